This design comes from an exercise in tuning for small area and a short achievable clock period on the open sky130 flow, not from production work.
At most, simulation tests tie the RTL to the original design; equivalence was not proved.
Order is by start time. A run may have started before the one above it ended, and the first run may already hold edits.
The series may have gaps, and a smaller design here may also do less where the tests do not look.
Only the layout flow was run in runs 3 and 4; the RTL was not checked for function there. The flow treats the clock pin as an ideal source, which a real chip does not have.

File: run.sh
#!/bin/bash
# synth_recipe.tcl (not shown) runs the flow's synth.tcl, then flattens the netlist and writes it again
# the make line also repeats each setting of config.mk as NAME=value (left out here)
make -C /OpenROAD-flow-scripts/flow DESIGN_CONFIG=/design/flow/config.mk WORK_HOME=/design/flow/orfs CLKGATE_MAP_FILE= SYNTH_SCRIPT=/design/flow/synth_recipe.tcl finish
File: config.mk
export PLATFORM = sky130hd
export DESIGN_NAME = adc_circ_buffer
export DESIGN_NICKNAME = adc_circ_buffer
export VERILOG_FILES = /design/flow/design.v
export SDC_FILE = /design/flow/constraint.sdc
export NUM_CORES = 4
export LEC_CHECK = 0
export CAP_MARGIN = 20
export CORE_MARGIN = 2
export CORE_UTILIZATION = 40
export SLEW_MARGIN = 20
File: constraint.sdc
create_clock -name core_clock -period 6.0 [get_ports {FASTCLK}]
set_input_delay 1.2000 -clock core_clock [delete_from_list [all_inputs] [get_ports {FASTCLK}]]
set_output_delay 1.2000 -clock core_clock [all_outputs]
set_load 0.01 [all_outputs]
File: design.v
package adc_pkg;
  localparam int ADC_DATA_W = 12;
  localparam int ADC_ADDR_W = 8;
  typedef enum logic [2:0] {
    IDLE,
    FILL,
    ARMED,
    POST,
    READOUT
  } state_t;
  function automatic logic [ADC_ADDR_W-1:0] ptr_add(input logic [ADC_ADDR_W-1:0] ptr,
                                                    input logic [ADC_ADDR_W-1:0] n);
    ptr_add = ptr + n;
  endfunction
endpackage
module circ_ram
#(
  parameter int DATA_W = adc_pkg::ADC_DATA_W,
  parameter int ADDR_W = adc_pkg::ADC_ADDR_W
) (
  input  logic              clk_i,
  input  logic              we_i,
  input  logic [ADDR_W-1:0] waddr_i,
  input  logic [DATA_W-1:0] wdata_i,
  input  logic              re_i,
  input  logic [ADDR_W-1:0] raddr_i,
  output logic [DATA_W-1:0] rdata_o
);
  localparam int DEPTH = 1 << ADDR_W;
  logic [DATA_W-1:0] mem_q [DEPTH];
  always_ff @(posedge clk_i) begin
    if (we_i) begin
      mem_q[waddr_i] <= wdata_i;
    end
    if (re_i) begin
      rdata_o <= mem_q[raddr_i];
    end
  end
endmodule
module adc_circ_buffer
#(
  parameter int DATA_W    = adc_pkg::ADC_DATA_W,
  parameter int ADDR_W    = adc_pkg::ADC_ADDR_W,
  parameter int POST_TRIG = 192
) (
  input  logic              FASTCLK,
  input  logic              RESET_n,
  input  logic [DATA_W-1:0] IN_DATA,
  input  logic              IN_WE,
  input  logic              ARM,
  input  logic              TRIG,
  input  logic              RD_READY,
  output logic [DATA_W-1:0] RD_DATA,
  output logic              RD_VALID,
  output logic              RD_LAST,
  output logic [ADDR_W-1:0] TRIG_ADDR,
  output logic              BUSY,
  output logic              TRIG_LOST
);
  localparam int DEPTH = 1 << ADDR_W;
  localparam int PRE   = DEPTH - POST_TRIG;
  localparam logic [ADDR_W:0] PRE_C  = (ADDR_W + 1)'(PRE);
  localparam logic [ADDR_W:0] POST_C = (ADDR_W + 1)'(POST_TRIG);
  localparam logic [ADDR_W:0] LAST_C = (ADDR_W + 1)'(DEPTH - 1);
  adc_pkg::state_t            state_q, state_d;
  logic [ADDR_W-1:0] wr_ptr_q, wr_ptr_d;
  logic [ADDR_W-1:0] rd_ptr_q, rd_ptr_d;
  logic [ADDR_W-1:0] trig_addr_q, trig_addr_d;
  logic [ADDR_W:0]   pre_cnt_q, pre_cnt_d;
  logic [ADDR_W:0]   post_cnt_q, post_cnt_d;
  logic [ADDR_W:0]   rd_cnt_q, rd_cnt_d;
  logic              trig_lost_q, trig_lost_d;
  logic              rd_valid_q, rd_valid_d;
  logic              ext_trig;
  logic              trig_hit;
  logic              wr_en;
  logic              rd_en;
  logic              xfer;
  logic [ADDR_W-1:0] rd_addr;
  logic [DATA_W-1:0] ram_rdata;
  assign ext_trig = TRIG;
  assign trig_hit = TRIG;
  assign wr_en = IN_WE && ((state_q == adc_pkg::FILL) || (state_q == adc_pkg::ARMED) || (state_q == adc_pkg::POST));
  assign xfer  = rd_valid_q && RD_READY;
  assign rd_en = (state_q == adc_pkg::READOUT);
  assign rd_addr = xfer ? adc_pkg::ptr_add(rd_ptr_q, ADDR_W'(1)) : rd_ptr_q;
  circ_ram #(
    .DATA_W(DATA_W),
    .ADDR_W(ADDR_W)
  ) u_ram (
    .clk_i  (FASTCLK),
    .we_i   (wr_en),
    .waddr_i(wr_ptr_q),
    .wdata_i(IN_DATA),
    .re_i   (rd_en),
    .raddr_i(rd_addr),
    .rdata_o(ram_rdata)
  );
  always_comb begin
    state_d     = state_q;
    wr_ptr_d    = wr_ptr_q;
    rd_ptr_d    = rd_ptr_q;
    trig_addr_d = trig_addr_q;
    pre_cnt_d   = pre_cnt_q;
    post_cnt_d  = post_cnt_q;
    rd_cnt_d    = rd_cnt_q;
    trig_lost_d = trig_lost_q;
    rd_valid_d  = rd_valid_q;
    if (wr_en) begin
      wr_ptr_d = adc_pkg::ptr_add(wr_ptr_q, ADDR_W'(1));
    end
    case (state_q)
      adc_pkg::IDLE: begin
        if (ARM) begin
          state_d     = adc_pkg::FILL;
          pre_cnt_d   = '0;
          trig_lost_d = 1'b0;
        end
      end
      adc_pkg::FILL: begin
        if (ext_trig) begin
          trig_lost_d = 1'b1;
        end
        if (IN_WE) begin
          pre_cnt_d = pre_cnt_q + 1'b1;
          if (pre_cnt_d == PRE_C) begin
            state_d = adc_pkg::ARMED;
          end
        end
      end
      adc_pkg::ARMED: begin
        if (trig_hit) begin
          state_d     = adc_pkg::POST;
          trig_addr_d = wr_ptr_q;
          post_cnt_d  = IN_WE ? (ADDR_W + 1)'(1) : '0;
          if (IN_WE && (post_cnt_d == POST_C)) begin
            state_d  = adc_pkg::READOUT;
            rd_ptr_d = wr_ptr_d;
            rd_cnt_d = '0;
          end
        end
      end
      adc_pkg::POST: begin
        if (IN_WE) begin
          post_cnt_d = post_cnt_q + 1'b1;
          if (post_cnt_d == POST_C) begin
            state_d  = adc_pkg::READOUT;
            rd_ptr_d = wr_ptr_d;
            rd_cnt_d = '0;
          end
        end
      end
      adc_pkg::READOUT: begin
        rd_valid_d = 1'b1;
        if (xfer) begin
          rd_ptr_d = adc_pkg::ptr_add(rd_ptr_q, ADDR_W'(1));
          rd_cnt_d = rd_cnt_q + 1'b1;
          if (rd_cnt_q == LAST_C) begin
            state_d    = adc_pkg::IDLE;
            rd_valid_d = 1'b0;
          end
        end
      end
      default: state_d = adc_pkg::IDLE;
    endcase
  end
  always_ff @(posedge FASTCLK) begin
    if (!RESET_n) begin
      state_q     <= adc_pkg::IDLE;
      wr_ptr_q    <= '0;
      rd_ptr_q    <= '0;
      trig_addr_q <= '0;
      pre_cnt_q   <= '0;
      post_cnt_q  <= '0;
      rd_cnt_q    <= '0;
      trig_lost_q <= 1'b0;
      rd_valid_q  <= 1'b0;
    end else begin
      state_q     <= state_d;
      wr_ptr_q    <= wr_ptr_d;
      rd_ptr_q    <= rd_ptr_d;
      trig_addr_q <= trig_addr_d;
      pre_cnt_q   <= pre_cnt_d;
      post_cnt_q  <= post_cnt_d;
      rd_cnt_q    <= rd_cnt_d;
      trig_lost_q <= trig_lost_d;
      rd_valid_q  <= rd_valid_d;
    end
  end
  assign RD_VALID  = rd_valid_q;
  assign RD_DATA   = rd_valid_q ? ram_rdata : '0;
  assign RD_LAST   = rd_valid_q && (rd_cnt_q == LAST_C);
  assign TRIG_ADDR = trig_addr_q;
  assign BUSY      = (state_q != adc_pkg::IDLE);
  assign TRIG_LOST = trig_lost_q;
endmodule
==> reports/results.ini, run 1 <==
[synthesis]
synth_ff_type=edfxtp_1
synth-seq-cells=3140
synth_edf_count=3084
syn_area_per_cell_um2=15.0
synth_cells=8656
synthArstFlopShare_pct=0
ys_warn_count=2
ys_seq_area_share_pct=72.1
synth_nets=8683
syn_area_um2=130000
synth.distinct_cells=97

[sta]
maxSlewViolCount=0
period_needed_ps=5650
clock.fmax_mhz=177
worst_pin_slew_ps=1250
setup_tns_ps=0
hold_violations=0
skew_ps=55.7
finalSetupViolCount=0
post-route-period-util_pct=94.1
whs_ps=455
finalWorstSetupSlack_ps=354
relSlewSlack_pct=15.5
rsz0062_at_grt=false

[setup_path]
critPathKind=register to register
setup.worst_path.end_class=register
crit_arrival_ps=6300
cp_max_fo=28
required_ps=6660
start_kind=register

[floorplanning]
start_util_pct=40.1
die-area_um2=329000
die_width_um=574
die_height_um=574
rows=209
core_um2=324000
pin_count=42

[placed_design]
portBuffers=41
gp_congestion=0.938
dpl_cell_area_um2=138000
dp.final_hpwl_mm=267
dp_slack_ps=-415

[clock_tree]
cts_setup_buffers=0
postCtsResizedCells=0
clk_latency_ps=900
clkSlewWorstSetupHoldPaths_ps=70
cts_max_path_buffers=4
h-tree-depth=5
cts.sinks=3140
numCtsBuffers=321
cts-root-buf=clkbuf_16
cts_tree=done
holdBufCountCts=0

[final_layout]
layout_commonest_cell=edfxtp_1
fin_area_um2=148000
fillers=28200
area_growth_pct=14.0
finalNetCount=9007
drive_gt1_share_pct=15.0
final_cell_mix=3,084 x edfxtp_1, 1,274 x nand2_1, 686 x mux2i_1

[global_routing]
grtUsageTotal_pct=24.9
gr-total-overflow=0
grt_pass1_wl_mm=596
grt_pass1_vias=79400
antenna_found_initial=22
grt_max_degree=145

[drt]
wirelength_mm=424
vias=82800
wire_per_inst_um=31.3
dr.first_iter.drc_count=11800
dr.pass1.iters=6
viasPerCell=6.11
ant_nets=0
drcViolationCount=0

[outcome]
status=timing/DRC/antenna clean

[job]
timing.max_cap.violations=0

[min_path]
hold_path.class=register to register

-- metrics by stage --
step,utilization [%],instances
2_1_floorplan,-,8656
3_3_place_gp,42.6,13000
3_5_place_dp,42.7,13000
4_1_cts,45.7,13500
5_1_grt,45.7,13600
6_report,45.7,13600
-- routing by layer --
layer  GRT usage (%)  routed length [µm]  up-vias
li1                -                   -    34700
met1            34.0              165000    42400
met2            38.5              192000     4908
met3            5.38               45400      881
met4            11.0               21200       10
met5               0                  82        -
-- final cells by class --
cell class | count | area [µm²] | share of cell area (%)
Antenna cell | 10 | 25.0 | 0.0169
Clock buffer | 400 | 8530 | 5.76
Clock inverter | 169 | 1280 | 0.863
Inverter | 12 | 45.0 | 0.0304
Multi-Input combinational cell | 4882 | 33200 | 22.4
Sequential cell | 3140 | 93700 | 63.3
Tap cell | 4325 | 5410 | 3.65
Timing Repair Buffer | 623 | 5850 | 3.95
-- critical path, cell delays in order (launching register included) --
cell       delay [ps]
dfxtp_2           990
nand3_2           320
xnor2_4           330
buf_12            220
buf_12            160
nor2_4            160
buf_12            250
buf_4             330
a32oi_1           110
a311oi_1          600
nor4_1            180
buf_4             220
a2111oi_1        1010
buf_4             310
o31ai_1            80
-- logic make-up after synthesis --
group / synth area share [%]
AOI/OAI and AO/OA: 8.17
xor gates and xnor gates: 0.155
adders and majority gates: 0.0867
buffers and inverters: 2.70
DFF: 72.1
muxes: 8.46
and+or+nand+nor: 8.29
-- cells in the mapped netlist, types with 31 or more instances --
library cell  count  area share [%]
nand2_1        1275             3.7
a221oi_1        184             1.2
nor3_1           45            0.17
o22ai_1         103            0.50
buf_2           278             1.1
edfxtp_1       3084              71
mux4_2          177             3.1
nand3_1         388             1.5
a32oi_1         158             1.1
o21ai_0         207            0.80
nor2b_1          93            0.45
dfxtp_1          56            0.86
clkbuf_1        165            0.48
a31oi_1         163            0.78
and3_1           73            0.35
nor2_1          384             1.1
a21oi_1         277             1.1
nand4_1          69            0.33
buf_6            47            0.41
a211oi_1        158            0.91
mux2i_1         686             5.3
buf_4           105            0.61
a22oi_1          73            0.42
nor4_1           31            0.15
-- flip-flops by register name (all words and copies together), names as in the netlist --
register,flops
post_cnt_q,9
wr_ptr_q,8
pre_cnt_q,9
state_q,3
trig_lost_q,1
rd_ptr_q,8
u_ram.rdata_o,12
rd_valid_q,1
trig_addr_q,8
u_ram.mem_q,3072
rd_cnt_q,9
-- worst paths after layout --
| path | from | cells after the start | slack (ps) | end |
|---|---|---|---|---|
| max | rd_valid_q | 14 | 350 | u_ram.rdata_o[3] |
| max reg2reg | rd_valid_q | 14 | 350 | u_ram.rdata_o[3] |
| min | trig_addr_q[0] | 2 | 450 | trig_addr_q[0] |
| min reg2reg | trig_addr_q[0] | 2 | 450 | trig_addr_q[0] |
Power of run 1 is not shown: the default activity estimate is doubtful for this run.
==> run 2: changes to the inputs <==
==> design.v (replaced) <==
package adc_pkg;
  localparam int ADC_DATA_W = 12;
  localparam int ADC_ADDR_W = 8;
  typedef enum logic [2:0] {
    IDLE,
    FILL,
    ARMED,
    POST,
    READOUT
  } state_t;
  function automatic logic [ADC_ADDR_W-1:0] ptr_add(input logic [ADC_ADDR_W-1:0] ptr,
                                                    input logic [ADC_ADDR_W-1:0] n);
    ptr_add = ptr + n;
  endfunction
endpackage
module circ_ram
#(
  parameter int DATA_W = adc_pkg::ADC_DATA_W,
  parameter int DEPTH  = 255
) (
  input  logic              clk_i,
  input  logic              shift_i,
  input  logic [DATA_W-1:0] wdata_i,
  output logic [DATA_W-1:0] rdata_o
);
  logic [DATA_W-1:0] sr_q [DEPTH];
  always_ff @(posedge clk_i) begin
    if (shift_i) begin
      sr_q[0] <= wdata_i;
      for (int i = 1; i < DEPTH; i++) begin
        sr_q[i] <= sr_q[i-1];
      end
    end
  end
  assign rdata_o = sr_q[DEPTH-1];
endmodule
module adc_circ_buffer
#(
  parameter int DATA_W    = adc_pkg::ADC_DATA_W,
  parameter int ADDR_W    = adc_pkg::ADC_ADDR_W,
  parameter int POST_TRIG = 192
) (
  input  logic              FASTCLK,
  input  logic              RESET_n,
  input  logic [DATA_W-1:0] IN_DATA,
  input  logic              IN_WE,
  input  logic              ARM,
  input  logic              TRIG,
  input  logic              RD_READY,
  output logic [DATA_W-1:0] RD_DATA,
  output logic              RD_VALID,
  output logic              RD_LAST,
  output logic [ADDR_W-1:0] TRIG_ADDR,
  output logic              BUSY,
  output logic              TRIG_LOST
);
  localparam int DEPTH = 1 << ADDR_W;
  localparam int PRE   = DEPTH - POST_TRIG;
  localparam logic [ADDR_W-1:0] PRE_END  = ADDR_W'(PRE - 1);
  localparam logic [ADDR_W-1:0] POST_END = ADDR_W'(POST_TRIG - 1);
  localparam logic [ADDR_W-1:0] RD_END   = ADDR_W'(DEPTH - 2);
  logic s_fill_q, s_armed_q, s_post_q, s_read_q, busy_q;
  logic s_fill_d, s_armed_d, s_post_d, s_read_d, busy_d;
  logic [ADDR_W-1:0] wr_ptr_q, wr_ptr_d;
  logic [ADDR_W-1:0] trig_addr_q, trig_addr_d;
  logic [ADDR_W-1:0] cnt_q, cnt_d;
  logic              trig_lost_q, trig_lost_d;
  logic              rd_valid_q, rd_valid_d;
  logic              rd_last_q, rd_last_d;
  logic [DATA_W-1:0] rd_data_q, rd_data_d;
  logic [DATA_W-1:0] wd_q;
  logic              wv_q;
  logic              wr_en;
  logic              xfer;
  logic              shift;
  logic [DATA_W-1:0] sr_out;
  assign wr_en = IN_WE && (s_fill_q || s_armed_q || s_post_q);
  assign xfer  = rd_valid_q && RD_READY;
  assign shift = wv_q || xfer;
  circ_ram #(
    .DATA_W(DATA_W),
    .DEPTH (DEPTH - 1)
  ) u_ram (
    .clk_i  (FASTCLK),
    .shift_i(shift),
    .wdata_i(wd_q),
    .rdata_o(sr_out)
  );
  always_ff @(posedge FASTCLK) begin
    wd_q <= IN_DATA;
    wv_q <= wr_en;
  end
  always_comb begin
    s_fill_d    = s_fill_q;
    s_armed_d   = s_armed_q;
    s_post_d    = s_post_q;
    s_read_d    = s_read_q;
    wr_ptr_d    = wr_en ? wr_ptr_q + 1'b1 : wr_ptr_q;
    trig_addr_d = trig_addr_q;
    cnt_d       = cnt_q;
    trig_lost_d = trig_lost_q;
    if (!busy_q) begin
      if (ARM) begin
        s_fill_d    = 1'b1;
        cnt_d       = '0;
        trig_lost_d = 1'b0;
      end
    end
    if (s_fill_q) begin
      if (TRIG) trig_lost_d = 1'b1;
      if (IN_WE) begin
        cnt_d = cnt_q + 1'b1;
        if (cnt_q == PRE_END) begin
          s_fill_d  = 1'b0;
          s_armed_d = 1'b1;
        end
      end
    end
    if (s_armed_q) begin
      if (TRIG) begin
        s_armed_d   = 1'b0;
        s_post_d    = 1'b1;
        trig_addr_d = wr_ptr_q;
        cnt_d       = {{(ADDR_W-1){1'b0}}, IN_WE};
      end
    end
    if (s_post_q) begin
      if (IN_WE) begin
        cnt_d = cnt_q + 1'b1;
        if (cnt_q == POST_END) begin
          s_post_d = 1'b0;
          s_read_d = 1'b1;
          cnt_d    = '0;
        end
      end
    end
    if (s_read_q) begin
      if (xfer) begin
        cnt_d = cnt_q + 1'b1;
        if (rd_last_q) s_read_d = 1'b0;
      end
    end
  end
  assign busy_d     = s_fill_d || s_armed_d || s_post_d || s_read_d;
  assign rd_valid_d = s_read_q && !(xfer && rd_last_q);
  assign rd_last_d  = s_read_q && (xfer ? (cnt_q == RD_END) : rd_last_q);
  assign rd_data_d  = (s_read_q && (!rd_valid_q || RD_READY)) ?
                      (rd_last_q ? '0 : sr_out) : rd_data_q;
  always_ff @(posedge FASTCLK) begin
    if (!RESET_n) begin
      s_fill_q    <= 1'b0;
      s_armed_q   <= 1'b0;
      s_post_q    <= 1'b0;
      s_read_q    <= 1'b0;
      busy_q      <= 1'b0;
      wr_ptr_q    <= '0;
      trig_addr_q <= '0;
      cnt_q       <= '0;
      trig_lost_q <= 1'b0;
      rd_valid_q  <= 1'b0;
      rd_last_q   <= 1'b0;
      rd_data_q   <= '0;
    end else begin
      s_fill_q    <= s_fill_d;
      s_armed_q   <= s_armed_d;
      s_post_q    <= s_post_d;
      s_read_q    <= s_read_d;
      busy_q      <= busy_d;
      wr_ptr_q    <= wr_ptr_d;
      trig_addr_q <= trig_addr_d;
      cnt_q       <= cnt_d;
      trig_lost_q <= trig_lost_d;
      rd_valid_q  <= rd_valid_d;
      rd_last_q   <= rd_last_d;
      rd_data_q   <= rd_data_d;
    end
  end
  assign RD_VALID  = rd_valid_q;
  assign RD_DATA   = rd_data_q;
  assign RD_LAST   = rd_last_q;
  assign TRIG_ADDR = trig_addr_q;
  assign BUSY      = busy_q;
  assign TRIG_LOST = trig_lost_q;
endmodule
==> reports/results.ini, run 2 <==
[clock_tree]
holdBufCountCts=0
numCtsBuffers=308
cts.sinks=3117
postCtsResizedCells=0
clkSlewWorstSetupHoldPaths_ps=60
cts_setup_buffers=0
clk_latency_ps=890
cts-root-buf=clkbuf_16
cts_max_path_buffers=4
cts_tree=done
h-tree-depth=5

[final_layout]
fin_area_um2=108000
final_cell_mix=3,060 x edfxtp_1, 315 x clkbuf_16, 68 x clkbuf_1
area_growth_pct=15.2
largest_reg_flops=3060
finalNetCount=3713
largestRegisters=u_ram.sr_q (3060), rd_data_q (12), wd_q (12)
drive_gt1_share_pct=11.4
largest-register=u_ram.sr_q
layout_commonest_cell=edfxtp_1

[floorplanning]
start_util_pct=40.1
die-area_um2=239000
die_height_um=489
pin_count=42
rows=178
die_width_um=489
core_um2=235000

[synthesis]
ys_warn_count=3
synthTopCellsByArea=edfxtp_1 98%, dfxtp_1 1.2%, nor2b_1 0.19%
synth-seq-cells=3117
synth_nets=3323
yosysTopAreaCellShare_pct=97.5
synth_edf_count=3060
synth_cells=3301
synth_ff_type=edfxtp_1
syn_area_um2=94200
ys_seq_area_share_pct=98.8
synthArstFlopShare_pct=0
yosys.cell_count.top_type=edfxtp_1
synth_largest_area_cell=edfxtp_1
synth.distinct_cells=44
syn_area_per_cell_um2=28.5
synth_common_cells=3,060 x edfxtp_1, 57 x dfxtp_1, 29 x nand2_1, 28 x nor2b_1

[sta]
rsz0062_at_grt=false
post-route-period-util_pct=57.0
relSlewSlack_pct=30.7
worst_pin_slew_ps=1040
maxSlewViolCount=0
clock.fmax_mhz=292
period_needed_ps=3420
hold_violations=0
skew_ps=48.7
setup_tns_ps=0
finalSetupViolCount=0

[global_routing]
grtUsageTotal_pct=8.55
grtUsageMet3_pct=2.41
grt_pass1_vias=30200
grt_pass1_wl_mm=167
grt_max_degree=185
met2_usage_pct=10.3
gr-total-overflow=0
use_met1_pct=14.1
antenna_found_initial=2
busiest_layer=met1

[setup_path]
r2r_slack_ps=3410
setup.worst_path.end_class=primary output
cp_cell_sequence=clkdlybuf4s50_1
required_ps=4800
cp.buffers_inverters=1
r2r-start=rd_valid_q
cp_max_fo=15
crit_path_start=rd_last_q
r2r_end=u_ram.sr_q[22][2]
path_delay_family=flip-flops
crit_arrival_ps=2220
crit_slowest_cell=dfxtp_1
ff2ff_path_depth=4
start_kind=register
critPathKind=register to primary output
slowest_delay_ps=680

[placed_design]
gp_congestion=0.688
dp.final_hpwl_mm=41.7
dpl_cell_area_um2=99100
portBuffers=41

[outcome]
status=timing/DRC/antenna clean

[job]
timing.max_cap.violations=0

[drt]
ant_nets=0
drcViolationCount=0
wire_per_inst_um=15.1
viasPerCell=4.41
wirelength_mm=106
dr.pass1.iters=5
dr.first_iter.drc_count=3386
vias=31100

[min_path]
hold_path.class=register to register
min_from=u_ram.sr_q[193][10]
hold_path_depth=0
hold_end=u_ram.sr_q[194][10]

run 2: stage by stage:
stage | instances | util, % | worst slack, ps | hold WS, ps
6_report | 7054 | 46.2 | 2580 | 389
2_1_floorplan | 3301 | - | -17120 | 386
5_1_grt | 7054 | 46.2 | 2390 | 395
3_5_place_dp | 6531 | 42.2 | 2000 | 389
4_1_cts | 7053 | 46.2 | 2400 | 394
3_3_place_gp | 6531 | 42.2 | 2030 | 389
run 2: cell type report:
| class | instances | area (µm²) |
|---|---|---|
| tap | 3150 | 3940 |
| clock buffer | 383 | 8140 |
| timing repair buffer | 88 | 996 |
| antenna | 1 | 2.50 |
| sequential | 3117 | 93000 |
| clock inverter | 139 | 1220 |
| fill | 18900 | 126000 |
| multi-input combinational | 172 | 1150 |
| inverter | 4 | 15.0 |
run 2: cell families after synthesis:
| kind of cell | after synthesis | share of synthesized area, % |
|---|---|---|
| adder cells (fa/ha/maj) | 4 | 0.0531 |
| buffers and inverters | 12 | 0.0491 |
| multiplexers | 12 | 0.128 |
| AND/OR/NAND/NOR | 102 | 0.602 |
| AO/OA/AOI/OAI | 48 | 0.356 |
| flip-flops | 3117 | 98.8 |
| XOR/XNOR | 6 | 0.0558 |
run 2: worst max path at each step:
stage | slack (ps) | depth (start not counted) | to
2_1_floorplan | -17120 | 2 | u_ram.sr_q[0][0]
3_3_place_gp | 2030 | 5 | u_ram.sr_q[4][2]
3_5_place_dp | 2000 | 5 | u_ram.sr_q[22][2]
4_1_cts | 2400 | 1 | RD_LAST
5_1_grt | 2390 | 1 | RD_LAST
6_report | 2580 | 1 | RD_LAST
run 2: metal layers:
metal  part of all wire [%]  vias up  wire (µm)
met5                      0        -          0
met4                    3.1        0       3260
met3                    4.5      277       4810
met2                     38      520      40400
met1                     54    16100      57800
li1                       -    14200          -
run 2: worst register-to-register path: stages, from the launching register on:
cell,delay (ps)
dfxtp_1,500
nand2_8,90
nand2b_4,480
buf_12,370
buf_4,730
Power of run 2 is not shown: the default activity estimate is doubtful for this run.
==> run 3: changes to the inputs <==
--- a/design.v
+++ b/design.v
@@ -68,4 +68,7 @@
   logic              rd_valid_q, rd_valid_d;
   logic              rd_last_q, rd_last_d;
+  logic              rv_q, rv_d;
+  logic              last_q, last_d;
+  logic              idle;
   logic [DATA_W-1:0] rd_data_q, rd_data_d;
   logic [DATA_W-1:0] wd_q;
@@ -76,5 +79,6 @@
   logic [DATA_W-1:0] sr_out;
   assign wr_en = IN_WE && (s_fill_q || s_armed_q || s_post_q);
-  assign xfer  = rd_valid_q && RD_READY;
+  assign xfer  = rv_q && RD_READY;
+  assign idle  = !(s_fill_q || s_armed_q || s_post_q || s_read_q);
   assign shift = wv_q || xfer;
   circ_ram #(
@@ -100,5 +104,5 @@
     cnt_d       = cnt_q;
     trig_lost_d = trig_lost_q;
-    if (!busy_q) begin
+    if (idle) begin
       if (ARM) begin
         s_fill_d    = 1'b1;
@@ -138,13 +142,15 @@
       if (xfer) begin
         cnt_d = cnt_q + 1'b1;
-        if (rd_last_q) s_read_d = 1'b0;
+        if (last_q) s_read_d = 1'b0;
       end
     end
   end
   assign busy_d     = s_fill_d || s_armed_d || s_post_d || s_read_d;
-  assign rd_valid_d = s_read_q && !(xfer && rd_last_q);
+  assign rd_valid_d = s_read_q && !(xfer && last_q);
   assign rd_last_d  = s_read_q && (xfer ? (cnt_q == RD_END) : rd_last_q);
-  assign rd_data_d  = (s_read_q && (!rd_valid_q || RD_READY)) ?
-                      (rd_last_q ? '0 : sr_out) : rd_data_q;
+  assign rv_d       = s_read_q && s_read_d;
+  assign last_d     = s_read_d && (cnt_d == '1);
+  assign rd_data_d  = (s_read_q && (!rv_q || RD_READY)) ?
+                      (last_q ? '0 : sr_out) : rd_data_q;
   always_ff @(posedge FASTCLK) begin
     if (!RESET_n) begin
@@ -160,4 +166,6 @@
       rd_valid_q  <= 1'b0;
       rd_last_q   <= 1'b0;
+      rv_q        <= 1'b0;
+      last_q      <= 1'b0;
       rd_data_q   <= '0;
     end else begin
@@ -173,4 +181,6 @@
       rd_valid_q  <= rd_valid_d;
       rd_last_q   <= rd_last_d;
+      rv_q        <= rv_d;
+      last_q      <= last_d;
       rd_data_q   <= rd_data_d;
     end
--- a/config.mk
+++ b/config.mk
@@ -8,4 +8,5 @@
 export CAP_MARGIN = 20
 export CORE_MARGIN = 2
-export CORE_UTILIZATION = 40
+export CORE_UTILIZATION = 65
+export SETUP_SLACK_MARGIN = 3.5
 export SLEW_MARGIN = 20
==> reports/results.ini, run 3 <==
[synthesis]
synth_nets=3342
synth_common_cells=3,060 x edfxtp_1, 59 x dfxtp_1, 35 x nor2_1, 31 x nand2_1, 24 x a21oi_1
ys_warn_count=3
synth-seq-cells=3119
ys_seq_area_share_pct=98.7
yosys.cell_count.top_type=edfxtp_1
synthArstFlopShare_pct=0
synth_edf_count=3060
synth_largest_area_cell=edfxtp_1
synth_cells=3321
synth_ff_type=edfxtp_1
synthTopCellsByArea=edfxtp_1 97%, dfxtp_1 1.3%, nor2_1 0.14%
yosysTopAreaCellShare_pct=97.5
syn_area_um2=94300
synth.distinct_cells=56
syn_area_per_cell_um2=28.4

[setup_path]
setup.worst_path.end_class=register
cp_cell_sequence=clkdlybuf4s50_1 -> nor2b_2 -> a211oi_4 -> nand2_2 -> o32a_1 -> or4_4 -> nor4_4
r2r_slack_ps=3530
cp.buffers_inverters=1
r2r-start=cnt_q[1]
required_ps=6750
r2r_end=last_q
start_kind=primary input
critPathKind=primary input to register
path_delay_family=simple AND/OR/NAND/NOR gates
crit_arrival_ps=3310
ff2ff_path_depth=7
cp_max_fo=4
crit_slowest_cell=or4_4
slowest_delay_ps=560

[sta]
period_needed_ps=2560
maxSlewViolCount=0
setup_tns_ps=0
clock.fmax_mhz=391
rsz0062_at_grt=true
post-route-period-util_pct=42.7
skew_ps=27.6
relSlewSlack_pct=42.9
hold_violations=0
worst_pin_slew_ps=857
finalSetupViolCount=0

[final_layout]
area_growth_pct=13.7
utilization_pct=74.5
ff_latch_area_um2=93100
drive_gt1_share_pct=13.7
fillers=7502
multi_input_area_um2=1160
final_cell_mix=3,060 x edfxtp_1, 308 x clkbuf_16, 61 x clkinv_1
largest_reg_flops=3060
largest-register=u_ram.sr_q
finalNetCount=3749
n_antenna_cell=0
fin_cells=5843
largestRegisters=u_ram.sr_q (3060), rd_data_q (12), wd_q (12)
layout_commonest_cell=edfxtp_1

[global_routing]
grt_pass1_vias=30400
grtUsageTotal_pct=14.5
grt_max_degree=152
antenna_found_initial=2
gr-total-overflow=0
grt_pass1_wl_mm=168

[clock_tree]
cts_tree=done
clkSlewWorstSetupHoldPaths_ps=60
cts.sinks=3119
numCtsBuffers=302
h-tree-depth=5
cts_max_path_buffers=4
cts-root-buf=clkbuf_16
clk_latency_ps=870

[floorplanning]
rows=139
start_util_pct=65.5
core_um2=144000
die_width_um=385
pin_count=42
die-area_um2=148000
die_height_um=385

[outcome]
status=timing/DRC/antenna clean

[drt]
wire_per_inst_um=18.5
ant_nets=0
viasPerCell=5.35
dr.pass1.iters=5
dr.first_iter.drc_count=2636
wirelength_mm=108
drcViolationCount=0
vias=31300

[placed_design]
dpl.cell_count=5311
gp_congestion=0.795
portBuffers=41
dp.final_hpwl_mm=44.6

[min_path]
hold_path_depth=0
min_from=wd_q[7]
hold_end=u_ram.sr_q[0][7]
hold_path.class=register to register

[job]
timing.max_cap.violations=0

[run 3: cell count changes after synthesis, moves of 4 or more]
cell and change:
nor2_1 +30, nor2b_1 -25, a21oi_1 +14, nor3b_1 +13, a21boi_0 -11, mux2i_1 -11
and2_1 -7, a211oi_1 -4, nand2_2 +4, nand3_1 +4, nand4_1 -4, xor2_1 +4
[run 3: metrics by stage]
| stage | area, µm² | setup WS, ps | hold WS (ps) |
|---|---|---|---|
| global route | 107000 | 3410 | 400 |
| global placement | 97700 | 2170 | 394 |
| detailed placement | 97700 | 2080 | 391 |
| CTS | 107000 | 3430 | 400 |
| floorplan | 94300 | -17130 | 386 |
| finish | 107000 | 3440 | 402 |
[run 3: worst max-delay path by stage]
stage	startpoint	to	slack [ps]	cells after the start
after floorplan	RD_READY	u_ram.sr_q[0][0]	-17130	2
after global placement	RD_READY	u_ram.sr_q[15][0]	2170	5
after detailed placement	RD_READY	u_ram.sr_q[16][0]	2080	5
after CTS	trig_addr_q[4]	TRIG_ADDR[4]	3430	1
after global routing	RD_READY	last_q	3410	7
final	ARM	last_q	3440	7
[run 3: per-layer routing]
metal  up-vias  GRT usage [%]  wire, µm
li1      14300              -         -
met4         0           6.06      3240
met5         -              0         0
met3       285           3.06      4020
met1     16100           24.3     55600
met2       571           18.8     45300
[run 3: cell type report]
cell class	instances	area share (%)
flip-flops and latches	3119	86.9
clock buffers	369	7.44
well taps	1903	2.22
repair buffers	112	1.20
clock inverters	147	1.12
multi-input cells	185	1.09
inverters	7	0.0280
repair inverters	1	0.00467
[run 3: kinds of logic after synthesis]
family                   synth area share, %
flip-flops                              98.7
AND/OR/NAND/NOR                        0.644
AO/OA/AOI/OAI                          0.411
buffers and inverters                 0.0889
XOR/XNOR                              0.0743
adder cells (fa/ha/maj)               0.0398
multiplexers                          0.0106
[run 3: timing repair]
item / in CTS / in global routing
cloned: 2 / 0
pin swaps: 1 / 3
setup endpoints to repair: 2660 / 25
setup buffers: 12 / 2
resized for setup: 150 / 6
hold buffers: 0 / 0
Power of run 3 is not shown: the default activity estimate is doubtful for this run.
==> run 4: changes to the inputs <==
--- a/config.mk
+++ b/config.mk
@@ -9,4 +9,5 @@
 export CORE_MARGIN = 2
 export CORE_UTILIZATION = 65
+export CTS_BUF_LIST = sky130_fd_sc_hd__clkbuf_4 sky130_fd_sc_hd__clkbuf_8
 export SETUP_SLACK_MARGIN = 3.5
 export SLEW_MARGIN = 20
==> reports/results.ini, run 4 <==
[outcome]
status=timing/DRC/antenna clean

[synthesis]
synth_nets=3342
synth_edf_count=3060
yosysTopAreaCellShare_pct=97.5
synthTopCellsByArea=edfxtp_1 97%, dfxtp_1 1.3%, nor2_1 0.14%
synthArstFlopShare_pct=0
syn_area_um2=94300
synth_ff_type=edfxtp_1
synth.distinct_cells=56
synth_cells=3321
synth_common_cells=3,060 x edfxtp_1, 59 x dfxtp_1, 35 x nor2_1, 31 x nand2_1, 24 x a21oi_1
synth-seq-cells=3119
syn_area_per_cell_um2=28.4
synth_largest_area_cell=edfxtp_1
ys_warn_count=3
ys_seq_area_share_pct=98.7
yosys.cell_count.top_type=edfxtp_1

[sta]
hold_violations=0
relSlewSlack_pct=43.1
period_needed_ps=2600
worst_pin_slew_ps=854
clock.fmax_mhz=384
maxSlewViolCount=0
finalSetupViolCount=0
skew_ps=36.4
setup_tns_ps=0
whs_ps=395
post-route-period-util_pct=43.4
rsz0062_at_grt=true

[drt]
dr.first_iter.drc_count=2646
routed.top_layer=met4
route.met2.wl_mm=46.4
ant_nets=0
drcViolationCount=0
met3_length_mm=4.84
wire_per_inst_um=18.0
dr.pass1.iters=7
vias=32400
wirelength_mm=111
viasPerCell=5.27
met1_length_mm=56.4

[final_layout]
largestRegisters=u_ram.sr_q (3060), rd_data_q (12), wd_q (12)
largest-register=u_ram.sr_q
drive_gt1_share_pct=19.8
finalNetCount=3911
largest_reg_flops=3060
fin_cells=6136
final_cell_mix=3,060 x edfxtp_1, 487 x clkbuf_8, 164 x clkbuf_4
layout_commonest_cell=edfxtp_1
area_growth_pct=13.2

[setup_path]
path_delay_family=flip-flops
slowest_delay_ps=350
cp.depth=1
ff2ff_path_depth=7
cp_max_fo=2
r2r_slack_ps=3590
r2r-start=cnt_q[0]
setup.worst_path.end_class=primary output
cp_cell_sequence=buf_6
crit_slowest_cell=dfxtp_2
start_kind=register
critPathKind=register to primary output
required_ps=4800
crit_arrival_ps=1400
r2r_end=last_q
cp.buffers_inverters=1

[placed_design]
dp.final_hpwl_mm=44.6
dpl.cell_count=5311
gp_congestion=0.795
portBuffers=41

[min_path]
min_from=u_ram.sr_q[158][2]
hold_path_depth=0
hold_path.class=register to register
hold_end=u_ram.sr_q[159][2]

[clock_tree]
cts-root-buf=clkbuf_8
cts_tree=done
cts_max_path_buffers=4
holdBufCountCts=0
cts.sinks=3119
h-tree-depth=5
clk_latency_ps=990
clkSlewWorstSetupHoldPaths_ps=60
numCtsBuffers=463

[floorplanning]
die-area_um2=148000
core_um2=144000
die_height_um=385
pin_count=42
start_util_pct=65.5
die_width_um=385
rows=139

[global_routing]
grtUsageTotal_pct=14.8
grt_pass1_wl_mm=173
grt_pass1_vias=32000
grt_max_degree=152
gr-total-overflow=0
antenna_found_initial=2

[job]
timing.max_cap.violations=0

## run 4: routing by layer
metal | track usage, % | vias to the layer above
li1 | - | 14700
met1 | 24.3 | 16700
met2 | 19.1 | 707
met3 | 3.73 | 282
met4 | 6.58 | 0
met5 | 0 | -
## run 4: kinds of logic (layout without fill, tap and decap cells)
kind of cell / count (synthesis) / in the layout / synth area share, %
xor gates and xnor gates: 8 / 8 / 0.0743
adders and majority gates: 3 / 3 / 0.0398
and+or+nand+nor: 118 / 119 / 0.644
other: 0 / 2 / 0
AOI/OAI and AO/OA: 54 / 54 / 0.411
buffers and inverters: 18 / 927 / 0.0889
muxes: 1 / 1 / 0.0106
DFF: 3119 / 3119 / 98.7
## run 4: final cells by class
class                           instances  area, µm²
Antenna cell                            2       5.00
Clock buffer                          651       7930
Clock inverter                        155        776
Fill cell                            7582      37100
Inverter                                7       30.0
Multi-Input combinational cell        185       1160
Sequential cell                      3119      93100
Tap cell                             1903       2380
Timing Repair Buffer                  113       1320
Timing Repair inverter                  1       5.00
## run 4: repair_timing
action                     in CTS  in global routing
gates resized for setup       148                  7
setup buffers                  13                  2
setup endpoints to repair    2073                 25
pin swaps                       0                  2
cloned                          2                  0
## run 4: worst max-delay path by stage
stage	slack, ps	end	from
finish	3400	RD_DATA[2]	rd_data_q[2]
global route	3280	RD_LAST	rd_last_q
CTS	3280	RD_DATA[4]	rd_data_q[4]
detailed placement	2080	u_ram.sr_q[16][0]	RD_READY
global placement	2170	u_ram.sr_q[15][0]	RD_READY
floorplan	-17130	u_ram.sr_q[0][0]	RD_READY
## run 4: stage by stage
step / setup slack, ps / utilization (%) / area, µm²
floorplan: -17130 / - / 94300
global placement: 2170 / 68.0 / 97700
detailed placement: 2080 / 68.0 / 97700
CTS: 3280 / 74.2 / 107000
global route: 3280 / 74.2 / 107000
finish: 3400 / 74.2 / 107000
Power of run 4 is not shown: the default activity estimate is doubtful for this run.
==> run 5: changes to the inputs <==
--- a/design.v
+++ b/design.v
@@ -21,17 +21,18 @@
   input  logic              clk_i,
   input  logic              shift_i,
+  input  logic              hold_i,
   input  logic [DATA_W-1:0] wdata_i,
-  output logic [DATA_W-1:0] rdata_o
+  output logic [DATA_W-1:0] tail_o,
+  output logic [DATA_W-1:0] tail1_o
 );
   logic [DATA_W-1:0] sr_q [DEPTH];
   always_ff @(posedge clk_i) begin
-    if (shift_i) begin
-      sr_q[0] <= wdata_i;
-      for (int i = 1; i < DEPTH; i++) begin
-        sr_q[i] <= sr_q[i-1];
-      end
+    sr_q[0] <= (wdata_i & {DATA_W{shift_i}}) | (sr_q[0] & {DATA_W{hold_i}});
+    for (int i = 1; i < DEPTH; i++) begin
+      sr_q[i] <= (sr_q[i-1] & {DATA_W{shift_i}}) | (sr_q[i] & {DATA_W{hold_i}});
     end
   end
-  assign rdata_o = sr_q[DEPTH-1];
+  assign tail_o  = sr_q[DEPTH-1];
+  assign tail1_o = sr_q[DEPTH-2];
 endmodule
 module adc_circ_buffer
@@ -73,13 +74,12 @@
   logic [DATA_W-1:0] rd_data_q, rd_data_d;
   logic [DATA_W-1:0] wd_q;
-  logic              wv_q;
+  logic              shift_q, hold_q;
+  logic              pend_q;
   logic              wr_en;
   logic              xfer;
-  logic              shift;
-  logic [DATA_W-1:0] sr_out;
+  logic [DATA_W-1:0] sr_tail, sr_tail1;
   assign wr_en = IN_WE && (s_fill_q || s_armed_q || s_post_q);
   assign xfer  = rv_q && RD_READY;
   assign idle  = !(s_fill_q || s_armed_q || s_post_q || s_read_q);
-  assign shift = wv_q || xfer;
   circ_ram #(
     .DATA_W(DATA_W),
@@ -87,11 +87,15 @@
   ) u_ram (
     .clk_i  (FASTCLK),
-    .shift_i(shift),
+    .shift_i(shift_q),
+    .hold_i (hold_q),
     .wdata_i(wd_q),
-    .rdata_o(sr_out)
+    .tail_o (sr_tail),
+    .tail1_o(sr_tail1)
   );
   always_ff @(posedge FASTCLK) begin
-    wd_q <= IN_DATA;
-    wv_q <= wr_en;
+    wd_q    <= IN_DATA;
+    shift_q <= wr_en || xfer;
+    hold_q  <= !(wr_en || xfer);
+    pend_q  <= xfer;
   end
   always_comb begin
@@ -150,7 +154,7 @@
   assign rd_last_d  = s_read_q && (xfer ? (cnt_q == RD_END) : rd_last_q);
   assign rv_d       = s_read_q && s_read_d;
-  assign last_d     = s_read_d && (cnt_d == '1);
+  assign last_d     = s_read_q && ((RD_READY && rv_q) ? (cnt_q == RD_END) : last_q);
   assign rd_data_d  = (s_read_q && (!rv_q || RD_READY)) ?
-                      (last_q ? '0 : sr_out) : rd_data_q;
+                      (last_q ? '0 : (pend_q ? sr_tail1 : sr_tail)) : rd_data_q;
   always_ff @(posedge FASTCLK) begin
     if (!RESET_n) begin
--- a/config.mk
+++ b/config.mk
@@ -9,5 +9,4 @@
 export CORE_MARGIN = 2
 export CORE_UTILIZATION = 65
-export CTS_BUF_LIST = sky130_fd_sc_hd__clkbuf_4 sky130_fd_sc_hd__clkbuf_8
 export SETUP_SLACK_MARGIN = 3.5
 export SLEW_MARGIN = 20
==> reports/results.ini, run 5 <==
[sta]
maxSlewViolCount=0
clock.fmax_mhz=390
worst_pin_slew_ps=1160
whs_ps=439
relSlewSlack_pct=23.0
rsz0062_at_grt=true
finalSetupViolCount=0
setup_tns_ps=0
skew_ps=25.2
period_needed_ps=2560
post-route-period-util_pct=42.7
hold_violations=0

[final_layout]
layout_commonest_cell=dfxtp_1
largestRegisters=u_ram.sr_q (3060), rd_data_q (12), wd_q (12)
largest_reg_flops=3060
finalNetCount=6822
area_growth_pct=11.3
n_antenna_cell=0
fin_cells=8914
drive_gt1_share_pct=8.26
fillers=9654
utilization_pct=72.7
multi_input_area_um2=28000
final_cell_mix=3,095 x dfxtp_1, 3,060 x a22o_1, 316 x clkbuf_16
ff_latch_area_um2=62500
largest-register=u_ram.sr_q

[job]
timing.max_cap.violations=0

[setup_path]
required_ps=4800
crit_slowest_cell=dfxtp_4
path_delay_family=flip-flops
slowest_delay_ps=370
crit_arrival_ps=1360
critPathKind=register to primary output
ff2ff_path_depth=3
cp_cell_sequence=buf_2
cp.buffers_inverters=1
start_kind=register
setup.worst_path.end_class=primary output
r2r_end=u_ram.sr_q[17][10]
r2r-start=shift_q
cp_max_fo=2
r2r_slack_ps=3650

[clock_tree]
clkSlewWorstSetupHoldPaths_ps=60
cts_max_path_buffers=4
h-tree-depth=5
numCtsBuffers=305
cts-root-buf=clkbuf_16
clk_latency_ps=870
cts_tree=done
holdBufCountCts=0
cts.sinks=3121

[synthesis]
synth-seq-cells=3121
synthArstFlopShare_pct=0
ys_warn_count=3
synth_largest_area_cell=dfxtp_1
yosysTopAreaCellShare_pct=66.8
yosys.cell_count.top_type=dfxtp_1
synthTopCellsByArea=dfxtp_1 67%, a22o_1 29%, buf_2 1.7%
syn_area_per_cell_um2=13.2
synth_common_cells=3,121 x dfxtp_1, 3,060 x a22o_1, 322 x clkbuf_1, 309 x buf_2, 63 x buf_1
synth.distinct_cells=49
synth_cells=7081
syn_area_um2=93600
ys_seq_area_share_pct=66.8
synth_ff_type=dfxtp_1
synth_edf_count=0
synth_nets=7102

[floorplanning]
start_util_pct=65.3
die_height_um=383
die-area_um2=147000
die_width_um=383
core_um2=143000
pin_count=42
rows=139

[drt]
vias=53800
dr.first_iter.drc_count=3272
wirelength_mm=141
dr.pass1.iters=5
viasPerCell=6.04
wire_per_inst_um=15.8
ant_nets=0
drcViolationCount=0

[min_path]
hold_end=u_ram.sr_q[0][9]
hold_path_depth=1
hold_path.class=register to register
min_from=wd_q[9]

[global_routing]
grtUsageTotal_pct=18.4
gr-total-overflow=0
grt_pass1_vias=52000
grt_max_degree=250
grt_pass1_wl_mm=243
antenna_found_initial=1

[placed_design]
dp.final_hpwl_mm=68.7
gp_congestion=0.715
portBuffers=41
dpl.cell_count=8388

[outcome]
status=timing/DRC/antenna clean

==> run 5: repair_timing <==
action                                  CTS  global route
endpoints found under the setup margin  106           711
gates cloned                              0             1
resized for setup                       157             6
hold endpoints to repair                  0             0
pin swaps                                 0             0
setup buffers                             3             5
==> run 5: cells by family (layout without fill, tap and decap cells) <==
logic type / count (synthesis) / count (layout) / synth area share, %
AOI/OAI and AO/OA: 3117 / 3117 / 29.1
xor gates and xnor gates: 7 / 7 / 0.0655
adders and majority gates: 3 / 3 / 0.0401
buffers and inverters: 707 / 637 / 3.26
DFF: 3121 / 3121 / 66.8
muxes: 25 / 25 / 0.273
and+or+nand+nor: 101 / 101 / 0.497
==> run 5: cell type report <==
class                           instances  area share, %
Inverter                               10         0.0384
Tap cell                             1903           2.29
Clock buffer                          434           8.51
Clock inverter                         83          0.881
Multi-Input combinational cell       3253           26.9
Timing Repair Buffer                  110           1.33
Sequential cell                      3121           60.0
==> run 5: through the flow <==
step                      instance area (µm²)  setup WS, ps
after floorplan                         93600          3700
after global placement                  94200          2220
after detailed placement                94200          2210
after CTS                              104000          3160
after global routing                   104000          3380
final                                  104000          3440
==> run 5: worst max path at each step <==
stage | start | end | slack (ps) | depth (start not counted)
3_3_place_gp | RESET_n | busy_q | 2220 | 4
5_1_grt | rd_last_q | RD_LAST | 3380 | 1
4_1_cts | rd_last_q | RD_LAST | 3160 | 1
2_1_floorplan | RD_READY | cnt_q[4] | 3700 | 5
6_report | rd_last_q | RD_LAST | 3440 | 1
3_5_place_dp | RESET_n | busy_q | 2210 | 4
==> run 5: metal layers <==
metal	part of all wire (%)	global-route usage [%]
met2	44	29.4
met5	0.0093	0
met3	2.7	3.18
met1	51	25.6
met4	2.2	5.97
Power of run 5 is not shown: the default activity estimate is doubtful for this run.
==> run 6: changes to the inputs <==
--- a/config.mk
+++ b/config.mk
@@ -9,4 +9,6 @@
 export CORE_MARGIN = 2
 export CORE_UTILIZATION = 65
+export CTS_CLUSTER_DIAMETER = 100
+export CTS_CLUSTER_SIZE = 30
 export SETUP_SLACK_MARGIN = 3.5
 export SLEW_MARGIN = 20
==> reports/results.ini, run 6 <==
[drt]
wire_per_inst_um=15.8
wirelength_mm=134
dr.first_iter.drc_count=3422
dr.pass1.iters=6
vias=52500
ant_nets=0
drcViolationCount=0
viasPerCell=6.16

[clock_tree]
numCtsBuffers=114
cts_tree=done
clk_latency_ps=750
h-tree-depth=3
cts_max_path_buffers=3
clkSlewWorstSetupHoldPaths_ps=100
cts-root-buf=clkbuf_16
cts.sinks=3121

[synthesis]
synth_edf_count=0
synth_largest_area_cell=dfxtp_1
synth_cells=7081
syn_area_um2=93600
synthTopCellsByArea=dfxtp_1 67%, a22o_1 29%, buf_2 1.7%
synth.distinct_cells=49
synth_nets=7102
synth_common_cells=3,121 x dfxtp_1, 3,060 x a22o_1, 322 x clkbuf_1, 309 x buf_2, 63 x buf_1
synthArstFlopShare_pct=0
ys_seq_area_share_pct=66.8
ys_warn_count=3
synth_ff_type=dfxtp_1
yosysTopAreaCellShare_pct=66.8
yosys.cell_count.top_type=dfxtp_1
synth-seq-cells=3121
syn_area_per_cell_um2=13.2

[sta]
worst_pin_slew_ps=1240
maxSlewViolCount=0
clock.fmax_mhz=401
whs_ps=448
finalSetupViolCount=0
post-route-period-util_pct=41.6
relSlewSlack_pct=17.1
period_needed_ps=2490
rsz0062_at_grt=true
finalWorstSetupSlack_ps=3510
skew_ps=30.9
setup_tns_ps=0
hold_violations=0

[setup_path]
slowest_delay_ps=390
critPathKind=register to primary output
cp_max_fo=2
cp.buffers_inverters=1
required_ps=4800
crit_slowest_cell=dfxtp_2
crit_arrival_ps=1290
path_delay_family=flip-flops
cp_cell_sequence=clkbuf_2
setup.worst_path.end_class=primary output
start_kind=register

[floorplanning]
die-area_um2=147000
start_util_pct=65.3
core_um2=143000
die_width_um=383
rows=139
pin_count=42
die_height_um=383

[final_layout]
area_growth_pct=4.01
drive_gt1_share_pct=3.70
finalNetCount=6628
largest-register=u_ram.sr_q
utilization_pct=67.9
layout_commonest_cell=dfxtp_1
fillers=10400
multi_input_area_um2=28000
n_antenna_cell=0
ff_latch_area_um2=62500
largestRegisters=u_ram.sr_q (3060), rd_data_q (12), wd_q (12)
final_cell_mix=3,095 x dfxtp_1, 3,060 x a22o_1, 117 x clkbuf_16
largest_reg_flops=3060

[global_routing]
antenna_found_initial=1
grt_max_degree=250
grt_pass1_vias=50100
grt_pass1_wl_mm=234
gr-total-overflow=0
grtUsageTotal_pct=17.6

[outcome]
status=timing/DRC/antenna clean

[min_path]
hold_path.class=register to register

[placed_design]
portBuffers=41
dp.final_hpwl_mm=68.7
gp_congestion=0.715
dp_slack_ps=2210

[job]
timing.max_cap.violations=0

==> run 6: changes by cell type in the layout (fill, tap and decap cells not counted), moves of 2 or more <==
cell	change
clkbuf_16	-199
clkbuf_1	-63
clkinv_2	-55
clkbuf_8	-53
bufinv_16	-19
clkinvlp_4	-6
buf_4	-2
==> run 6: worst paths after layout <==
kind | startpoint | endpoint | slack [ps] | cells past startpoint
setup reg to reg | shift_q | u_ram.sr_q[152][3] | 3540 | 3
hold / removal | wd_q[9] | u_ram.sr_q[0][9] | 450 | 1
setup / recovery | rd_last_q | RD_LAST | 3510 | 1
hold reg to reg | wd_q[9] | u_ram.sr_q[0][9] | 450 | 1
==> run 6: cell type report <==
type,count,share of cell area (%)
flip-flops and latches,3121,64.2
multi-input cells,3253,28.8
clock buffers,120,3.02
well taps,1903,2.45
repair buffers,107,1.39
clock inverters,3,0.0488
inverters,10,0.0411
==> run 6: timing repair <==
action | in CTS | in global routing
hold endpoints to repair | 0 | 0
setup buffers | 3 | 3
resized for setup | 156 | 8
setup endpoints to repair | 119 | 98
hold buffers | 0 | 0
pin swaps | 0 | 0
==> run 6: metal layers <==
layer / share of wire, % / vias up / track usage [%]
met2: 43 / 281 / 29.1
met3: 2.0 / 146 / 2.30
met1: 53 / 25900 / 25.0
li1: - / 26200 / -
met5: 0.015 / - / 0
met4: 1.7 / 2 / 3.67
==> run 6: cells by family after synthesis <==
kind of cell | after synthesis | synth area share [%]
simple gates | 101 | 0.497
compound gates | 3117 | 29.1
flops | 3121 | 66.8
mux | 25 | 0.273
buf+inv | 707 | 3.26
fa+ha+maj | 3 | 0.0401
xor+xnor | 7 | 0.0655
==> run 6: through the flow <==
step / area (µm²) / std cells
after CTS: 97300 / 8514
after global placement: 94200 / 8388
after global routing: 97300 / 8517
final: 97300 / 8517
after detailed placement: 94200 / 8388
after floorplan: 93600 / 7081
Power of run 6 is not shown: the default activity estimate is doubtful for this run.
==> run 7: changes to the inputs <==
--- a/config.mk
+++ b/config.mk
@@ -11,4 +11,4 @@
 export CTS_CLUSTER_DIAMETER = 100
 export CTS_CLUSTER_SIZE = 30
-export SETUP_SLACK_MARGIN = 3.5
+export SETUP_SLACK_MARGIN = 3.8
 export SLEW_MARGIN = 20
==> reports/results.ini, run 7 <==
[outcome]
status=timing/DRC/antenna clean

[setup_path]
crit_path_start=trig_lost_q
critPathKind=register to primary output
r2r-start=shift_q
cp.buffers_inverters=1
crit_slowest_cell=dfxtp_4
start_kind=register
setup.worst_path.end_class=primary output
cp_max_fo=2
required_ps=4800
path_delay_family=flip-flops
cp_cell_sequence=buf_6
slowest_delay_ps=400
crit_arrival_ps=1280

[final_layout]
largestRegisters=u_ram.sr_q (3060), rd_data_q (12), wd_q (12)
fillers=10300
area_growth_pct=4.28
drive_gt1_share_pct=3.95
finalNetCount=6640
final_cell_mix=3,095 x dfxtp_1, 3,060 x a22o_1, 118 x clkbuf_16
utilization_pct=68.1
largest_reg_flops=3060
layout_commonest_cell=dfxtp_1
largest-register=u_ram.sr_q
n_antenna_cell=0

[global_routing]
grtUsageTotal_pct=17.9
grt_pass1_wl_mm=236
gr-total-overflow=0
grt_pass1_vias=50300
grt_max_degree=273
antenna_found_initial=0

[clock_tree]
clk_latency_ps=760
h-tree-depth=3
cts.sinks=3121
cts_tree=done
holdBufCountCts=0
numCtsBuffers=114
cts_max_path_buffers=3
cts-root-buf=clkbuf_16
clkSlewWorstSetupHoldPaths_ps=110

[sta]
setup_tns_ps=0
worst_pin_slew_ps=1230
maxSlewViolCount=0
relSlewSlack_pct=17.9
finalSetupViolCount=0
post-route-period-util_pct=41.4
period_needed_ps=2480
skew_ps=28.8
hold_violations=0
clock.fmax_mhz=403
rsz0062_at_grt=true

[synthesis]
synthTopCellsByArea=dfxtp_1 67%, a22o_1 29%, buf_2 1.7%
synth_cells=7081
ys_seq_area_share_pct=66.8
synth_largest_area_cell=dfxtp_1
ys_warn_count=3
synth_common_cells=3,121 x dfxtp_1, 3,060 x a22o_1, 322 x clkbuf_1, 309 x buf_2, 63 x buf_1
synth_edf_count=0
syn_area_um2=93600
syn_area_per_cell_um2=13.2
synth_nets=7102
synthArstFlopShare_pct=0
synth-seq-cells=3121
synth.distinct_cells=49
yosys.cell_count.top_type=dfxtp_1
synth_ff_type=dfxtp_1
yosysTopAreaCellShare_pct=66.8

[floorplanning]
core_um2=143000
die-area_um2=147000
pin_count=42
start_util_pct=65.3
die_width_um=383
rows=139
die_height_um=383

[drt]
ant_nets=0
drcViolationCount=0
wirelength_mm=137
dr.pass1.iters=5
viasPerCell=6.19
wire_per_inst_um=16.1
dr.first_iter.drc_count=3704
vias=52800

[job]
timing.max_cap.violations=0

[placed_design]
gp_congestion=0.719
portBuffers=41
dp.final_hpwl_mm=69.2

[min_path]
min_from=wd_q[9]
hold_path.class=register to register

run 7: final cells by class:
class	count	area [µm²]	area share, %
clock inverters	7	93.8	0.0962
inverters	10	37.5	0.0385
flip-flops and latches	3121	62500	64.1
clock buffers	117	2890	2.96
well taps	1903	2380	2.44
multi-input cells	3253	28100	28.8
repair buffers	119	1590	1.63
run 7: stage by stage:
step           instance area (µm²)  setup slack [ps]  cells  hold slack, ps
6_report                     97600              3520   8530             449
3_3_place_gp                 94100              3040   8386             420
2_1_floorplan                93600              3800   7081             416
3_5_place_dp                 94100              2890   8386             425
4_1_cts                      97400              3450   8521             451
5_1_grt                      97600              3450   8530             479
run 7: what timing repair did:
action / in CTS / in global routing
gates resized for setup: 177 / 7
cloned: 3 / 3
setup buffers: 8 / 5
setup endpoints to repair: 1847 / 883
run 7: final timing paths:
kind              cells after the start           endpoint  slack [ps]
hold / removal                        1   u_ram.sr_q[0][9]         450
hold reg to reg                       1   u_ram.sr_q[0][9]         450
setup / recovery                      1          TRIG_LOST        3520
setup reg to reg                      2  u_ram.sr_q[35][2]        3860
run 7: cell families after synthesis:
group,after synthesis,share of synthesized area (%)
AO/OA/AOI/OAI,3117,29.1
XOR/XNOR,7,0.0655
adder cells (fa/ha/maj),3,0.0401
buffers and inverters,707,3.26
flip-flops,3121,66.8
multiplexers,25,0.273
AND/OR/NAND/NOR,101,0.497
run 7: per-layer routing:
metal	track usage, %	routed length (µm)	vias up
met5	0	0	-
li1	-	-	26200
met4	3.73	2420	0
met1	25.7	72000	26100
met3	2.30	2800	142
met2	29.1	59800	349
Power of run 7 is not shown: the default activity estimate is doubtful for this run.
==> run 8: changes to the inputs <==
--- a/config.mk
+++ b/config.mk
@@ -9,6 +9,6 @@
 export CORE_MARGIN = 2
 export CORE_UTILIZATION = 65
-export CTS_CLUSTER_DIAMETER = 100
-export CTS_CLUSTER_SIZE = 30
+export CTS_CLUSTER_DIAMETER = 60
+export CTS_CLUSTER_SIZE = 20
 export SETUP_SLACK_MARGIN = 3.8
 export SLEW_MARGIN = 20
==> reports/results.ini, run 8 <==
[sta]
whs_ps=445
setup_tns_ps=0
relSlewSlack_pct=20.6
rsz0062_at_grt=true
clock.fmax_mhz=401
skew_ps=23.8
finalWorstSetupSlack_ps=3510
maxSlewViolCount=0
worst_pin_slew_ps=1190
hold_violations=0
period_needed_ps=2490
post-route-period-util_pct=41.5
finalSetupViolCount=0

[global_routing]
gr-total-overflow=0
antenna_found_initial=1
grt_pass1_vias=51000
grtUsageTotal_pct=18.2
grt_max_degree=273
grt_pass1_wl_mm=240

[synthesis]
synth_fa_ha_area_share_pct=0.0401
synth.distinct_cells=49
syn_area_um2=93600
synth_cells=7081
synth_common_cells=3,121 x dfxtp_1, 3,060 x a22o_1, 322 x clkbuf_1, 309 x buf_2, 63 x buf_1
syn_area_per_cell_um2=13.2
synth-seq-cells=3121
ys_warn_count=3
synth_simple_gate_area_share_pct=0.497
yosysTopAreaCellShare_pct=66.8
yosys.cell_count.top_type=dfxtp_1
synthTopCellsByArea=dfxtp_1 67%, a22o_1 29%, buf_2 1.7%
synth_largest_area_cell=dfxtp_1
synthXorXnorAreaFrac_pct=0.0655
synth_mux_area_share_pct=0.273
synth_compound_area_share_pct=29.1
synthArstFlopShare_pct=0
synth_nets=7102
synth_comb_area_leader=compound AO/OA/AOI/OAI gates
ys_seq_area_share_pct=66.8
synth_edf_count=0
synth_ff_type=dfxtp_1

[drt]
vias=53200
wire_per_inst_um=16.2
drcViolationCount=0
viasPerCell=6.16
dr.first_iter.drc_count=3576
dr.pass1.iters=5
wirelength_mm=140
ant_nets=0

[floorplanning]
die-area_um2=147000
die_height_um=383
pin_count=42
start_util_pct=65.3
die_width_um=383
rows=139
core_um2=143000

[final_layout]
finalNetCount=6701
n_antenna_cell=0
drive_gt1_share_pct=5.26
multi_input_area_um2=28100
utilization_pct=69.6
final_cell_mix=3,095 x dfxtp_1, 3,060 x a22o_1, 190 x clkbuf_16
largestRegisters=u_ram.sr_q (3060), rd_data_q (12), wd_q (12)
largest-register=u_ram.sr_q
area_growth_pct=6.53
fillers=10100
ff_latch_area_um2=62500
layout_commonest_cell=dfxtp_1
largest_reg_flops=3060

[clock_tree]
numCtsBuffers=179
cts-root-buf=clkbuf_16
cts_max_path_buffers=3
clkSlewWorstSetupHoldPaths_ps=80
cts_tree=done
holdBufCountCts=0
h-tree-depth=4
clk_latency_ps=790
cts.sinks=3121

[setup_path]
crit_arrival_ps=1290
setup.worst_path.end_class=primary output
required_ps=4800
cp_max_fo=2
path_delay_family=flip-flops
critPathKind=register to primary output
cp.buffers_inverters=1
start_kind=register
slowest_delay_ps=390
cp_cell_sequence=buf_6
crit_slowest_cell=dfxtp_4

[outcome]
status=timing/DRC/antenna clean

[placed_design]
dp.final_hpwl_mm=69.2
portBuffers=41
dp_slack_ps=2890
gp_congestion=0.719

[min_path]
hold_path.class=register to register

[job]
timing.max_cap.violations=0

## run 8: cell counts after synthesis
No cell type changed its count.
## run 8: repair_timing
| item | in CTS | in global routing |
|---|---|---|
| gates cloned | 3 | 3 |
| setup buffers | 7 | 2 |
| setup endpoints to repair | 1840 | 803 |
| gates resized for setup | 177 | 6 |
## run 8: final timing paths
check             depth (start not counted)                end  slack, ps   startpoint
setup / recovery                          1          TRIG_LOST       3510  trig_lost_q
hold / removal                            1   u_ram.sr_q[0][9]        440      wd_q[9]
setup reg to reg                          2  u_ram.sr_q[35][2]       3900      shift_q
hold reg to reg                           1   u_ram.sr_q[0][9]        440      wd_q[9]
## run 8: through the flow
stage                     cells  area [µm²]
after global routing       8633       99700
after CTS                  8627       99600
after global placement     8386       94100
after floorplan            7081       93600
after detailed placement   8386       94100
final                      8633       99700
## run 8: metal layers
| metal | global-route usage, % | vias up | routed length, µm |
|---|---|---|---|
| met5 | 0 | - | 0 |
| met3 | 2.91 | 179 | 3680 |
| met2 | 29.4 | 412 | 61000 |
| met1 | 25.7 | 26200 | 72600 |
| met4 | 4.55 | 0 | 2390 |
| li1 | - | 26400 | - |
## run 8: layout make-up
cell class / count / area share, %
sequential: 3121 / 62.7
multi-input combinational: 3253 / 28.1
clock buffer: 208 / 4.86
tap: 1903 / 2.39
timing repair buffer: 115 / 1.57
clock inverter: 23 / 0.280
inverter: 10 / 0.0377
## run 8: cell families (layout without fill, tap and decap cells)
| family | Yosys count | after routing |
|---|---|---|
| XOR/XNOR | 7 | 7 |
| multiplexers | 25 | 25 |
| flip-flops | 3121 | 3121 |
| AND/OR/NAND/NOR | 101 | 101 |
| adder cells (fa/ha/maj) | 3 | 3 |
| buffers and inverters | 707 | 356 |
| AO/OA/AOI/OAI | 3117 | 3117 |
## run 8: worst reg2reg max path, stage by stage (launching register included)
cell and delay, ps:
dfxtp_4 720, buf_12 680, a22o_1 640
Power of run 8 is not shown: the default activity estimate is doubtful for this run.
==> run 9: changes to the inputs <==
--- a/config.mk
+++ b/config.mk
@@ -8,7 +8,7 @@
 export CAP_MARGIN = 20
 export CORE_MARGIN = 2
-export CORE_UTILIZATION = 65
-export CTS_CLUSTER_DIAMETER = 60
-export CTS_CLUSTER_SIZE = 20
+export CORE_UTILIZATION = 80
+export CTS_CLUSTER_DIAMETER = 100
+export CTS_CLUSTER_SIZE = 30
 export SETUP_SLACK_MARGIN = 3.8
 export SLEW_MARGIN = 20
==> reports/results.ini, run 9 <==
[synthesis]
yosys.cell_count.top_type=dfxtp_1
synth_largest_area_cell=dfxtp_1
synth-seq-cells=3121
synth.distinct_cells=49
synth_nets=7102
synth_edf_count=0
synthArstFlopShare_pct=0
synth_common_cells=3,121 x dfxtp_1, 3,060 x a22o_1, 322 x clkbuf_1, 309 x buf_2, 63 x buf_1
synthTopCellsByArea=dfxtp_1 67%, a22o_1 29%, buf_2 1.7%
ys_seq_area_share_pct=66.8
synth_cells=7081
syn_area_um2=93600
synth_ff_type=dfxtp_1
syn_area_per_cell_um2=13.2
yosysTopAreaCellShare_pct=66.8
ys_warn_count=3

[clock_tree]
holdBufCountCts=0
cts-root-buf=clkbuf_16
numCtsBuffers=114
clk_latency_ps=750
cts_max_path_buffers=3
clkSlewWorstSetupHoldPaths_ps=110
h-tree-depth=3
cts.sinks=3121
cts_tree=done

[setup_path]
start_kind=register
required_ps=4800
setup.worst_path.end_class=primary output
r2r-start=shift_q
r2r_end=u_ram.sr_q[55][7]
path_delay_family=flip-flops
cp_cell_sequence=buf_6
r2r_slack_ps=3890
cp_max_fo=2
ff2ff_path_depth=3
crit_slowest_cell=dfxtp_4
crit_arrival_ps=1250
cp.buffers_inverters=1
critPathKind=register to primary output
slowest_delay_ps=380

[drt]
drcViolationCount=0
wirelength_mm=145
viasPerCell=6.55
vias=53400
wire_per_inst_um=17.8
dr.pass1.iters=5
dr.first_iter.drc_count=4182
ant_nets=0

[outcome]
status=timing/DRC/antenna clean

[final_layout]
final_cell_mix=3,096 x dfxtp_1, 3,060 x a22o_1, 117 x clkbuf_16
area_growth_pct=3.61
fillers=6348
drive_gt1_share_pct=3.87
n_antenna_cell=0
finalNetCount=6636
largest_reg_flops=3060
layout_commonest_cell=dfxtp_1
largest-register=u_ram.sr_q
largestRegisters=u_ram.sr_q (3060), rd_data_q (12), wd_q (12)

[sta]
post-route-period-util_pct=40.8
hold_violations=0
setup_tns_ps=0
period_needed_ps=2450
clock.fmax_mhz=408
maxSlewViolCount=0
skew_ps=29.1
relSlewSlack_pct=31.4
rsz0062_at_grt=true
finalSetupViolCount=0
worst_pin_slew_ps=1030

[global_routing]
grt_pass1_vias=50400
grt_max_degree=299
gr-total-overflow=0
grt_pass1_wl_mm=247
antenna_found_initial=1
grtUsageTotal_pct=23.3

[placed_design]
portBuffers=41
dp.final_hpwl_mm=76.8
gp_congestion=0.737

[min_path]
hold_path_depth=1
hold_end=u_ram.sr_q[0][10]
hold_path.class=register to register
min_from=wd_q[10]

[floorplanning]
rows=125
die_width_um=346
die_height_um=346
die-area_um2=120000
core_um2=116000
start_util_pct=80.6
pin_count=42

[job]
timing.max_cap.violations=0

[run 9: worst max path at each step]
stage | startpoint | to | slack (ps) | cells past startpoint
2_1_floorplan | RD_READY | cnt_q[4] | 3800 | 5
3_3_place_gp | RESET_n | busy_q | 2250 | 4
3_5_place_dp | RESET_n | busy_q | 2210 | 4
4_1_cts | rd_data_q[6] | RD_DATA[6] | 3510 | 1
5_1_grt | trig_lost_q | TRIG_LOST | 3520 | 1
6_report | trig_lost_q | TRIG_LOST | 3550 | 1
[run 9: logic make-up (layout without fill, tap and decap cells)]
kind of cell    after synthesis  after routing  synth area share (%)
compound gates             3117           3117                  29.1
xor+xnor                      7              7                0.0655
fa+ha+maj                     3              3                0.0401
buf+inv                     707            246                  3.26
flops                      3121           3121                  66.8
mux                          25             25                 0.273
simple gates                101            101                 0.497
[run 9: per-layer routing]
metal,global-route usage (%),up-vias,routed length (µm)
met2,37.3,441,68000
met1,34.2,26600,71300
met5,0,-,7
met4,5.50,2,2370
li1,-,26100,-
met3,2.66,158,3330
[run 9: per-stage QoR]
step	instance area, µm²	std cells	util, %	hold WS (ps)	setup slack, ps
global placement	93600	8008	80.7	420	2250
CTS	96800	8138	83.4	450	3510
floorplan	93600	7081	-	416	3800
finish	97000	8144	83.5	448	3550
global route	97000	8144	83.5	465	3520
detailed placement	93600	8008	80.7	432	2210
[run 9: area by class of cell]
cell class	instances	area [µm²]	area share (%)
clock inverter	4	61.3	0.0632
tap	1524	1910	1.97
sequential	3121	62500	64.5
multi-input combinational	3253	28100	29.0
inverter	10	42.5	0.0439
clock buffer	117	2910	3.00
timing repair buffer	115	1440	1.49
[run 9: worst register-to-register path, cell delays in order, from the launching register on]
cell	delay, ps
dfxtp_4	720
buf_12	470
buf_4	590
a22o_1	260
[run 9: what timing repair did]
item | 4_1_cts | 5_1_grt
resized for setup | 168 | 8
endpoints found under the setup margin | 1943 | 174
setup buffers | 9 | 4
gates cloned | 0 | 1
Power of run 9 is not shown: the default activity estimate is doubtful for this run.
==> run 10: changes to the inputs <==
--- a/config.mk
+++ b/config.mk
@@ -8,5 +8,5 @@
 export CAP_MARGIN = 20
 export CORE_MARGIN = 2
-export CORE_UTILIZATION = 80
+export CORE_UTILIZATION = 90
 export CTS_CLUSTER_DIAMETER = 100
 export CTS_CLUSTER_SIZE = 30
==> reports/results.ini, run 10 <==
[synthesis]
synthArstFlopShare_pct=0
synth_largest_area_cell=dfxtp_1
synth_edf_count=0
synth_cells=7081
syn_area_um2=93600
syn_area_per_cell_um2=13.2
yosys.cell_count.top_type=dfxtp_1
synth.distinct_cells=49
synthTopCellsByArea=dfxtp_1 67%, a22o_1 29%, buf_2 1.7%
synth_nets=7102
synth-seq-cells=3121
yosysTopAreaCellShare_pct=66.8
ys_seq_area_share_pct=66.8
synth_ff_type=dfxtp_1
synth_common_cells=3,121 x dfxtp_1, 3,060 x a22o_1, 322 x clkbuf_1, 309 x buf_2, 63 x buf_1
ys_warn_count=3

[clock_tree]
cts.sinks=3121
postCtsResizedCells=166
h-tree-depth=3
numCtsBuffers=114
cts_setup_buffers=16
holdBufCountCts=0
cts-root-buf=clkbuf_16
cts_max_path_buffers=3

[floorplanning]
start_util_pct=90.5
die_height_um=326
die_width_um=326
pin_count=42
rows=118

[placed_design]
dp.final_hpwl_mm=101
gp_congestion=0.740
portBuffers=41

[outcome]
stop_stage=clock tree synthesis (4_1_cts)
stop_error=[ERROR DPL-0033] detailed placement checks failed during check placement.
status=aborted with a tool error

-- run 10: cells by family after synthesis --
logic type	count (synthesis)	synth area share, %
buffers and inverters	707	3.26
AO/OA/AOI/OAI	3117	29.1
flip-flops	3121	66.8
AND/OR/NAND/NOR	101	0.497
multiplexers	25	0.273
XOR/XNOR	7	0.0655
adder cells (fa/ha/maj)	3	0.0401
-- run 10: through the flow --
stage,instances,setup slack (ps),instance area (µm²)
after floorplan,7081,3800,93600
after global placement,7868,2930,93500
after detailed placement,7868,2930,93500
-- run 10: how the worst max path moves through the flow --
stage	to	from	slack (ps)	cells after the start
floorplan	cnt_q[4]	RD_READY	3800	5
global placement	busy_q	RESET_n	2930	5
detailed placement	busy_q	RESET_n	2930	5
==> run 11: changes to the inputs <==
--- a/design.v
+++ b/design.v
@@ -28,7 +28,7 @@
   logic [DATA_W-1:0] sr_q [DEPTH];
   always_ff @(posedge clk_i) begin
-    sr_q[0] <= (wdata_i & {DATA_W{shift_i}}) | (sr_q[0] & {DATA_W{hold_i}});
+    sr_q[0] <= ~(({DATA_W{shift_i}} | sr_q[0]) & ({DATA_W{hold_i}} | wdata_i));
     for (int i = 1; i < DEPTH; i++) begin
-      sr_q[i] <= (sr_q[i-1] & {DATA_W{shift_i}}) | (sr_q[i] & {DATA_W{hold_i}});
+      sr_q[i] <= ~(({DATA_W{shift_i}} | sr_q[i]) & ({DATA_W{hold_i}} | sr_q[i-1]));
     end
   end
@@ -76,4 +76,6 @@
   logic              shift_q, hold_q;
   logic              pend_q;
+  logic              pol_q;
+  logic [DATA_W-1:0] sr_next;
   logic              wr_en;
   logic              xfer;
@@ -94,5 +96,6 @@
   );
   always_ff @(posedge FASTCLK) begin
-    wd_q    <= IN_DATA;
+    pol_q   <= RESET_n && !pol_q;
+    wd_q    <= IN_DATA ^ {DATA_W{!pol_q}};
     shift_q <= wr_en || xfer;
     hold_q  <= !(wr_en || xfer);
@@ -151,4 +154,5 @@
   end
   assign busy_d     = s_fill_d || s_armed_d || s_post_d || s_read_d;
+  assign sr_next    = (pend_q ? sr_tail1 : sr_tail) ^ {DATA_W{pol_q}};
   assign rd_valid_d = s_read_q && !(xfer && last_q);
   assign rd_last_d  = s_read_q && (xfer ? (cnt_q == RD_END) : rd_last_q);
@@ -156,5 +160,5 @@
   assign last_d     = s_read_q && ((RD_READY && rv_q) ? (cnt_q == RD_END) : last_q);
   assign rd_data_d  = (s_read_q && (!rv_q || RD_READY)) ?
-                      (last_q ? '0 : (pend_q ? sr_tail1 : sr_tail)) : rd_data_q;
+                      (last_q ? '0 : sr_next) : rd_data_q;
   always_ff @(posedge FASTCLK) begin
     if (!RESET_n) begin
--- a/config.mk
+++ b/config.mk
@@ -8,5 +8,5 @@
 export CAP_MARGIN = 20
 export CORE_MARGIN = 2
-export CORE_UTILIZATION = 90
+export CORE_UTILIZATION = 80
 export CTS_CLUSTER_DIAMETER = 100
 export CTS_CLUSTER_SIZE = 30
==> reports/results.ini, run 11 <==
[final_layout]
largest-register=u_ram.sr_q
largest_reg_flops=3060
finalNetCount=6657
layout_commonest_cell=dfxtp_1
drive_gt1_share_pct=3.95
area_growth_pct=4.47
utilization_pct=84.0
fillers=5771
largestRegisters=u_ram.sr_q (3060), rd_data_q (12), wd_q (12)
final_cell_mix=3,095 x dfxtp_1, 3,060 x o22ai_1, 121 x clkbuf_16
n_antenna_cell=0

[drt]
vias=51900
ant_nets=0
wire_per_inst_um=17.0
viasPerCell=6.46
dr.pass1.iters=6
drcViolationCount=0
wirelength_mm=137
dr.first_iter.drc_count=3371

[synthesis]
synth_cells=7098
synth_ff_type=dfxtp_1
synth_common_cells=3,122 x dfxtp_1, 3,060 x o22ai_1, 609 x clkbuf_1, 69 x buf_1, 31 x nand2_1
yosys.cell_count.top_type=dfxtp_1
synthArstFlopShare_pct=0
synth_nets=7119
synth_edf_count=0
synthTopCellsByArea=dfxtp_1 73%, o22ai_1 22%, clkbuf_1 2.7%
ys_warn_count=3
syn_area_um2=85700
ys_seq_area_share_pct=72.9
yosysTopAreaCellShare_pct=72.9
synth_largest_area_cell=dfxtp_1
synth-seq-cells=3122
syn_area_per_cell_um2=12.1
synth.distinct_cells=48

[placed_design]
dp.final_hpwl_mm=73.0
portBuffers=41
gp_congestion=0.774

[sta]
finalSetupViolCount=0
worst_pin_slew_ps=1130
maxSlewViolCount=0
hold_violations=0
skew_ps=45.4
clock.fmax_mhz=406
post-route-period-util_pct=41.1
setup_tns_ps=0
period_needed_ps=2470
rsz0062_at_grt=true
relSlewSlack_pct=24.4

[floorplanning]
die_width_um=331
die-area_um2=110000
die_height_um=331
start_util_pct=80.4
core_um2=107000
rows=120
pin_count=42

[setup_path]
slowest_delay_ps=420
crit_arrival_ps=1270
r2r_end=u_ram.sr_q[17][4]
setup.worst_path.end_class=primary output
crit_slowest_cell=dfxtp_4
cp_max_fo=2
critPathKind=register to primary output
start_kind=register
required_ps=4800
cp.buffers_inverters=1
path_delay_family=flip-flops
cp_cell_sequence=buf_6
r2r_slack_ps=3810
crit_path_start=rd_data_q[7]
r2r-start=hold_q
ff2ff_path_depth=3

[clock_tree]
numCtsBuffers=114
cts-root-buf=clkbuf_16
clkSlewWorstSetupHoldPaths_ps=100
cts.sinks=3122
cts_max_path_buffers=3
cts_tree=done
h-tree-depth=3
holdBufCountCts=0
clk_latency_ps=740

[global_routing]
grt_pass1_wl_mm=228
grt_max_degree=291
grtUsageTotal_pct=23.5
gr-total-overflow=0
use_met1_pct=34.3
grtUsageMet3_pct=2.87
grt_pass1_vias=48100
met2_usage_pct=38.1
busiest_layer=met2
antenna_found_initial=0

[outcome]
status=timing/DRC/antenna clean

[min_path]
hold_end=u_ram.sr_q[0][0]
hold_path_depth=1
min_from=wd_q[0]
hold_path.class=register to register

[job]
timing.max_cap.violations=0

## run 11: through the flow
step | setup slack, ps | area (µm²) | instances | hold slack, ps
2_1_floorplan | 3760 | 85700 | 7098 | 399
3_3_place_gp | 2440 | 86000 | 7902 | 404
3_5_place_dp | 2350 | 86000 | 7902 | 409
4_1_cts | 3490 | 89200 | 8028 | 424
5_1_grt | 3480 | 89500 | 8044 | 432
6_report | 3530 | 89500 | 8044 | 425
## run 11: worst max path at each step
stage	cells past startpoint	endpoint
floorplan	4	cnt_q[0]
global placement	4	busy_q
detailed placement	4	busy_q
CTS	1	RD_DATA[7]
global route	1	RD_DATA[7]
finish	1	RD_DATA[7]
## run 11: logic make-up after synthesis
kind of cell / after synthesis / synth area share (%)
XOR/XNOR: 30 / 0.307
flip-flops: 3122 / 72.9
adder cells (fa/ha/maj): 3 / 0.0438
AO/OA/AOI/OAI: 3127 / 22.9
AND/OR/NAND/NOR: 95 / 0.534
buffers and inverters: 708 / 3.14
multiplexers: 13 / 0.152
## run 11: routing by layer
| layer | vias up | wire length [µm] |
|---|---|---|
| met5 | - | 0 |
| met4 | 0 | 2180 |
| met3 | 154 | 2950 |
| met2 | 459 | 65100 |
| met1 | 24900 | 66700 |
| li1 | 26400 | - |
## run 11: layout make-up
class | count | area [µm²] | share of cell area (%)
Tap cell | 1403 | 1760 | 1.96
Sequential cell | 3122 | 62600 | 69.9
Clock buffer | 119 | 2960 | 3.30
Timing Repair Buffer | 120 | 1590 | 1.78
Inverter | 10 | 42.5 | 0.0475
Multi-Input combinational cell | 3268 | 20600 | 23.0
Clock inverter | 2 | 46.3 | 0.0517
## run 11: repair_timing
item                       4_1_cts  5_1_grt
setup buffers                    5       11
resized for setup              181       11
setup endpoints to repair     2288      958
cloned                           0        3
Power of run 11 is not shown: the default activity estimate is doubtful for this run.
==> run 12: changes to the inputs <==
--- a/config.mk
+++ b/config.mk
@@ -8,5 +8,5 @@
 export CAP_MARGIN = 20
 export CORE_MARGIN = 2
-export CORE_UTILIZATION = 80
+export CORE_UTILIZATION = 85
 export CTS_CLUSTER_DIAMETER = 100
 export CTS_CLUSTER_SIZE = 30
==> reports/results.ini, run 12 <==
[synthesis]
synth.distinct_cells=48
yosysTopAreaCellShare_pct=72.9
synth_cells=7098
synthArstFlopShare_pct=0
ys_seq_area_share_pct=72.9
synth_ff_type=dfxtp_1
synth_nets=7119
synth_common_cells=3,122 x dfxtp_1, 3,060 x o22ai_1, 609 x clkbuf_1, 69 x buf_1, 31 x nand2_1
synth_edf_count=0
synthTopCellsByArea=dfxtp_1 73%, o22ai_1 22%, clkbuf_1 2.7%
synth-seq-cells=3122
syn_area_um2=85700
yosys.cell_count.top_type=dfxtp_1
syn_area_per_cell_um2=12.1
ys_warn_count=3
synth_largest_area_cell=dfxtp_1

[global_routing]
grt_pass1_wl_mm=245
gr-total-overflow=0
grtUsageTotal_pct=27.5
antenna_found_initial=0
grt_max_degree=276
grt_pass1_vias=50600

[floorplanning]
core_um2=100000
die_height_um=322
die_width_um=322
die-area_um2=103000
start_util_pct=85.7
rows=116
pin_count=42

[clock_tree]
h-tree-depth=3
numCtsBuffers=114
cts_tree=done
holdBufCountCts=0
clk_latency_ps=730
cts.sinks=3122
cts_max_path_buffers=3
cts-root-buf=clkbuf_16
clkSlewWorstSetupHoldPaths_ps=110

[setup_path]
cp_max_fo=2
start_kind=register
setup.worst_path.end_class=primary output
cp.buffers_inverters=1
critPathKind=register to primary output
slowest_delay_ps=400
ff2ff_path_depth=3
r2r_slack_ps=3880
crit_slowest_cell=dfxtp_4
r2r_end=u_ram.sr_q[110][4]
crit_arrival_ps=1240
cp_cell_sequence=buf_6
required_ps=4800
r2r-start=shift_q
path_delay_family=flip-flops

[sta]
hold_violations=0
setup_tns_ps=0
post-route-period-util_pct=40.7
finalSetupViolCount=0
skew_ps=33.9
period_needed_ps=2440
rsz0062_at_grt=true
worst_pin_slew_ps=1130
relSlewSlack_pct=25.0
clock.fmax_mhz=410
maxSlewViolCount=0

[drt]
dr.pass1.iters=6
viasPerCell=6.75
dr.first_iter.drc_count=4007
drcViolationCount=0
ant_nets=0
vias=53600
wirelength_mm=151
wire_per_inst_um=19.0

[final_layout]
fin_cells=7943
largestRegisters=u_ram.sr_q (3060), rd_data_q (12), wd_q (12)
final_cell_mix=3,097 x dfxtp_1, 3,060 x o22ai_1, 119 x clkbuf_16
largest_reg_flops=3060
area_growth_pct=4.21
fillers=4369
drive_gt1_share_pct=3.94
n_antenna_cell=0
fin_area_um2=89300
layout_commonest_cell=dfxtp_1
finalNetCount=6660
largest-register=u_ram.sr_q

[placed_design]
portBuffers=41
dpl.cell_count=7803
dpl_cell_area_um2=85900
dp.final_hpwl_mm=77.2
gp_congestion=0.769

[min_path]
hold_end=u_ram.sr_q[0][9]
hold_path.class=register to register
hold_path_depth=1
min_from=wd_q[9]

[job]
timing.max_cap.violations=0

[outcome]
status=timing/DRC/antenna clean

run 12: per-layer routing:
metal / vias up / track usage [%] / routed length (µm)
met5: - / 0 / 0
met4: 0 / 7.53 / 3710
met3: 269 / 3.05 / 4210
met2: 937 / 46.6 / 75000
met1: 26000 / 37.9 / 67600
li1: 26400 / - / -
run 12: per-stage QoR:
stage	setup slack [ps]	hold WS, ps	utilization, %
2_1_floorplan	3760	399	-
3_3_place_gp	2420	403	85.9
3_5_place_dp	2320	407	85.9
4_1_cts	3520	424	89.1
5_1_grt	3510	430	89.3
6_report	3560	423	89.3
run 12: kinds of logic (layout without fill, tap and decap cells):
family | count (synthesis) | in the layout | share of synthesized area, %
compound gates | 3127 | 3127 | 22.9
xor+xnor | 30 | 30 | 0.307
fa+ha+maj | 3 | 3 | 0.0438
buf+inv | 708 | 255 | 3.14
flops | 3122 | 3122 | 72.9
mux | 13 | 13 | 0.152
simple gates | 95 | 95 | 0.534
run 12: cell type report:
class / count / area, µm² / area share, %
clock inverter: 3 / 47.5 / 0.0532
tap: 1298 / 1620 / 1.82
inverter: 10 / 51.3 / 0.0574
sequential: 3122 / 62500 / 70.0
timing repair buffer: 123 / 1560 / 1.74
clock buffer: 119 / 2940 / 3.29
multi-input combinational: 3268 / 20500 / 23.0
run 12: worst max-delay path by stage:
stage / slack, ps / cells after the start / end / startpoint
6_report: 3560 / 1 / RD_DATA[2] / rd_data_q[2]
5_1_grt: 3510 / 1 / RD_DATA[2] / rd_data_q[2]
4_1_cts: 3520 / 1 / RD_DATA[3] / rd_data_q[3]
3_5_place_dp: 2320 / 4 / busy_q / RESET_n
3_3_place_gp: 2420 / 4 / busy_q / RESET_n
2_1_floorplan: 3760 / 4 / cnt_q[0] / ARM
run 12: timing repair:
action                                  4_1_cts  5_1_grt
gates resized for setup                     167       12
endpoints found under the setup margin     1599      992
gates cloned                                  1        2
setup buffers                                 9        6
endpoints found under the hold margin         0        0
Power of run 12 is not shown: the default activity estimate is doubtful for this run.
==> run 13: changes to the inputs <==
--- a/config.mk
+++ b/config.mk
@@ -11,4 +11,4 @@
 export CTS_CLUSTER_DIAMETER = 100
 export CTS_CLUSTER_SIZE = 30
-export SETUP_SLACK_MARGIN = 3.8
+export SETUP_SLACK_MARGIN = 3.6
 export SLEW_MARGIN = 20
==> reports/results.ini, run 13 <==
[sta]
clock.fmax_mhz=410
worst_pin_slew_ps=1080
hold_violations=0
maxSlewViolCount=0
rsz0062_at_grt=true
skew_ps=35.4
period_needed_ps=2440
finalSetupViolCount=0
post-route-period-util_pct=40.6
relSlewSlack_pct=27.7
setup_tns_ps=0

[synthesis]
synth_common_cells=3,122 x dfxtp_1, 3,060 x o22ai_1, 609 x clkbuf_1, 69 x buf_1, 31 x nand2_1
synth_nets=7119
synth.distinct_cells=48
synth_ff_type=dfxtp_1
synth_largest_area_cell=dfxtp_1
synth_cells=7098
syn_area_um2=85700
synth_edf_count=0
synthArstFlopShare_pct=0
ys_warn_count=3
yosys.cell_count.top_type=dfxtp_1
ys_seq_area_share_pct=72.9
syn_area_per_cell_um2=12.1
synth-seq-cells=3122
synthTopCellsByArea=dfxtp_1 73%, o22ai_1 22%, clkbuf_1 2.7%
yosysTopAreaCellShare_pct=72.9

[global_routing]
gr-total-overflow=0
antenna_found_initial=0
grt_max_degree=293
grt_pass1_wl_mm=249
grt_pass1_vias=50600
grtUsageTotal_pct=28.0

[setup_path]
cp_max_fo=2
crit_slowest_cell=dfxtp_2
cp.buffers_inverters=1
crit_arrival_ps=1240
slowest_delay_ps=370
path_delay_family=flip-flops
r2r-start=hold_q
required_ps=4800
crit_path_start=trig_addr_q[3]
start_kind=register
cp_cell_sequence=buf_6
setup.worst_path.end_class=primary output
critPathKind=register to primary output

[placed_design]
dp.final_hpwl_mm=76.6
portBuffers=41
gp_congestion=0.776

[floorplanning]
die-area_um2=103000
rows=116
die_height_um=322
pin_count=42
core_um2=100000
start_util_pct=85.7
die_width_um=322

[final_layout]
n_antenna_cell=0
area_growth_pct=4.01
largestRegisters=u_ram.sr_q (3060), rd_data_q (12), wd_q (12)
drive_gt1_share_pct=3.84
largest-register=u_ram.sr_q
layout_commonest_cell=dfxtp_1
finalNetCount=6656
final_cell_mix=3,097 x dfxtp_1, 3,060 x o22ai_1, 117 x clkbuf_16
fillers=4457
largest_reg_flops=3060

[drt]
wirelength_mm=152
drcViolationCount=0
wire_per_inst_um=19.1
dr.first_iter.drc_count=4074
ant_nets=0
viasPerCell=6.77
dr.pass1.iters=7
vias=53700

[clock_tree]
cts.sinks=3122
clk_latency_ps=740
cts_tree=done
cts_max_path_buffers=3
cts-root-buf=clkbuf_16
clkSlewWorstSetupHoldPaths_ps=110
h-tree-depth=3
holdBufCountCts=0
numCtsBuffers=114

[min_path]
min_from=wd_q[7]
hold_path.class=register to register

[outcome]
status=timing/DRC/antenna clean

[job]
timing.max_cap.violations=0

## run 13: cell type report
| cell class | instances | area, µm² | share of cell area [%] |
|---|---|---|---|
| Inverter | 10 | 42.5 | 0.0477 |
| Clock buffer | 118 | 2930 | 3.29 |
| Multi-Input combinational cell | 3268 | 20500 | 23.0 |
| Clock inverter | 3 | 47.5 | 0.0533 |
| Timing Repair Buffer | 119 | 1430 | 1.61 |
| Sequential cell | 3122 | 62500 | 70.2 |
| Tap cell | 1298 | 1620 | 1.82 |
## run 13: kinds of logic (layout without fill, tap and decap cells)
logic type,Yosys count,in the layout,share of synthesized area [%]
compound gates,3127,3127,22.9
flops,3122,3122,72.9
buf+inv,708,250,3.14
simple gates,95,95,0.534
xor+xnor,30,30,0.307
mux,13,13,0.152
fa+ha+maj,3,3,0.0438
## run 13: metal layers
layer  share of wire (%)  up-vias  global-route usage [%]
met5                   0        -                       0
met4                 2.5        0                    7.94
met3                 2.8      282                    3.20
met2                  50      922                    46.8
met1                  45    26100                    39.0
li1                    -    26500                       -
## run 13: timing repair
item,4_1_cts,5_1_grt
resized for setup,159,2
cloned,0,0
setup endpoints to repair,416,633
setup buffers,9,6
pin swaps,0,0
## run 13: path summary, 6_finish.rpt
path                       endpoint  slack [ps]  depth (start not counted)
hold / removal     u_ram.sr_q[0][7]         420                          1
setup / recovery       TRIG_ADDR[3]        3560                          1
setup reg to reg  u_ram.sr_q[19][4]        3670                          3
hold reg to reg    u_ram.sr_q[0][7]         420                          1
## run 13: stage by stage
stage	cell area (µm²)	worst slack, ps	util (%)	cells	hold WS (ps)
floorplan	85700	3630	-	7098	399
global placement	85900	2380	85.9	7801	403
detailed placement	85900	2280	85.9	7801	411
CTS	89000	3500	89.0	7931	426
global route	89100	3520	89.1	7938	432
finish	89100	3560	89.1	7938	424
Power of run 13 is not shown: the default activity estimate is doubtful for this run.
==> run 14: changes to the inputs <==
--- a/config.mk
+++ b/config.mk
@@ -9,6 +9,7 @@
 export CORE_MARGIN = 2
 export CORE_UTILIZATION = 85
-export CTS_CLUSTER_DIAMETER = 100
-export CTS_CLUSTER_SIZE = 30
+export CTS_BUF_LIST = sky130_fd_sc_hd__clkbuf_8 sky130_fd_sc_hd__clkbuf_16
+export CTS_CLUSTER_DIAMETER = 60
+export CTS_CLUSTER_SIZE = 20
 export SETUP_SLACK_MARGIN = 3.6
 export SLEW_MARGIN = 20
==> reports/results.ini, run 14 <==
[sta]
worst_pin_slew_ps=1140
hold_violations=0
finalSetupViolCount=0
skew_ps=17.3
clock.fmax_mhz=395
post-route-period-util_pct=42.2
relSlewSlack_pct=23.8
finalWorstSetupSlack_ps=3470
rsz0062_at_grt=true
setup_tns_ps=0
maxSlewViolCount=0
period_needed_ps=2530

[floorplanning]
rows=116
die_height_um=322
die_width_um=322
die-area_um2=103000
start_util_pct=85.7
core_um2=100000
pin_count=42

[outcome]
status=timing/DRC/antenna clean

[final_layout]
drive_gt1_share_pct=4.84
fin_cells=8009
largest_reg_flops=3060
n_antenna_cell=0
final_cell_mix=3,098 x dfxtp_1, 3,060 x o22ai_1, 181 x clkbuf_16
area_growth_pct=5.94
fillers=3926
layout_commonest_cell=dfxtp_1
largestRegisters=u_ram.sr_q (3060), rd_data_q (12), wd_q (12)
fin_area_um2=90800
finalNetCount=6718
largest-register=u_ram.sr_q

[placed_design]
dpl_cell_area_um2=85900
dp.final_hpwl_mm=76.6
dp_slack_ps=2280
portBuffers=41
dpl.cell_count=7801
gp_congestion=0.776

[synthesis]
synth_cells=7098
synth_common_cells=3,122 x dfxtp_1, 3,060 x o22ai_1, 609 x clkbuf_1, 69 x buf_1, 31 x nand2_1
yosys.cell_count.top_type=dfxtp_1
synth_ff_type=dfxtp_1
yosysTopAreaCellShare_pct=72.9
ys_warn_count=3
synth_edf_count=0
synthTopCellsByArea=dfxtp_1 73%, o22ai_1 22%, clkbuf_1 2.7%
synth-seq-cells=3122
ys_seq_area_share_pct=72.9
synth_largest_area_cell=dfxtp_1
synthArstFlopShare_pct=0
synth_nets=7119
synth.distinct_cells=48
syn_area_per_cell_um2=12.1
syn_area_um2=85700

[clock_tree]
numCtsBuffers=174
cts.sinks=3122
holdBufCountCts=0
cts_tree=done
cts-root-buf=clkbuf_16
clk_latency_ps=790
cts_max_path_buffers=3
clkSlewWorstSetupHoldPaths_ps=80
h-tree-depth=4

[global_routing]
grt_max_degree=293
gr-total-overflow=0
antenna_found_initial=0
grt_pass1_vias=53800
grt_pass1_wl_mm=273
grtUsageTotal_pct=31.2

[setup_path]
crit_arrival_ps=1330
slowest_delay_ps=390
path_delay_family=flip-flops
required_ps=4800
setup.worst_path.end_class=primary output
cp_cell_sequence=buf_4
cp_max_fo=2
critPathKind=register to primary output
start_kind=register
crit_slowest_cell=dfxtp_1
cp.buffers_inverters=1

[drt]
drcViolationCount=0
ant_nets=0
dr.pass1.iters=5
viasPerCell=6.96
wirelength_mm=168
vias=55800
dr.first_iter.drc_count=4974
wire_per_inst_um=21.0

[job]
timing.max_cap.violations=0

[min_path]
hold_path.class=register to register

-- run 14: cell counts after synthesis --
No cell type changed its count.
-- run 14: kinds of logic after synthesis --
group	after synthesis	synth area share, %
adders and majority gates	3	0.0438
xor gates and xnor gates	30	0.307
muxes	13	0.152
AOI/OAI and AO/OA	3127	22.9
buffers and inverters	708	3.14
DFF	3122	72.9
and+or+nand+nor	95	0.534
-- run 14: worst paths after layout --
| check | endpoint | cells after the start | startpoint | slack, ps |
|---|---|---|---|---|
| setup / recovery | RD_DATA[8] | 1 | rd_data_q[8] | 3470 |
| hold / removal | u_ram.sr_q[0][3] | 1 | wd_q[3] | 420 |
| setup reg to reg | u_ram.sr_q[27][1] | 3 | shift_q | 3670 |
| hold reg to reg | u_ram.sr_q[0][3] | 1 | wd_q[3] | 420 |
-- run 14: stage by stage --
step	utilization (%)	hold slack, ps
floorplan	-	399
CTS	90.7	422
finish	90.8	420
detailed placement	85.9	411
global placement	85.9	403
global route	90.8	428
-- run 14: final cells by class --
type	instances	area, µm²	area share (%)
clock buffers	181	4530	4.99
clock inverters	9	81.3	0.0896
inverters	10	40.0	0.0441
multi-input cells	3268	20500	22.6
flip-flops and latches	3122	62500	68.9
well taps	1298	1620	1.79
repair buffers	121	1460	1.61
-- run 14: layer usage --
| metal | wire length, µm | GRT usage [%] | part of all wire [%] | up-vias |
|---|---|---|---|---|
| met5 | 0 | 0 | 0 | - |
| met4 | 4470 | 10.5 | 2.7 | 0 |
| met3 | 5970 | 4.20 | 3.5 | 370 |
| met2 | 85100 | 53.0 | 51 | 1336 |
| met1 | 72800 | 41.7 | 43 | 27500 |
| li1 | - | - | - | 26600 |
-- run 14: what timing repair did --
action                     CTS  global route
setup buffers               12             5
gates resized for setup    153             8
setup endpoints to repair  447            33
pin swaps                    0             0
Power of run 14 is not shown: the default activity estimate is doubtful for this run.
==> run 15: changes to the inputs <==
==> config.mk (replaced) <==
export PLATFORM = sky130hd
export DESIGN_NAME = adc_circ_buffer
export DESIGN_NICKNAME = adc_circ_buffer
export VERILOG_FILES = /design/flow/design.v
export SDC_FILE = /design/flow/constraint.sdc
export NUM_CORES = 4
export LEC_CHECK = 0
export CAP_MARGIN = 10
export CORE_MARGIN = 2
export CORE_UTILIZATION = 87
export CTS_CLUSTER_DIAMETER = 60
export CTS_CLUSTER_SIZE = 30
export SETUP_SLACK_MARGIN = 3.6
export SLEW_MARGIN = 10
==> reports/results.ini, run 15 <==
[setup_path]
r2r-start=shift_q
critPathKind=register to primary output
setup.worst_path.end_class=primary output
crit_arrival_ps=1290
slowest_delay_ps=380
cp.buffers_inverters=1
start_kind=register
crit_path_start=rd_data_q[10]
path_delay_family=flip-flops
cp_max_fo=2
crit_slowest_cell=dfxtp_2
cp_cell_sequence=buf_6
required_ps=4800

[global_routing]
grt_pass1_vias=56000
grt_max_degree=299
antenna_found_initial=0
grtUsageTotal_pct=35.2
gr-total-overflow=0
grt_pass1_wl_mm=297

[drt]
dr.pass1.iters=7
wire_per_inst_um=23.7
wirelength_mm=190
ant_nets=0
viasPerCell=7.27
dr.first_iter.drc_count=6603
vias=58500
drcViolationCount=0

[outcome]
status=timing/DRC/antenna clean

[final_layout]
largest_reg_flops=3060
layout_commonest_cell=dfxtp_1
utilization_pct=92.7
fin_area_um2=90800
final_cell_mix=3,097 x dfxtp_1, 3,060 x o22ai_1, 145 x clkbuf_16
n_antenna_cell=0
drive_gt1_share_pct=5.34
fin_cells=8045
largest-register=u_ram.sr_q
area_growth_pct=5.96
finalNetCount=6679
largestRegisters=u_ram.sr_q (3060), rd_data_q (12), wd_q (12)

[sta]
skew_ps=32.4
maxSlewViolCount=0
clock.fmax_mhz=402
period_needed_ps=2490
setup_tns_ps=0
rsz0062_at_grt=true
relSlewSlack_pct=23.5
hold_violations=0
post-route-period-util_pct=41.5
finalSetupViolCount=0
worst_pin_slew_ps=1150

[placed_design]
portBuffers=41
dpl.cell_count=7786
dpl_cell_area_um2=85900
dp.final_hpwl_mm=79.6
gp_congestion=0.761

[synthesis]
synth_ff_type=dfxtp_1
synth_nets=7119
yosysTopAreaCellShare_pct=72.9
synthTopCellsByArea=dfxtp_1 73%, o22ai_1 22%, clkbuf_1 2.7%
synth_cells=7098
synth.distinct_cells=48
syn_area_um2=85700
ys_seq_area_share_pct=72.9
synth_common_cells=3,122 x dfxtp_1, 3,060 x o22ai_1, 609 x clkbuf_1, 69 x buf_1, 31 x nand2_1
syn_area_per_cell_um2=12.1
synthArstFlopShare_pct=0
ys_warn_count=3
synth_largest_area_cell=dfxtp_1
synth-seq-cells=3122
yosys.cell_count.top_type=dfxtp_1
synth_edf_count=0

[min_path]
hold_path.class=register to register
min_from=u_ram.sr_q[90][6]

[floorplanning]
die-area_um2=101000
start_util_pct=87.5
die_height_um=318
pin_count=42
die_width_um=318
core_um2=98000
rows=115

[clock_tree]
cts-root-buf=clkbuf_16
cts.sinks=3122
clk_latency_ps=800
cts_max_path_buffers=3
holdBufCountCts=0
h-tree-depth=4
clkSlewWorstSetupHoldPaths_ps=110
cts_tree=done
numCtsBuffers=142

[job]
timing.max_cap.violations=0

run 15: cell counts after synthesis:
Identical to the previous run, type by type.
run 15: repair_timing:
item / CTS / global route
setup buffers: 8 / 7
resized for setup: 153 / 6
cloned: 0 / 0
setup endpoints to repair: 1411 / 803
run 15: cell families (layout without fill, tap and decap cells):
logic type,count (synthesis),count (layout),synth area share [%]
compound gates,3127,3127,22.9
mux,13,13,0.152
fa+ha+maj,3,3,0.0438
buf+inv,708,368,3.14
xor+xnor,30,30,0.307
flops,3122,3122,72.9
simple gates,95,95,0.534
run 15: final timing paths:
check	slack [ps]	end	cells past startpoint
worst max-delay path	3510	RD_DATA[10]	1
worst min-delay path	430	u_ram.sr_q[91][6]	1
worst max register to register	3680	u_ram.sr_q[103][0]	3
worst min register to register	430	u_ram.sr_q[91][6]	1
run 15: metrics by stage:
stage                     setup WS (ps)  hold WS [ps]
after floorplan                    3630           399
after global placement             2300           403
after detailed placement           2280           414
after CTS                          3490           433
after global routing               3450           442
final                              3510           435
run 15: metal layers:
layer | routed length (µm) | vias to the layer above | global-route usage (%)
met4 | 7430 | 0 | 13.3
met1 | 75900 | 28600 | 46.1
met2 | 97200 | 2690 | 60.6
met5 | 0 | - | 0
li1 | - | 26500 | -
met3 | 9770 | 674 | 4.05
run 15: layout make-up:
type / instances / area (µm²)
clock buffers: 170 / 3840
clock inverters: 74 / 779
fillers: 3212 / 7180
inverters: 10 / 42.5
multi-input cells: 3268 / 20500
flip-flops and latches: 3122 / 62500
well taps: 1287 / 1610
repair buffers: 114 / 1470
Power of run 15 is not shown: the default activity estimate is doubtful for this run.
==> run 16: changes to the inputs <==
--- a/config.mk
+++ b/config.mk
@@ -8,6 +8,6 @@
 export CAP_MARGIN = 10
 export CORE_MARGIN = 2
-export CORE_UTILIZATION = 87
-export CTS_CLUSTER_DIAMETER = 60
+export CORE_UTILIZATION = 85
+export CTS_CLUSTER_DIAMETER = 200
 export CTS_CLUSTER_SIZE = 30
 export SETUP_SLACK_MARGIN = 3.6
==> reports/results.ini, run 16 <==
[outcome]
status=timing/DRC/antenna clean

[sta]
rsz0062_at_grt=true
maxSlewViolCount=0
skew_ps=36.5
period_needed_ps=2440
finalSetupViolCount=0
clock.fmax_mhz=410
worst_pin_slew_ps=1150
setup_tns_ps=0
post-route-period-util_pct=40.6
hold_violations=0
relSlewSlack_pct=23.4

[setup_path]
ff2ff_path_depth=3
r2r_slack_ps=3670
r2r_end=u_ram.sr_q[40][2]
path_delay_family=flip-flops
critPathKind=register to primary output
setup.worst_path.end_class=primary output
required_ps=4800
r2r-start=hold_q
crit_path_start=trig_addr_q[2]
crit_arrival_ps=1240
start_kind=register
cp.buffers_inverters=1
crit_slowest_cell=dfxtp_2
cp_cell_sequence=buf_6
cp_max_fo=2
cp.depth=1
slowest_delay_ps=370
cp-endpoint=TRIG_ADDR[2]

[clock_tree]
cts-root-buf=clkbuf_16
h-tree-depth=3
clkSlewWorstSetupHoldPaths_ps=100
numCtsBuffers=114
cts_max_path_buffers=3
clk_latency_ps=740
cts.sinks=3122
cts_tree=done

[drt]
met1_length_mm=68.5
drcViolationCount=0
viasPerCell=6.77
wirelength_mm=151
met3_length_mm=3.94
dr.pass1.iters=6
wire_per_inst_um=19.0
route.met2.wl_mm=74.7
ant_nets=0
dr.first_iter.drc_count=4185
routed.top_layer=met4
vias=53700

[job]
timing.max_cap.violations=0

[synthesis]
synth_cells=7098
ys_warn_count=3
synth_common_cells=3,122 x dfxtp_1, 3,060 x o22ai_1, 609 x clkbuf_1, 69 x buf_1, 31 x nand2_1
synth-seq-cells=3122
synth_edf_count=0
yosysTopAreaCellShare_pct=72.9
ys_seq_area_share_pct=72.9
synthArstFlopShare_pct=0
synth.distinct_cells=48
synthTopCellsByArea=dfxtp_1 73%, o22ai_1 22%, clkbuf_1 2.7%
synth_largest_area_cell=dfxtp_1
synth_ff_type=dfxtp_1
syn_area_per_cell_um2=12.1
synth_nets=7119
syn_area_um2=85700
yosys.cell_count.top_type=dfxtp_1

[final_layout]
final_cell_mix=3,097 x dfxtp_1, 3,060 x o22ai_1, 117 x clkbuf_16
fillers=4463
largest-register=u_ram.sr_q
largest_reg_flops=3060
layout_commonest_cell=dfxtp_1
area_growth_pct=3.98
n_antenna_cell=0
largestRegisters=u_ram.sr_q (3060), rd_data_q (12), wd_q (12)
finalNetCount=6655
drive_gt1_share_pct=3.83

[placed_design]
portBuffers=41
gp_congestion=0.776
dp.final_hpwl_mm=76.6

[floorplanning]
die-area_um2=103000
die_width_um=322
start_util_pct=85.7
die_height_um=322
core_um2=100000
pin_count=42
rows=116

[global_routing]
grtUsageTotal_pct=28.0
grt_pass1_vias=50600
grt_max_degree=293
antenna_found_initial=0
gr-total-overflow=0
grt_pass1_wl_mm=249

[min_path]
hold_path.class=register to register

## run 16: cell types whose count changed in the layout (fill, tap and decap cells not counted), sizes merged
cell,before,now
clkinv,31,2
clkbuf,170,118
bufinv,8,0
clkinvlp,15,0
inv,30,11
buf,97,101
## run 16: worst min-delay path by stage
stage	cells after the start	to	slack (ps)	from
2_1_floorplan	1	u_ram.sr_q[0][0]	400	wd_q[0]
3_5_place_dp	1	u_ram.sr_q[0][3]	410	wd_q[3]
3_3_place_gp	1	u_ram.sr_q[0][10]	400	wd_q[10]
6_report	1	u_ram.sr_q[0][7]	420	wd_q[7]
4_1_cts	1	u_ram.sr_q[0][11]	430	wd_q[11]
5_1_grt	1	u_ram.sr_q[0][3]	430	wd_q[3]
## run 16: logic make-up after synthesis
group	share of synthesized area (%)
XOR/XNOR	0.307
flip-flops	72.9
buffers and inverters	3.14
adder cells (fa/ha/maj)	0.0438
multiplexers	0.152
AND/OR/NAND/NOR	0.534
AO/OA/AOI/OAI	22.9
## run 16: routing by layer
metal,global-route usage [%],vias up
met5,0,-
met4,7.94,0
met3,3.20,274
met2,46.8,841
met1,39.0,26100
li1,-,26500
## run 16: stage by stage
stage | instance area (µm²) | cells | util [%] | hold WS, ps | setup slack [ps]
finish | 89100 | 7937 | 89.1 | 424 | 3560
CTS | 89000 | 7931 | 89.0 | 426 | 3500
global placement | 85900 | 7801 | 85.9 | 403 | 2380
floorplan | 85700 | 7098 | - | 399 | 3630
global route | 89100 | 7937 | 89.1 | 432 | 3520
detailed placement | 85900 | 7801 | 85.9 | 411 | 2280
## run 16: final cells by class
class | count | area [µm²] | area share [%]
sequential | 3122 | 62500 | 70.2
multi-input combinational | 3268 | 20500 | 23.0
clock buffer | 118 | 2930 | 3.29
tap | 1298 | 1620 | 1.82
timing repair buffer | 118 | 1400 | 1.58
clock inverter | 3 | 47.5 | 0.0534
inverter | 10 | 42.5 | 0.0477
## run 16: what timing repair did
| action | in CTS | in global routing |
|---|---|---|
| endpoints found under the setup margin | 416 | 525 |
| cloned | 0 | 0 |
| pin swaps | 0 | 0 |
| setup buffers | 9 | 6 |
| hold buffers | 0 | 0 |
| resized for setup | 159 | 2 |
Power of run 16 is not shown: the default activity estimate is doubtful for this run.
==> run 17: changes to the inputs <==
--- a/config.mk
+++ b/config.mk
@@ -9,6 +9,8 @@
 export CORE_MARGIN = 2
 export CORE_UTILIZATION = 85
-export CTS_CLUSTER_DIAMETER = 200
+export CTS_CLUSTER_DIAMETER = 100
 export CTS_CLUSTER_SIZE = 30
+export GPL_ROUTABILITY_DRIVEN = 0
 export SETUP_SLACK_MARGIN = 3.6
 export SLEW_MARGIN = 10
+export TNS_END_PERCENT = 100
==> reports/results.ini, run 17 <==
[outcome]
status=timing/DRC/antenna clean

[setup_path]
r2r_end=u_ram.sr_q[40][2]
r2r_slack_ps=3670
setup.worst_path.end_class=primary output
crit_arrival_ps=1240
start_kind=register
slowest_delay_ps=370
r2r-start=hold_q
ff2ff_path_depth=3
path_delay_family=flip-flops
critPathKind=register to primary output
crit_slowest_cell=dfxtp_2
cp_max_fo=2
cp_cell_sequence=buf_6
required_ps=4800
cp.buffers_inverters=1

[floorplanning]
pin_count=42
start_util_pct=85.7
die_width_um=322
core_um2=100000
die_height_um=322
die-area_um2=103000
rows=116

[drt]
wirelength_mm=151
ant_nets=0
viasPerCell=6.77
drcViolationCount=0
wire_per_inst_um=19.0
routed.top_layer=met4
dr.pass1.iters=6
route.met2.wl_mm=74.7
met1_length_mm=68.5
dr.first_iter.drc_count=4185
vias=53700
met3_length_mm=3.94

[synthesis]
synth_largest_area_cell=dfxtp_1
syn_area_per_cell_um2=12.1
synth_common_cells=3,122 x dfxtp_1, 3,060 x o22ai_1, 609 x clkbuf_1, 69 x buf_1, 31 x nand2_1
synth_nets=7119
synthArstFlopShare_pct=0
synth_cells=7098
syn_area_um2=85700
synth_edf_count=0
synthXorXnorAreaFrac_pct=0.307
yosysTopAreaCellShare_pct=72.9
synth-seq-cells=3122
ys_seq_area_share_pct=72.9
yosys.cell_count.top_type=dfxtp_1
synth_mux_area_share_pct=0.152
synth_fa_ha_area_share_pct=0.0438
synth_compound_area_share_pct=22.9
synthTopCellsByArea=dfxtp_1 73%, o22ai_1 22%, clkbuf_1 2.7%
synth_comb_area_leader=compound AO/OA/AOI/OAI gates
synth.distinct_cells=48
synth_simple_gate_area_share_pct=0.534
synth_ff_type=dfxtp_1
ys_warn_count=3

[global_routing]
antenna_found_initial=0
grtUsageTotal_pct=28.0
gr-total-overflow=0
grt_pass1_wl_mm=249
grt_max_degree=293
grt_pass1_vias=50600

[min_path]
hold_end=u_ram.sr_q[0][7]
min_from=wd_q[7]
hold_path.class=register to register
hold_path_depth=1

[final_layout]
ff_latch_area_um2=62500
largest-register=u_ram.sr_q
final_cell_mix=3,097 x dfxtp_1, 3,060 x o22ai_1, 117 x clkbuf_16
fin_cells=7937
finalNetCount=6655
largest_reg_flops=3060
multi_input_area_um2=20500
fin_area_um2=89100
layout_commonest_cell=dfxtp_1
fillers=4463
area_growth_pct=3.98
drive_gt1_share_pct=3.83
largestRegisters=u_ram.sr_q (3060), rd_data_q (12), wd_q (12)
n_antenna_cell=0

[clock_tree]
holdBufCountCts=0
cts_tree=done
numCtsBuffers=114
clkSlewWorstSetupHoldPaths_ps=100
cts-root-buf=clkbuf_16
cts.sinks=3122
cts_max_path_buffers=3
clk_latency_ps=740
h-tree-depth=3

[sta]
worst_pin_slew_ps=1150
whs_ps=424
clock.fmax_mhz=410
hold_violations=0
rsz0062_at_grt=true
post-route-period-util_pct=40.6
finalSetupViolCount=0
skew_ps=36.5
relSlewSlack_pct=23.4
period_needed_ps=2440
maxSlewViolCount=0
setup_tns_ps=0

[placed_design]
dpl_cell_area_um2=85900
dpl.cell_count=7801
portBuffers=41
dp.final_hpwl_mm=76.6

[job]
timing.max_cap.violations=0

run 17: cell counts after synthesis:
No cell type changed its count.
run 17: cells by family after synthesis:
family / Yosys count
compound gates: 3127
flops: 3122
buf+inv: 708
simple gates: 95
xor+xnor: 30
mux: 13
fa+ha+maj: 3
run 17: worst max path at each step:
| stage | start | cells past startpoint | to | slack, ps |
|---|---|---|---|---|
| after floorplan | IN_WE | 5 | busy_q | 3630 |
| after CTS | rd_data_q[8] | 1 | RD_DATA[8] | 3500 |
| after detailed placement | RESET_n | 4 | busy_q | 2280 |
| after global routing | trig_addr_q[5] | 1 | TRIG_ADDR[5] | 3520 |
| final | trig_addr_q[2] | 1 | TRIG_ADDR[2] | 3560 |
| after global placement | RESET_n | 4 | busy_q | 2380 |
run 17: layout make-up:
type	instances	area share [%]
timing repair buffer	118	1.58
sequential	3122	70.2
clock buffer	118	3.29
clock inverter	3	0.0534
multi-input combinational	3268	23.0
tap	1298	1.82
inverter	10	0.0477
run 17: per-stage QoR:
step | utilization, % | setup WS [ps]
after floorplan | - | 3630
after global placement | 85.9 | 2380
after detailed placement | 85.9 | 2280
after CTS | 89.0 | 3500
after global routing | 89.1 | 3520
final | 89.1 | 3560
run 17: metal layers:
metal	vias to the layer above	track usage [%]
met3	274	3.20
met5	-	0
li1	26500	-
met2	841	46.8
met4	0	7.94
met1	26100	39.0
run 17: timing repair:
item,CTS,global route
setup endpoints to repair,416,525
setup buffers,9,6
resized for setup,159,2
pin swaps,0,0
Power of run 17 is not shown: the default activity estimate is doubtful for this run.
==> run 18: changes to the inputs <==
--- a/config.mk
+++ b/config.mk
@@ -11,6 +11,4 @@
 export CTS_CLUSTER_DIAMETER = 100
 export CTS_CLUSTER_SIZE = 30
-export GPL_ROUTABILITY_DRIVEN = 0
 export SETUP_SLACK_MARGIN = 3.6
 export SLEW_MARGIN = 10
-export TNS_END_PERCENT = 100
==> reports/results.ini, run 18 <==
[drt]
wirelength_mm=151
ant_nets=0
dr.pass1.iters=6
vias=53700
dr.first_iter.drc_count=4185
wire_per_inst_um=19.0
viasPerCell=6.77
drcViolationCount=0

[placed_design]
gp_congestion=0.776
dp.final_hpwl_mm=76.6
portBuffers=41
dpl_cell_area_um2=85900

[synthesis]
synth-seq-cells=3122
syn_area_per_cell_um2=12.1
ys_seq_area_share_pct=72.9
synth_ff_type=dfxtp_1
synth_nets=7119
syn_area_um2=85700
synth_common_cells=3,122 x dfxtp_1, 3,060 x o22ai_1, 609 x clkbuf_1, 69 x buf_1, 31 x nand2_1
synth.distinct_cells=48
yosysTopAreaCellShare_pct=72.9
synth_largest_area_cell=dfxtp_1
synthArstFlopShare_pct=0
synth_edf_count=0
synthTopCellsByArea=dfxtp_1 73%, o22ai_1 22%, clkbuf_1 2.7%
ys_warn_count=3
synth_cells=7098
yosys.cell_count.top_type=dfxtp_1

[final_layout]
largestRegisters=u_ram.sr_q (3060), rd_data_q (12), wd_q (12)
utilization_pct=89.1
largest_reg_flops=3060
fin_area_um2=89100
finalNetCount=6655
fillers=4463
final_cell_mix=3,097 x dfxtp_1, 3,060 x o22ai_1, 117 x clkbuf_16
area_growth_pct=3.98
n_antenna_cell=0
drive_gt1_share_pct=3.83
largest-register=u_ram.sr_q
layout_commonest_cell=dfxtp_1

[setup_path]
cp.buffers_inverters=1
cp_max_fo=2
critPathKind=register to primary output
setup.worst_path.end_class=primary output
start_kind=register
slowest_delay_ps=370
crit_slowest_cell=dfxtp_2
required_ps=4800
cp.depth=1
ff2ff_path_depth=3
crit_arrival_ps=1240
cp_cell_sequence=buf_6
path_delay_family=flip-flops

[min_path]
hold_path_depth=1
hold_path.class=register to register

[floorplanning]
die_width_um=322
rows=116
core_um2=100000
die-area_um2=103000
start_util_pct=85.7
pin_count=42
die_height_um=322

[clock_tree]
cts_tree=done
holdBufCountCts=0
cts-root-buf=clkbuf_16
cts_max_path_buffers=3
clkSlewWorstSetupHoldPaths_ps=100
numCtsBuffers=114
cts.sinks=3122
clk_latency_ps=740
h-tree-depth=3

[sta]
relSlewSlack_pct=23.4
whs_ps=424
maxSlewViolCount=0
worst_pin_slew_ps=1150
finalSetupViolCount=0
setup_tns_ps=0
post-route-period-util_pct=40.6
hold_violations=0
skew_ps=36.5
clock.fmax_mhz=410
rsz0062_at_grt=true
period_needed_ps=2440

[global_routing]
gr-total-overflow=0
grt_max_degree=293
grtUsageTotal_pct=28.0
grt_pass1_vias=50600
grt_pass1_wl_mm=249
antenna_found_initial=0

[outcome]
status=timing/DRC/antenna clean

[job]
timing.max_cap.violations=0

[run 18: per-stage QoR]
stage	setup WS, ps	cells
final	3560	7937
after global routing	3520	7937
after CTS	3500	7931
after detailed placement	2280	7801
after global placement	2380	7801
after floorplan	3630	7098
[run 18: what timing repair did]
action / CTS / global route
setup endpoints to repair: 416 / 525
hold endpoints to repair: 0 / 0
setup buffers: 9 / 6
resized for setup: 159 / 2
pin swaps: 0 / 0
[run 18: cell type report]
cell class              instances  area, µm²  area share [%]
flip-flops and latches       3122      62500            70.2
repair buffers                118       1400            1.58
inverters                      10       42.5          0.0477
multi-input cells            3268      20500            23.0
well taps                    1298       1620            1.82
clock buffers                 118       2930            3.29
clock inverters                 3       47.5          0.0534
[run 18: worst paths after layout]
| kind | startpoint | endpoint | slack (ps) |
|---|---|---|---|
| worst max register to register | hold_q | u_ram.sr_q[40][2] | 3670 |
| worst max-delay path | trig_addr_q[2] | TRIG_ADDR[2] | 3560 |
| worst min register to register | wd_q[7] | u_ram.sr_q[0][7] | 420 |
| worst min-delay path | wd_q[7] | u_ram.sr_q[0][7] | 420 |
[run 18: kinds of logic (layout without fill, tap and decap cells)]
| kind of cell | count (synthesis) | in the layout | share of synthesized area, % |
|---|---|---|---|
| multiplexers | 13 | 13 | 0.152 |
| AND/OR/NAND/NOR | 95 | 95 | 0.534 |
| adder cells (fa/ha/maj) | 3 | 3 | 0.0438 |
| buffers and inverters | 708 | 249 | 3.14 |
| flip-flops | 3122 | 3122 | 72.9 |
| XOR/XNOR | 30 | 30 | 0.307 |
| AO/OA/AOI/OAI | 3127 | 3127 | 22.9 |
[run 18: layer usage]
metal | up-vias | global-route usage, % | wire [µm]
met1 | 26100 | 39.0 | 68500
met4 | 0 | 7.94 | 3790
met5 | - | 0 | 0
li1 | 26500 | - | -
met3 | 274 | 3.20 | 3940
met2 | 841 | 46.8 | 74700
Power of run 18 is not shown: the default activity estimate is doubtful for this run.
==> run 19: changes to the inputs <==
--- a/config.mk
+++ b/config.mk
@@ -8,7 +8,7 @@
 export CAP_MARGIN = 10
 export CORE_MARGIN = 2
-export CORE_UTILIZATION = 85
+export CORE_UTILIZATION = 83
 export CTS_CLUSTER_DIAMETER = 100
 export CTS_CLUSTER_SIZE = 30
-export SETUP_SLACK_MARGIN = 3.6
+export SETUP_SLACK_MARGIN = 3.7
 export SLEW_MARGIN = 10
==> reports/results.ini, run 19 <==
[global_routing]
grtUsageTotal_pct=26.2
grt_pass1_vias=50300
antenna_found_initial=1
grt_max_degree=279
gr-total-overflow=0
grt_pass1_wl_mm=243

[floorplanning]
die_width_um=325
start_util_pct=84.0
rows=117
die-area_um2=106000
core_um2=102000
die_height_um=325
pin_count=42

[job]
timing.max_cap.violations=0

[drt]
dr.first_iter.drc_count=3918
wire_per_inst_um=18.3
ant_nets=0
dr.pass1.iters=6
vias=53200
routed.top_layer=met4
route.met2.wl_mm=73.1
drcViolationCount=0
met1_length_mm=66.7
viasPerCell=6.65
met3_length_mm=3.54
wirelength_mm=146

[clock_tree]
h-tree-depth=3
clk_latency_ps=750
numCtsBuffers=114
cts_max_path_buffers=3
cts_tree=done
cts.sinks=3122
clkSlewWorstSetupHoldPaths_ps=110
cts-root-buf=clkbuf_16

[final_layout]
largest_reg_flops=3060
area_growth_pct=4.03
final_cell_mix=3,095 x dfxtp_1, 3,060 x o22ai_1, 119 x clkbuf_16
finalNetCount=6636
layout_commonest_cell=dfxtp_1
drive_gt1_share_pct=3.62
largestRegisters=u_ram.sr_q (3060), rd_data_q (12), wd_q (12)
utilization_pct=87.4
fin_area_um2=89100
largest-register=u_ram.sr_q

[setup_path]
cp.buffers_inverters=1
crit_arrival_ps=1230
setup.worst_path.end_class=primary output
path_delay_family=flip-flops
start_kind=register
r2r_slack_ps=3750
crit_slowest_cell=dfxtp_2
critPathKind=register to primary output
required_ps=4800
slowest_delay_ps=370
cp_cell_sequence=buf_6
cp_max_fo=2

[sta]
finalSetupViolCount=0
finalWorstSetupSlack_ps=3570
period_needed_ps=2430
hold_violations=0
skew_ps=33.3
clock.fmax_mhz=411
setup_tns_ps=0
relSlewSlack_pct=23.1
post-route-period-util_pct=40.5
maxSlewViolCount=0
worst_pin_slew_ps=1150
rsz0062_at_grt=true

[synthesis]
ys_warn_count=3
yosys.cell_count.top_type=dfxtp_1
synthTopCellsByArea=dfxtp_1 73%, o22ai_1 22%, clkbuf_1 2.7%
synthArstFlopShare_pct=0
synth_common_cells=3,122 x dfxtp_1, 3,060 x o22ai_1, 609 x clkbuf_1, 69 x buf_1, 31 x nand2_1
synth_cells=7098
ys_seq_area_share_pct=72.9
synth_edf_count=0
syn_area_per_cell_um2=12.1
synth_nets=7119
yosysTopAreaCellShare_pct=72.9
synth.distinct_cells=48
synth_ff_type=dfxtp_1
synth-seq-cells=3122
syn_area_um2=85700
synth_largest_area_cell=dfxtp_1

[placed_design]
dp_slack_ps=2160
portBuffers=41
gp_congestion=0.764
dpl_cell_area_um2=85900
dp.final_hpwl_mm=75.3

[outcome]
status=timing/DRC/antenna clean

[min_path]
hold_path.class=register to register

==> run 19: cell types whose count changed in the layout (fill, tap and decap cells not counted), sizes merged <==
cell           delta
buf              -21
dlymetal6s2s      +2
inv               +2
clkbuf            +2
diode             +1
clkdlybuf4s50     -2
==> run 19: cells by family after synthesis <==
| logic type | after synthesis | synth area share [%] |
|---|---|---|
| compound gates | 3127 | 22.9 |
| xor+xnor | 30 | 0.307 |
| fa+ha+maj | 3 | 0.0438 |
| buf+inv | 708 | 3.14 |
| flops | 3122 | 72.9 |
| mux | 13 | 0.152 |
| simple gates | 95 | 0.534 |
==> run 19: per-stage QoR <==
stage               hold WS [ps]  cells
global route                 436   7991
finish                       417   7991
global placement             401   7858
floorplan                    399   7098
CTS                          420   7987
detailed placement           405   7858
==> run 19: area by class of cell <==
class,count,area [µm²]
Tap cell,1368,1710
Multi-Input combinational cell,3268,20500
Timing Repair Buffer,99,1310
Clock buffer,118,2930
Antenna cell,1,2.50
Fill cell,4799,12900
Inverter,10,42.5
Sequential cell,3122,62500
Clock inverter,5,87.6
==> run 19: final timing paths <==
check / cells after the start / startpoint / endpoint
worst max-delay path: 1 / rd_data_q[2] / RD_DATA[2]
worst max register to register: 3 / hold_q / u_ram.sr_q[10][5]
worst min register to register: 1 / wd_q[0] / u_ram.sr_q[0][0]
worst min-delay path: 1 / wd_q[0] / u_ram.sr_q[0][0]
==> run 19: per-layer routing <==
| metal | GRT usage, % | up-vias |
|---|---|---|
| met5 | 0 | - |
| met4 | 6.17 | 0 |
| met3 | 2.95 | 228 |
| met2 | 44.4 | 727 |
| met1 | 36.5 | 25800 |
| li1 | - | 26400 |
==> run 19: repair_timing <==
| item | 4_1_cts | 5_1_grt |
|---|---|---|
| gates cloned | 0 | 1 |
| setup endpoints to repair | 1589 | 315 |
| setup buffers | 6 | 2 |
| hold buffers | 0 | 0 |
| gates resized for setup | 147 | 7 |
| pin swaps | 0 | 0 |
| endpoints found under the hold margin | 0 | 0 |
Power of run 19 is not shown: the default activity estimate is doubtful for this run.
==> run 20: changes to the inputs <==
--- a/config.mk
+++ b/config.mk
@@ -11,4 +11,4 @@
 export CTS_CLUSTER_DIAMETER = 100
 export CTS_CLUSTER_SIZE = 30
-export SETUP_SLACK_MARGIN = 3.7
+export SETUP_SLACK_MARGIN = 4.0
 export SLEW_MARGIN = 10
==> reports/results.ini, run 20 <==
[drt]
wirelength_mm=142
dr.first_iter.drc_count=3812
ant_nets=0
dr.pass1.iters=5
wire_per_inst_um=17.8
drcViolationCount=0
vias=52700
viasPerCell=6.58

[sta]
setup_tns_ps=0
maxSlewViolCount=0
worst_pin_slew_ps=1160
relSlewSlack_pct=22.4
skew_ps=32.8
hold_violations=0
finalSetupViolCount=0
clock.fmax_mhz=414
post-route-period-util_pct=40.2
period_needed_ps=2410
rsz0062_at_grt=true

[floorplanning]
die-area_um2=106000
rows=117
core_um2=102000
die_width_um=325
pin_count=42
die_height_um=325
start_util_pct=84.0

[synthesis]
synth_ff_type=dfxtp_1
synth_simple_gate_area_share_pct=0.534
synth_comb_area_leader=compound AO/OA/AOI/OAI gates
synthXorXnorAreaFrac_pct=0.307
synth_largest_area_cell=dfxtp_1
synthArstFlopShare_pct=0
yosys.cell_count.top_type=dfxtp_1
synth_edf_count=0
syn_area_per_cell_um2=12.1
synth-seq-cells=3122
ys_seq_area_share_pct=72.9
syn_area_um2=85700
synth_compound_area_share_pct=22.9
synth.distinct_cells=48
synthTopCellsByArea=dfxtp_1 73%, o22ai_1 22%, clkbuf_1 2.7%
ys_warn_count=3
synth_common_cells=3,122 x dfxtp_1, 3,060 x o22ai_1, 609 x clkbuf_1, 69 x buf_1, 31 x nand2_1
synth_fa_ha_area_share_pct=0.0438
synth_cells=7098
synth_nets=7119
synth_mux_area_share_pct=0.152
yosysTopAreaCellShare_pct=72.9

[setup_path]
required_ps=4800
crit_path_start=rd_data_q[10]
r2r_end=u_ram.sr_q[1][9]
cp.buffers_inverters=1
start_kind=register
slowest_delay_ps=380
setup.worst_path.end_class=primary output
r2r-start=shift_q
crit_arrival_ps=1210
cp.depth=1
cp_cell_sequence=buf_6
crit_slowest_cell=dfxtp_2
cp_max_fo=2
critPathKind=register to primary output
path_delay_family=flip-flops
cp-endpoint=RD_DATA[10]
ff2ff_path_depth=3
r2r_slack_ps=4060

[final_layout]
final_cell_mix=3,096 x dfxtp_1, 3,060 x o22ai_1, 119 x clkbuf_16
largest_reg_flops=3060
area_growth_pct=4.44
multi_input_area_um2=20600
drive_gt1_share_pct=4.03
utilization_pct=87.7
finalNetCount=6660
n_antenna_cell=0
ff_latch_area_um2=62500
fin_cells=8012
fillers=4770
layout_commonest_cell=dfxtp_1
largestRegisters=u_ram.sr_q (3060), rd_data_q (12), wd_q (12)
largest-register=u_ram.sr_q

[clock_tree]
cts-root-buf=clkbuf_16
h-tree-depth=3
cts.sinks=3122
clk_latency_ps=730
cts_max_path_buffers=3
cts_tree=done
holdBufCountCts=0
numCtsBuffers=114
clkSlewWorstSetupHoldPaths_ps=110

[outcome]
status=timing/DRC/antenna clean

[placed_design]
gp_congestion=0.777
dpl.cell_count=7858
dp.final_hpwl_mm=72.0
portBuffers=41

[global_routing]
gr-total-overflow=0
antenna_found_initial=0
grt_pass1_vias=49600
grt_pass1_wl_mm=237
grtUsageTotal_pct=25.4
grt_max_degree=292

[job]
timing.max_cap.violations=0

[min_path]
hold_path.class=register to register
hold_path_depth=1

[run 20: cell counts after synthesis]
No cell type changed its count.
[run 20: what timing repair did]
item,4_1_cts,5_1_grt
pin swaps,1,5
cloned,3,2
resized for setup,156,13
endpoints found under the setup margin,2571,779
setup buffers,15,13
[run 20: worst min-delay path by stage]
| stage | end | startpoint |
|---|---|---|
| 6_report | u_ram.sr_q[168][8] | u_ram.sr_q[167][8] |
| 5_1_grt | u_ram.sr_q[171][8] | u_ram.sr_q[170][8] |
| 4_1_cts | u_ram.sr_q[168][8] | u_ram.sr_q[167][8] |
| 3_5_place_dp | u_ram.sr_q[0][9] | wd_q[9] |
| 3_3_place_gp | u_ram.sr_q[0][11] | wd_q[11] |
| 2_1_floorplan | u_ram.sr_q[0][0] | wd_q[0] |
[run 20: layout make-up]
cell class / count / area share, %
clock buffer: 118 / 3.28
tap: 1368 / 1.91
sequential: 3122 / 69.9
multi-input combinational: 3268 / 23.0
clock inverter: 3 / 0.0531
timing repair buffer: 123 / 1.87
inverter: 10 / 0.0475
[run 20: cells by family (layout without fill, tap and decap cells)]
logic type | Yosys count | in the layout
flops | 3122 | 3122
simple gates | 95 | 95
compound gates | 3127 | 3127
mux | 13 | 13
xor+xnor | 30 | 30
buf+inv | 708 | 254
fa+ha+maj | 3 | 3
[run 20: per-layer routing]
layer  routed length [µm]  global-route usage, %  share of wire [%]  vias up
li1                     -                      -                  -    26500
met1                66400                   35.8                 47    25300
met2                69600                   42.3                 49      659
met3                 3280                   2.97                2.3      209
met4                 2990                   6.34                2.1        0
met5                    0                      0                  0        -
[run 20: through the flow]
stage               instance area [µm²]  worst slack, ps  hold WS (ps)
floorplan                         85700             3760           399
global placement                  85900             2470           402
detailed placement                85900             2420           405
CTS                               89300             3550           421
global route                      89500             3540           427
finish                            89500             3590           420
Power of run 20 is not shown: the default activity estimate is doubtful for this run.
==> run 21: changes to the inputs <==
--- a/config.mk
+++ b/config.mk
@@ -10,5 +10,5 @@
 export CORE_UTILIZATION = 83
 export CTS_CLUSTER_DIAMETER = 100
-export CTS_CLUSTER_SIZE = 30
-export SETUP_SLACK_MARGIN = 4.0
+export CTS_CLUSTER_SIZE = 33
+export SETUP_SLACK_MARGIN = 3.7
 export SLEW_MARGIN = 10
==> reports/results.ini, run 21 <==
[outcome]
status=timing/DRC/antenna clean

[sta]
setup_tns_ps=0
maxSlewViolCount=0
skew_ps=26.2
rsz0062_at_grt=true
hold_violations=0
relSlewSlack_pct=23.6
period_needed_ps=2410
post-route-period-util_pct=40.2
clock.fmax_mhz=414
finalSetupViolCount=0
worst_pin_slew_ps=1150

[setup_path]
r2r_slack_ps=3700
cp.buffers_inverters=1
crit_arrival_ps=1210
critPathKind=register to primary output
cp_max_fo=2
crit_slowest_cell=dfxtp_2
setup.worst_path.end_class=primary output
start_kind=register
cp_cell_sequence=buf_6
path_delay_family=flip-flops
required_ps=4800
slowest_delay_ps=370

[synthesis]
synthArstFlopShare_pct=0
synthTopCellsByArea=dfxtp_1 73%, o22ai_1 22%, clkbuf_1 2.7%
syn_area_per_cell_um2=12.1
yosys.cell_count.top_type=dfxtp_1
yosysTopAreaCellShare_pct=72.9
synth.distinct_cells=48
synth_cells=7098
synth-seq-cells=3122
ys_warn_count=3
synth_common_cells=3,122 x dfxtp_1, 3,060 x o22ai_1, 609 x clkbuf_1, 69 x buf_1, 31 x nand2_1
synth_largest_area_cell=dfxtp_1
syn_area_um2=85700
ys_seq_area_share_pct=72.9
synth_edf_count=0
synth_nets=7119
synth_ff_type=dfxtp_1

[global_routing]
grtUsageTotal_pct=25.4
grt_max_degree=279
antenna_found_initial=1
met2_usage_pct=42.4
grtUsageMet3_pct=2.92
use_met1_pct=35.9
busiest_layer=met2
grt_pass1_vias=49700
gr-total-overflow=0
grt_pass1_wl_mm=238

[floorplanning]
pin_count=42
die-area_um2=106000
die_width_um=325
start_util_pct=84.0
core_um2=102000
rows=117
die_height_um=325

[placed_design]
gp_congestion=0.764
dpl.cell_count=7858
portBuffers=41
dp.final_hpwl_mm=75.3

[final_layout]
finalNetCount=6627
largest-register=u_ram.sr_q
final_cell_mix=3,095 x dfxtp_1, 3,060 x o22ai_1, 109 x clkbuf_16
largestRegisters=u_ram.sr_q (3060), rd_data_q (12), wd_q (12)
largest_reg_flops=3060
area_growth_pct=3.70
layout_commonest_cell=dfxtp_1
fillers=4851
fin_cells=7980
utilization_pct=87.1
drive_gt1_share_pct=3.48

[clock_tree]
cts_max_path_buffers=3
cts_tree=done
h-tree-depth=3
clk_latency_ps=730
cts-root-buf=clkbuf_16
clkSlewWorstSetupHoldPaths_ps=120
numCtsBuffers=104
holdBufCountCts=0
cts.sinks=3122

[drt]
vias=52500
dr.first_iter.drc_count=3880
wire_per_inst_um=17.6
drcViolationCount=0
ant_nets=0
wirelength_mm=141
dr.pass1.iters=5
viasPerCell=6.58

[job]
timing.max_cap.violations=0

[min_path]
hold_path.class=register to register

## run 21: cell counts after synthesis
No cell type changed its count.
## run 21: cells by family after synthesis
| family | share of synthesized area, % |
|---|---|
| buffers and inverters | 3.14 |
| DFF | 72.9 |
| and+or+nand+nor | 0.534 |
| muxes | 0.152 |
| AOI/OAI and AO/OA | 22.9 |
| adders and majority gates | 0.0438 |
| xor gates and xnor gates | 0.307 |
## run 21: repair_timing
item                                    CTS  global route
pin swaps                                 0             0
setup buffers                             7             2
setup endpoints to repair              1527           319
gates resized for setup                 147             8
endpoints found under the hold margin     0             0
cloned                                    0             1
## run 21: stage by stage
step,area (µm²),worst slack [ps],hold slack [ps]
global placement,85900,2260,401
finish,88900,3590,419
detailed placement,85900,2160,405
floorplan,85700,3720,399
CTS,88800,3540,420
global route,88900,3530,441
## run 21: routing by layer
metal	wire (µm)	vias to the layer above
met2	69400	552
li1	-	26400
met3	2770	208
met4	2870	0
met1	65800	25300
met5	0	-
## run 21: cell type report
| cell class | instances | area, µm² | area share, % |
|---|---|---|---|
| antenna | 1 | 2.50 | 0.00282 |
| clock buffer | 108 | 2680 | 3.02 |
| clock inverter | 3 | 45.0 | 0.0507 |
| inverter | 10 | 42.5 | 0.0479 |
| multi-input combinational | 3268 | 20500 | 23.1 |
| sequential | 3122 | 62500 | 70.4 |
| tap | 1368 | 1710 | 1.93 |
| timing repair buffer | 100 | 1320 | 1.48 |
## run 21: worst paths after layout
check / startpoint / to / depth (start not counted)
max: rd_data_q[5] / RD_DATA[5] / 1
min: wd_q[9] / u_ram.sr_q[0][9] / 1
max reg2reg: hold_q / u_ram.sr_q[10][5] / 3
min reg2reg: wd_q[9] / u_ram.sr_q[0][9] / 1
Power of run 21 is not shown: the default activity estimate is doubtful for this run.

## separate check: timing with driven ports
In the flow no input, the clock included, has a driving cell. The finished layouts below were timed again as built, in two steps.
Step 1, drivers: a clkbuf_16 drives FASTCLK and a buf_2 each remaining input, both assumed.
Step 2 times the ports against the registers' clock, not the clock port: input delays grow and output delays shrink by t, the midpoint of the rising clock arrivals with the driver on.
Slacks: ideal / step 1 / step 2; pairs: ideal / step 1.
| run | t (ns) | slack for setup (ns) | clock arrival spread, ns | slew at the worst register clock pin (ns) |
|---|---|---|---|---|
| run 1 | 0.970 | 0.354 / 0.354 / -0.468 | 0.058 / 0.058 | 0.07 / 0.07 |
| run 2 | 0.949 | 2.579 / 2.500 / 2.039 | 0.052 / 0.052 | 0.07 / 0.07 |
| run 3 | 0.927 | 3.440 / 3.434 / 2.568 | 0.031 / 0.031 | 0.06 / 0.06 |
| run 4 | 1.034 | 3.399 / 3.328 / 2.491 | 0.046 / 0.046 | 0.07 / 0.07 |
| run 5 | 0.926 | 3.437 / 3.361 / 2.864 | 0.035 / 0.034 | 0.07 / 0.07 |
| run 6 | 0.809 | 3.505 / 3.433 / 2.898 | 0.035 / 0.035 | 0.11 / 0.11 |
| run 7 | 0.824 | 3.516 / 3.443 / 2.942 | 0.033 / 0.033 | 0.11 / 0.11 |
| run 8 | 0.856 | 3.508 / 3.432 / 3.043 | 0.027 / 0.026 | 0.08 / 0.08 |
| run 9 | 0.807 | 3.551 / 3.478 / 2.975 | 0.032 / 0.032 | 0.11 / 0.11 |
| run 11 | 0.786 | 3.535 / 3.464 / 3.134 | 0.045 / 0.045 | 0.12 / 0.12 |
| run 12 | 0.792 | 3.559 / 3.487 / 3.062 | 0.041 / 0.041 | 0.12 / 0.12 |
| run 13 | 0.796 | 3.562 / 3.486 / 2.991 | 0.037 / 0.036 | 0.11 / 0.11 |
| run 14 | 0.858 | 3.465 / 3.392 / 2.918 | 0.024 / 0.024 | 0.09 / 0.09 |
| run 15 | 0.863 | 3.510 / 3.431 / 2.736 | 0.035 / 0.035 | 0.11 / 0.11 |
| run 16 | 0.795 | 3.562 / 3.486 / 2.989 | 0.039 / 0.040 | 0.11 / 0.11 |
| run 17 | 0.795 | 3.562 / 3.486 / 2.989 | 0.039 / 0.040 | 0.11 / 0.11 |
| run 18 | 0.795 | 3.562 / 3.486 / 2.989 | 0.039 / 0.040 | 0.11 / 0.11 |
| run 19 | 0.816 | 3.568 / 3.489 / 3.010 | 0.041 / 0.042 | 0.11 / 0.11 |
| run 20 | 0.793 | 3.587 / 3.514 / 3.322 | 0.047 / 0.046 | 0.11 / 0.11 |
| run 21 | 0.791 | 3.587 / 3.516 / 2.983 | 0.032 / 0.032 | 0.12 / 0.12 |
Met with ideal ports but missed after step 2: setup timing in run 1. For run 4, which loses most, drivers alone change the setup slack by -0.071 ns; drivers and shift together by -0.908 ns.
